Context: an optimization exercise on an open-source flow, tuned for small area. The choices shown serve that exercise and are no tape-out recipe.
At most, simulation tests tie the RTL to the original design; equivalence was not proved.
Order is by start time. A run may have started before the one above it ended, and the first run may already hold edits.
Some runs may be left out. An edit can pass the tests and still lose a function that they never use.
Function not checked in runs 2 and 3: the RTL went through the layout flow alone.

`config.mk`:
```
export PLATFORM = sky130hd
export DESIGN_NAME = spi_ram
export DESIGN_NICKNAME = spi_ram
export VERILOG_FILES = /design/flow/design.v
export SDC_FILE = /design/flow/constraint.sdc
export NUM_CORES = 4
export LEC_CHECK = 0
export CAP_MARGIN = 20
export CORE_MARGIN = 2
export CORE_UTILIZATION = 40
export SLEW_MARGIN = 20
```
`constraint.sdc`:
```
create_clock -name core_clock -period 4.0 [get_ports {clk}]
set_input_delay 0.8000 -clock core_clock [delete_from_list [all_inputs] [get_ports {clk}]]
set_output_delay 0.8000 -clock core_clock [all_outputs]
set_load 0.01 [all_outputs]
```
`design.v`:
```
module spi_ram #(
  parameter int MEM_DEPTH = 256,
  parameter int ADDR_SIZE = 8
) (
  input  logic       clk,
  input  logic       rst,
  input  logic [9:0] rx_data,
  input  logic       rx_valid,
  output logic [7:0] tx_data,
  output logic       tx_valid
);
  typedef enum logic [1:0] {
    CMD_WR_ADDR = 2'b00,
    CMD_WR_DATA = 2'b01,
    CMD_RD_ADDR = 2'b10,
    CMD_RD_DATA = 2'b11
  } cmd_e;
  logic [7:0]           mem [MEM_DEPTH];
  logic [ADDR_SIZE-1:0] wr_addr_q, wr_addr_d;
  logic [ADDR_SIZE-1:0] rd_addr_q, rd_addr_d;
  logic [7:0]           tx_data_q, tx_data_d;
  logic                 tx_valid_q, tx_valid_d;
  logic                 mem_we;
  cmd_e                 cmd;
  assign cmd = cmd_e'(rx_data[9:8]);
  always_comb begin
    wr_addr_d  = wr_addr_q;
    rd_addr_d  = rd_addr_q;
    tx_data_d  = tx_data_q;
    tx_valid_d = 1'b0;
    mem_we     = 1'b0;
    if (rx_valid) begin
      case (cmd)
        CMD_WR_ADDR: wr_addr_d = rx_data[ADDR_SIZE-1:0];
        CMD_WR_DATA: begin
          mem_we = 1'b1;
          wr_addr_d = wr_addr_q + ADDR_SIZE'(1);
        end
        CMD_RD_ADDR: rd_addr_d = rx_data[ADDR_SIZE-1:0];
        CMD_RD_DATA: begin
          tx_data_d  = mem[rd_addr_q];
          tx_valid_d = 1'b1;
          rd_addr_d = rd_addr_q + ADDR_SIZE'(1);
        end
        default: ;
      endcase
    end
  end
  always_ff @(posedge clk or posedge rst) begin
    if (rst) begin
      wr_addr_q  <= '0;
      rd_addr_q  <= '0;
      tx_data_q  <= 8'h00;
      tx_valid_q <= 1'b0;
    end else begin
      wr_addr_q  <= wr_addr_d;
      rd_addr_q  <= rd_addr_d;
      tx_data_q  <= tx_data_d;
      tx_valid_q <= tx_valid_d;
    end
  end
  always_ff @(posedge clk) begin
    if (mem_we && !rst) mem[wr_addr_q] <= rx_data[7:0];
  end
  assign tx_data  = tx_data_q;
  assign tx_valid = tx_valid_q;
endmodule
```
`run.sh`:
```
#!/bin/bash
# synth_recipe.tcl (not shown) runs the flow's synth.tcl, then flattens the netlist and writes it again
# the make line also repeats each setting of config.mk as NAME=value (left out here)
make -C /OpenROAD-flow-scripts/flow DESIGN_CONFIG=/design/flow/config.mk WORK_HOME=/design/flow/orfs CLKGATE_MAP_FILE= SYNTH_SCRIPT=/design/flow/synth_recipe.tcl finish
```
==> results of run 1 <==
## area by class of cell
class,count,area (um2),area share
Antenna cell,1,2.50,0.0000266
Clock buffer,248,5340,0.0568
Clock inverter,130,1290,0.0137
Inverter,9,38.8,0.000412
Multi-Input combinational cell,1491,17600,0.187
Sequential cell,2073,62100,0.661
Tap cell,2672,3340,0.0355
Timing Repair Buffer,491,4260,0.0453
## per-layer routing
layer | vias to the layer above | wire length [um] | global-route usage
li1 | 16800 | - | -
met5 | - | 52 | 0
met2 | 1771 | 101000 | 0.326
met1 | 21800 | 88500 | 0.291
met4 | 6 | 8800 | 0.0810
met3 | 381 | 15700 | 0.0371
## how the worst min path moves through the flow
stage,from,to,slack [ns],cells after the start
6_report,rx_data[6],mem[20][6]$_DFFE_PP_,0.48,1
5_1_grt,rx_data[0],mem[109][0]$_DFFE_PP_,0.48,1
4_1_cts,rx_data[0],mem[107][0]$_DFFE_PP_,0.45,1
3_5_place_dp,wr_addr_q[1]$_DFFE_PP0P_,wr_addr_q[1]$_DFFE_PP0P_,0.65,2
3_3_place_gp,wr_addr_q[1]$_DFFE_PP0P_,wr_addr_q[1]$_DFFE_PP0P_,0.62,2
2_1_floorplan,tx_data_q[6]$_DFFE_PP0P_,tx_data_q[6]$_DFFE_PP0P_,0.52,2
## worst register-to-register path: stages, from the launching register on
cell	delay, ns
dfrtp_4	0.69
buf_12	0.34
buf_12	0.30
buf_12	0.25
mux4_2	0.58
mux4_2	0.51
mux2_2	0.34
o211ai_1	0.58
o31ai_1	0.16
## flip-flops by register name, summed over array words and instances, names as in the netlist
signal	count
tx_valid_q	1
wr_addr_q	8
tx_data_q	8
rd_addr_q	8
mem	2048
## cell usage after synthesis, types with 15 or more instances
master / number
edfxtp_1: 2048
mux4_2: 509
nor2_1: 309
mux2i_1: 199
clkbuf_1: 92
nand2_1: 76
buf_2: 72
a21oi_1: 59
nand3_1: 40
o22ai_1: 39
buf_4: 28
o21ai_0: 28
dfrtp_1: 25
a221oi_1: 23
buf_6: 22
nor2b_1: 20
buf_1: 18
mux2_2: 18
a211oi_1: 15
## kinds of logic (layout without fill, tap and decap cells)
| family | Yosys count | count (layout) | synth area share |
|---|---|---|---|
| AOI/OAI and AO/OA | 261 | 261 | 0.0219 |
| adders and majority gates | 5 | 5 | 0.000772 |
| buffers and inverters | 243 | 878 | 0.0157 |
| DFF | 2073 | 2073 | 0.767 |
| muxes | 726 | 726 | 0.169 |
| other | 0 | 1 | 0 |
| and+or+nand+nor | 499 | 499 | 0.0261 |
## through the flow
stage	hold slack (ns)	std cells	util	setup slack, ns
global route	0.476	7114	0.466	0.0784
finish	0.476	7115	0.466	0.0831
floorplan	0.524	3807	-	0.687
CTS	0.450	7114	0.466	0.120
detailed placement	0.650	6736	0.433	0.133
global placement	0.623	6736	0.433	0.149
==> metrics.cfg, run 1 <==
[sta]
slew_violations=0
clock_skew_ns=0.0579
rsz0062_at_grt=false
setup_violations=0
worstMarginPinSlew_ns=1.26
fmax_mhz=255
finalHoldViolCount=0
setup_tns_ns=0
min_period_ns=3.92
relSlewSlack=0.154
fin_crit_sh=0.979

[logic_synthesis]
synth.top_cell.area_share=0.759
yosysSeqAreaShare=0.767
syn_inst=3807
yosys-top-cells-area=edfxtp_1 (76%), mux4_2 (14%), mux2i_1 (2.5%)
synth.largest_area_cell=edfxtp_1
ys_warn_count=1
ys_types=61
synth.avg_cell_area_um2=21.3
synth_area_mm2=0.0810
yosys_register_bits=2073
synth-edff-count=2048
synth_ff_type=edfxtp_1
ys_async_sr_fraction=0.0121

[critical_path]
start_kind=flop
cp_max_fo=24
cp-endpoint=tx_data_q[2]$_DFFE_PP0P_
critical-path-top-delay-family=multiplexers
worstPathBufferInverterCount=3
reg2reg_from=rd_addr_q[0]$_DFFE_PP0P_
crit_slowest_cell=dfrtp_4
crit_path_max_incr_delay_ns=0.69
crit_path_end_kind=flop
arrival_ns=4.61
worstSetupPathDepth=8
crit_top_cell=buf_12
reg2reg_to=tx_data_q[2]$_DFFE_PP0P_
ff2ff_setup_slack_ns=0.08
rr_worst_depth=8
cp-startpoint=rd_addr_q[0]$_DFFE_PP0P_
required_ns=4.70
path_class=reg -> reg
path_cells=buf_12 -> buf_12 -> buf_12 -> mux4_2 -> mux4_2 -> mux2_2 -> o211ai_1 -> o31ai_1

[floorplan]
core_mm2=0.202
dieArea_mm2=0.206
die_h_um=454
rows=165
start_util=0.402
fp.dieW_um=454
io_pins=22

[global_routing]
overflow=0
grt_usage=0.208
grt_pass1_wl_mm=306
grt_max_degree=116
grt_pass1_vias=40900
antenna_found_initial=5

[final_layout]
drive_gt1_frac=0.296
layout_commonest_cell=edfxtp_1
num-fill-cells=16500
nets=4289
final_area_mm2=0.0940
most-common-layout-cells=edfxtp_1 (2048), mux4_2 (509), buf_4 (431)
area_delta_synth_final_pct=16.1

[clocking]
cts.repair.resized=0
h-tree-depth=4
clkLatencyLatePin_ns=0.86
cts_hold_buffers=0
clockBufferDepth=3
cts_root_buf=clkbuf_16
cts_sinks=2073
cts_buffers=205
path_clk_slew_ns=0.06
post_cts_buffers=0
cts_tree=done

[placement]
port_buffers=21
dp_hpwl_mm=135
postPlaceCellArea_mm2=0.0874
gp_congestion=0.900

[route]
finalWirelength_mm=214
routed-via-count=40700
drc=0
first_iter_violations=4806
routedWlPerCell_um=30.0
via_per_inst=5.72
first_pass_iters=5
ant_nets=0

[worst_hold_path]
hp-class=in -> reg

[run]
maxCapViolations=0

[outcome]
outcome=finished clean

Power of run 1 is not shown: the default activity estimate is doubtful for this run.
==> run 2, diff against run 1 <==
==> design.v (replaced) <==
module spi_ram_ao22 (
  input  logic a1, a2, b1, b2,
  output logic y
);
  assign y = (a1 & a2) | (b1 & b2);
endmodule
module spi_ram_aoi222 (
  input  logic a1, a2, b1, b2, c1, c2,
  output logic y
);
  assign y = ~((a1 & a2) | (b1 & b2) | (c1 & c2));
endmodule
module spi_ram_aoi22 (
  input  logic a1, a2, b1, b2,
  output logic y
);
  assign y = ~((a1 & a2) | (b1 & b2));
endmodule
module spi_ram_nor2 (
  input  logic a, b,
  output logic y
);
  assign y = ~(a | b);
endmodule
module spi_ram_nand2 (
  input  logic a, b,
  output logic y
);
  assign y = ~(a & b);
endmodule
module spi_ram_predec (
  input  logic [3:0]  a,
  input  logic        en,
  output logic [15:0] y,
  output logic [15:0] y_n
);
  for (genvar i = 0; i < 16; i++) begin : g_y
    assign y[i]   = en & (a == 4'(i));
    assign y_n[i] = ~(en & (a == 4'(i)));
  end
endmodule
module spi_ram_predec_n (
  input  logic [3:0]  a,
  output logic [15:0] y_n
);
  for (genvar i = 0; i < 16; i++) begin : g_y
    assign y_n[i] = ~(a == 4'(i));
  end
endmodule
module spi_ram_rdor (
  input  logic [85:0] x_n,
  output logic        y
);
  assign y = ~&x_n;
endmodule
module spi_ram #(
  parameter int MEM_DEPTH = 256,
  parameter int ADDR_SIZE = 8
) (
  input  logic       clk,
  input  logic       rst,
  input  logic [9:0] rx_data,
  input  logic       rx_valid,
  output logic [7:0] tx_data,
  output logic       tx_valid
);
  logic [8*MEM_DEPTH-1:0] mem_q, mem_d;
  logic [ADDR_SIZE-1:0]   wr_addr_q, rd_addr_q;
  logic [7:0]             tx_data_q;
  logic                   tx_valid_q;
  logic cmd_wr_addr, cmd_wr_data, cmd_rd_addr, cmd_rd_data;
  assign cmd_wr_addr = rx_valid & (rx_data[9:8] == 2'b00);
  assign cmd_wr_data = rx_valid & (rx_data[9:8] == 2'b01);
  assign cmd_rd_addr = rx_valid & (rx_data[9:8] == 2'b10);
  assign cmd_rd_data = rx_valid & (rx_data[9:8] == 2'b11);
  logic [ADDR_SIZE-1:0] wr_addr_d, rd_addr_d;
  always_comb begin
    wr_addr_d = wr_addr_q;
    if (cmd_wr_addr) wr_addr_d = rx_data[ADDR_SIZE-1:0];
    else if (cmd_wr_data) wr_addr_d = wr_addr_q + ADDR_SIZE'(1);
    rd_addr_d = rd_addr_q;
    if (cmd_rd_addr) rd_addr_d = rx_data[ADDR_SIZE-1:0];
    else if (cmd_rd_data) rd_addr_d = rd_addr_q + ADDR_SIZE'(1);
  end
  logic [15:0] whi, whi_n, wlo, wlo_n;
  spi_ram_predec u_whi (.a(wr_addr_q[7:4]), .en(cmd_wr_data & ~rst), .y(whi), .y_n(whi_n));
  spi_ram_predec u_wlo (.a(wr_addr_q[3:0]), .en(1'b1),               .y(wlo), .y_n(wlo_n));
  logic [MEM_DEPTH-1:0] row_we, row_we_n;
  for (genvar r = 0; r < MEM_DEPTH; r++) begin : g_row
    spi_ram_nor2  u_we   (.a(whi_n[r/16]), .b(wlo_n[r%16]), .y(row_we[r]));
    spi_ram_nand2 u_we_n (.a(whi[r/16]),   .b(wlo[r%16]),   .y(row_we_n[r]));
    for (genvar b = 0; b < 8; b++) begin : g_bit
      spi_ram_ao22 u_hold (
        .a1(row_we[r]),   .a2(rx_data[b]),
        .b1(row_we_n[r]), .b2(mem_q[8*r+b]),
        .y (mem_d[8*r+b])
      );
    end
  end
  always_ff @(posedge clk) begin
    mem_q <= mem_d;
  end
  logic [15:0] rhi_n, rlo_n;
  spi_ram_predec_n u_rhi (.a(rd_addr_q[7:4]), .y_n(rhi_n));
  spi_ram_predec_n u_rlo (.a(rd_addr_q[3:0]), .y_n(rlo_n));
  logic [MEM_DEPTH-1:0] row_rd;
  for (genvar r = 0; r < MEM_DEPTH; r++) begin : g_rsel
    spi_ram_nor2 u_rd (.a(rhi_n[r/16]), .b(rlo_n[r%16]), .y(row_rd[r]));
  end
  logic [7:0] rdata;
  for (genvar b = 0; b < 8; b++) begin : g_rbit
    logic [85:0] term_n;
    for (genvar g = 0; g < 84; g++) begin : g_t3
      spi_ram_aoi222 u_aoi (
        .a1(row_rd[3*g]),   .a2(mem_q[8*(3*g)+b]),
        .b1(row_rd[3*g+1]), .b2(mem_q[8*(3*g+1)+b]),
        .c1(row_rd[3*g+2]), .c2(mem_q[8*(3*g+2)+b]),
        .y (term_n[g])
      );
    end
    for (genvar g = 0; g < 2; g++) begin : g_t2
      spi_ram_aoi22 u_aoi (
        .a1(row_rd[252+2*g]),   .a2(mem_q[8*(252+2*g)+b]),
        .b1(row_rd[252+2*g+1]), .b2(mem_q[8*(252+2*g+1)+b]),
        .y (term_n[84+g])
      );
    end
    spi_ram_rdor u_or (.x_n(term_n), .y(rdata[b]));
  end
  always_ff @(posedge clk or posedge rst) begin
    if (rst) begin
      wr_addr_q  <= '0;
      rd_addr_q  <= '0;
      tx_valid_q <= 1'b0;
    end else begin
      wr_addr_q  <= wr_addr_d;
      rd_addr_q  <= rd_addr_d;
      tx_valid_q <= cmd_rd_data;
    end
  end
  always_ff @(posedge clk) begin
    tx_data_q <= rdata;
  end
  assign tx_data  = tx_data_q;
  assign tx_valid = tx_valid_q;
endmodule
--- a/config.mk
+++ b/config.mk
@@ -9,3 +9,4 @@
 export CORE_MARGIN = 2
-export CORE_UTILIZATION = 40
+export CORE_UTILIZATION = 55
 export SLEW_MARGIN = 20
+export SYNTH_HIERARCHICAL = 1
==> run 2 against run 1 <==
Via count grew 58%. Fmax shrank 5.6%. Sequential share of layout area shrank 17 points. Global-route usage grew 20 points. Now fails the layout checks on setup timing. Clock skew shrank 0.028 ns. Critical path type unchanged. Register-to-register slack lost 0.23 ns. Largest cell class unchanged. Die area shrank 35%. Non-clock buffer count shrank 210. Synthesized cell count grew 59%. Sequential cell count is the same. Wire length grew 33%. Critical path depth grew 2.
==> metrics.cfg, run 2 <==
[outcome]
outcome=complete, but fails checks
check.faults=setup timing

[critical_path]
path_class=reg -> reg
rr_worst_depth=10
cp_max_fo=16
reg2reg_to=tx_data_q[1]$_DFF_P_
crit_path_max_incr_delay_ns=0.63
crit_path_end_kind=flop
ff2ff_setup_slack_ns=-0.15
arrival_ns=4.85
reg2reg_from=rd_addr_q[6]$_DFFE_PP0P_
crit_top_cell=buf_4
path_cells=buf_4 -> nand4bb_1 -> buf_4 -> nor2_1 -> a222oi_1 -> nand4_1 -> nor4_1 -> nand4_1 -> buf_4 -> or4_1
required_ns=4.70
crit_slowest_cell=a222oi_1
start_kind=flop

[logic_synthesis]
synth.avg_cell_area_um2=11.9
synth.top_cell.area_share=0.570
synth.top_cells.by_count=dfxtp_1 (2056), a22o_1 (2048), a222oi_1 (672)
synth-adder-area-share=0.000347
yosys_register_bits=2073
ys_async_sr_fraction=0.00820
synth.largest_area_cell=dfxtp_1
synth-edff-count=0
synth-compound-area-share=0.348
muxShareOfSynthArea=0
yosysSeqAreaShare=0.576
synth_area_mm2=0.0722
ys_types=44
yosys-top-cells-area=dfxtp_1 (57%), a22o_1 (25%), a222oi_1 (9.3%)
synth_xor_area_frac=0
ys_warn_count=7
syn_inst=6043
synth_comb_area_leader=compound AO/OA/AOI/OAI gates
synth-simple-area-share=0.0747
synth_ff_type=dfxtp_1
yosys.cell_count.top_type=dfxtp_1

[global_routing]
grt_pass1_vias=58400
grt_max_degree=91
grt_usage=0.404
antenna_found_initial=18
grt_pass1_wl_mm=410
overflow=0

[clocking]
cts_tree=done
clockBufferDepth=3
cts_buffers=201
cts_root_buf=clkbuf_16
cts_sinks=2073
clkLatencyLatePin_ns=0.83
cts_hold_buffers=0
path_clk_slew_ns=0.06
h-tree-depth=4

[sta]
worst_slack_ns=-0.149
slew_violations=0
relSlewSlack=0.177
clock_skew_ns=0.0302
min_period_ns=4.15
worstMarginPinSlew_ns=1.23
setup_violations=2
fmax_mhz=241
fin_crit_sh=1.04
rsz0062_at_grt=true
finalHoldViolCount=0

[route]
drc=0
first_pass_iters=13
ant_nets=0
via_per_inst=7.61
first_iter_violations=11800
finalWirelength_mm=285
routedWlPerCell_um=33.8
routed-via-count=64200

[final_layout]
final_area_mm2=0.0847
largest_register_ff_count=2048
layout_commonest_cell=dfxtp_1
num-fill-cells=10100
area_delta_synth_final_pct=17.3
drive_gt1_frac=0.107
nets=6530
most-common-layout-cells=dfxtp_1 (2056), a22o_1 (2048), a222oi_1 (672)
top_register=mem_q

[placement]
gp_congestion=0.970
dp_hpwl_mm=184
port_buffers=21
postPlaceCellArea_mm2=0.0770

[floorplan]
rows=132
die_h_um=366
dieArea_mm2=0.134
fp.dieW_um=366
core_mm2=0.130
start_util=0.556
io_pins=22

[worst_hold_path]
whs_path_depth=1
hold-path-endpoint=mem_q[157]$_DFF_P_
hp-start=mem_q[157]$_DFF_P_
hp-class=reg -> reg

[run]
maxCapViolations=0

-- run 2: cell types whose count changed after synthesis, moves of 43 or more --
cell,change
a21oi_1,-43
a222oi_1,+669
a22o_1,+2041
buf_2,-68
clkbuf_1,-79
dfxtp_1,+2056
edfxtp_1,-2048
mux2i_1,-199
mux4_2,-509
nand2_1,+225
nand4_1,+175
nor2_1,+233
-- run 2: repair_timing --
item | 4_1_cts | 5_1_grt
setup endpoints to repair | 8 | 7
pin swaps | 6 | 27
resized for setup | 31 | 26
setup buffers | 5 | 19
-- run 2: logic make-up after synthesis --
logic type,count (synthesis)
AOI/OAI and AO/OA,2776
adders and majority gates,2
buffers and inverters,20
DFF,2073
other,1
and+or+nand+nor,1171
-- run 2: how the worst max path moves through the flow --
| stage | startpoint | cells past startpoint | slack [ns] | to |
|---|---|---|---|---|
| global placement | rd_addr_q[1]$_DFFE_PP0P_ | 9 | -0.66 | tx_data_q[3]$_DFF_P_ |
| CTS | rd_addr_q[3]$_DFFE_PP0P_ | 9 | -0.01 | tx_data_q[3]$_DFF_P_ |
| floorplan | rx_data[8] | 7 | 0.72 | mem_q[544]$_DFF_P_ |
| finish | rd_addr_q[6]$_DFFE_PP0P_ | 10 | -0.15 | tx_data_q[1]$_DFF_P_ |
| global route | rd_addr_q[1]$_DFFE_PP0P_ | 11 | -0.04 | tx_data_q[3]$_DFF_P_ |
| detailed placement | rd_addr_q[1]$_DFFE_PP0P_ | 9 | -0.73 | tx_data_q[3]$_DFF_P_ |
-- run 2: area by class of cell --
class                      count  area [um2]  area share
antenna                        7        17.5    0.000207
clock buffer                 294        6070      0.0717
clock inverter                78         966      0.0114
inverter                       1        3.75   0.0000443
multi-input combinational   3957       31000       0.367
sequential                  2073       41600       0.491
tap                         1742        2180      0.0257
timing repair buffer         281        2780      0.0329
-- run 2: layer usage --
metal	vias up	GRT usage	wire, um	part of all wire
met3	898	0.105	36100	0.13
met2	4754	0.580	119000	0.42
met5	-	0	118	0.00041
li1	27000	-	-	-
met4	18	0.200	15900	0.056
met1	31500	0.561	114000	0.40
-- run 2: per-module statistics from Yosys (local to each module, per instance) --
module | cells inside | copies in the design
spi_ram_ao22 | 1 | 2048
spi_ram_aoi22 | 1 | 16
spi_ram_predec | 48 | 2
spi_ram_nand2 | 1 | 256
spi_ram | 2171 | 1
spi_ram_rdor | 29 | 8
spi_ram_predec_n | 20 | 2
spi_ram_nor2 | 1 | 512
spi_ram_aoi222 | 1 | 672
-- run 2: critical path: cells and delay by family, from the launching register on --
kind	cells	cell delay (ns)
flops	1	0.50
compound gates	1	0.63
buf+inv	3	0.70
simple gates	6	2.19
-- run 2: stage by stage --
| step | hold WS [ns] | util | setup slack, ns | instances | TNS [ns] |
|---|---|---|---|---|---|
| after detailed placement | 0.451 | 0.593 | -0.734 | 8030 | -4.03 |
| final | 0.470 | 0.652 | -0.149 | 8433 | -0.239 |
| after floorplan | 0.438 | - | 0.716 | 6050 | 0 |
| after global placement | 0.451 | 0.593 | -0.660 | 8030 | -3.40 |
| after global routing | 0.478 | 0.652 | -0.0362 | 8426 | -0.0440 |
| after CTS | 0.472 | 0.650 | -0.0109 | 8407 | -0.0109 |
Power of run 2 is not shown: the default activity estimate is doubtful for this run.
==> run 3, diff against run 2 <==
--- a/design.v
+++ b/design.v
@@ -1,2 +1,2 @@
-module spi_ram_ao22 (
+module spi_ram_oai22 (
   input  logic a1, a2, b1, b2,
@@ -4,3 +4,3 @@
 );
-  assign y = (a1 & a2) | (b1 & b2);
+  assign y = ~((a1 | a2) & (b1 | b2));
 endmodule
@@ -11,8 +11,2 @@
   assign y = ~((a1 & a2) | (b1 & b2) | (c1 & c2));
-endmodule
-module spi_ram_aoi22 (
-  input  logic a1, a2, b1, b2,
-  output logic y
-);
-  assign y = ~((a1 & a2) | (b1 & b2));
 endmodule
@@ -67,2 +61,3 @@
   logic [8*MEM_DEPTH-1:0] mem_q, mem_d;
+  logic                   phase_q;
   logic [ADDR_SIZE-1:0]   wr_addr_q, rd_addr_q;
@@ -87,2 +82,4 @@
   spi_ram_predec u_wlo (.a(wr_addr_q[3:0]), .en(1'b1),               .y(wlo), .y_n(wlo_n));
+  logic [7:0] wdata;
+  assign wdata = rx_data[7:0] ^ {8{phase_q}};
   logic [MEM_DEPTH-1:0] row_we, row_we_n;
@@ -92,5 +89,5 @@
     for (genvar b = 0; b < 8; b++) begin : g_bit
-      spi_ram_ao22 u_hold (
-        .a1(row_we[r]),   .a2(rx_data[b]),
-        .b1(row_we_n[r]), .b2(mem_q[8*r+b]),
+      spi_ram_oai22 u_cell (
+        .a1(mem_q[8*r+b]), .a2(row_we[r]),
+        .b1(row_we_n[r]),  .b2(wdata[b]),
         .y (mem_d[8*r+b])
@@ -100,3 +97,4 @@
   always_ff @(posedge clk) begin
-    mem_q <= mem_d;
+    mem_q   <= mem_d;
+    phase_q <= ~phase_q;
   end
@@ -112,3 +110,3 @@
     logic [85:0] term_n;
-    for (genvar g = 0; g < 84; g++) begin : g_t3
+    for (genvar g = 0; g < 85; g++) begin : g_t3
       spi_ram_aoi222 u_aoi (
@@ -120,9 +118,3 @@
     end
-    for (genvar g = 0; g < 2; g++) begin : g_t2
-      spi_ram_aoi22 u_aoi (
-        .a1(row_rd[252+2*g]),   .a2(mem_q[8*(252+2*g)+b]),
-        .b1(row_rd[252+2*g+1]), .b2(mem_q[8*(252+2*g+1)+b]),
-        .y (term_n[84+g])
-      );
-    end
+    spi_ram_nand2 u_last (.a(row_rd[255]), .b(mem_q[8*255+b]), .y(term_n[85]));
     spi_ram_rdor u_or (.x_n(term_n), .y(rdata[b]));
@@ -141,3 +133,3 @@
   always_ff @(posedge clk) begin
-    tx_data_q <= rdata;
+    tx_data_q <= rdata ^ {8{phase_q}};
   end
--- a/config.mk
+++ b/config.mk
@@ -9,3 +9,4 @@
 export CORE_MARGIN = 2
-export CORE_UTILIZATION = 55
+export CORE_UTILIZATION = 60
+export CTS_BUF_LIST = sky130_fd_sc_hd__clkbuf_4
 export SLEW_MARGIN = 20
==> run 3 against run 2 <==
The layout still fails its checks (setup timing). Clock skew rose by 0.069 ns. Synthesized area is 7.0% lower. Die area is 15% lower. Sequential cell count increased by 1. Critical endpoint is now tx_data_q[2]$_DFF_P_. Largest cell class unchanged. Highest routed layer unchanged.
==> metrics.cfg, run 3 <==
[sta]
setup_tns_ns=-0.754
worst_slack_ns=-0.164
setup_violations=7
fin_crit_sh=1.04
finalHoldViolCount=0
hold_slack_ns=0.333
rsz0062_at_grt=true
slew_violations=0
relSlewSlack=0.136
worstMarginPinSlew_ns=1.29
min_period_ns=4.16
fmax_mhz=240
clock_skew_ns=0.0993

[final_layout]
stdcell_count=8643
nets=6855
layout_commonest_cell=dfxtp_1
largest_register_ff_count=2048
most-common-layout-cells=dfxtp_1 (2056), o22ai_1 (2053), a222oi_1 (680)
top_register=mem_q
regArea_mm2=0.0416
area_delta_synth_final_pct=16.7
drive_gt1_frac=0.153
num-fill-cells=8593
multi_input_area_mm2=0.0261

[critical_path]
crit_slowest_cell=nor4_4
path_class=reg -> reg
start_kind=flop
path_cells=buf_2 -> nand4bb_2 -> buf_4 -> nor2_1 -> a222oi_1 -> nand4_1 -> nor4_4 -> buf_4 -> nand4_1 -> buf_4 -> or4_1 -> xor2_1
reg2reg_to=tx_data_q[2]$_DFF_P_
crit_top_cell=buf_4
crit_path_end_kind=flop
ff2ff_setup_slack_ns=-0.16
worstPathBufferInverterCount=4
arrival_ns=5.41
required_ns=5.24
crit_path_max_incr_delay_ns=0.67
rr_worst_depth=12
cp_max_fo=8
reg2reg_from=rd_addr_q[1]$_DFFE_PP0P_
critical-path-top-delay-family=simple AND/OR/NAND/NOR gates

[floorplan]
io_pins=22
dieArea_mm2=0.115
rows=122
die_h_um=339
fp.dieW_um=339
core_mm2=0.111
start_util=0.606

[logic_synthesis]
synth-edff-count=0
ys_types=47
synth.largest_area_cell=dfxtp_1
ys_async_sr_fraction=0.00820
ys_warn_count=7
synth.top_cells.by_count=dfxtp_1 (2057), o22ai_1 (2053), a222oi_1 (680)
synth_ff_type=dfxtp_1
synth.avg_cell_area_um2=11.1
yosys_register_bits=2074
yosys.cell_count.top_type=dfxtp_1
synth.top_cell.area_share=0.613
yosys-top-cells-area=dfxtp_1 (61%), o22ai_1 (19%), a222oi_1 (10%)
yosysSeqAreaShare=0.620
synth_area_mm2=0.0672
syn_inst=6057

[route]
first_iter_violations=13300
ant_nets=0
routed-via-count=66400
routedWlPerCell_um=31.2
drc=0
finalWirelength_mm=270
first_pass_iters=14
via_per_inst=7.68

[global_routing]
grt_usage=0.449
antenna_found_initial=16
use_met3=0.136
grt_pass1_vias=61600
overflow=0
grt_max_degree=137
busiest_layer=met2
grt_pass1_wl_mm=394
met1_usage=0.602
grt.met2_usage=0.627

[clocking]
cts_sinks=2074
cts_buffers=495
h-tree-depth=5
path_clk_slew_ns=0.08
clockBufferDepth=4
clkLatencyLatePin_ns=1.41
cts_tree=done
cts_root_buf=clkbuf_4

[placement]
dp_hpwl_mm=173
place_ws_ns=-0.572
port_buffers=21
gp_congestion=1.02
dp_cells=7797

[worst_hold_path]
hp-start=rx_valid
hp-class=in -> reg
hold-path-endpoint=tx_valid_q$_DFF_PP0_
whs_path_depth=2

[run]
maxCapViolations=0

[outcome]
outcome=complete, but fails checks
check.faults=setup timing

==> run 3: cell types whose count changed in the layout (fill, tap and decap cells not counted), sizes merged, moves of 8 or more <==
cell,change
diode,+8
a22o,-2048
clkinv,+71
a222oi,+8
buf,+8
a22oi,-16
clkbuf,+382
xor2,+16
clkinvlp,-11
bufinv,-14
clkdlybuf4s50,+8
o22ai,+2044
==> run 3: cells by family after synthesis <==
group / synth area share
flops: 0.620
other cells: 0.0000558
simple gates: 0.0803
xor+xnor: 0.00209
buf+inv: 0.00164
compound gates: 0.296
fa+ha+maj: 0.000373
==> run 3: through the flow <==
stage               instance area, um2   util
finish                           78400  0.707
global route                     78300  0.707
CTS                              77800  0.702
detailed placement               71900  0.649
global placement                 71900  0.649
floorplan                        67300      -
==> run 3: what timing repair did <==
action	in CTS	in global routing
endpoints found under the hold margin	17	0
hold buffers	1	0
resized for setup	30	53
pin swaps	11	49
endpoints found under the setup margin	8	8
setup buffers	2	31
==> run 3: how the worst max path moves through the flow <==
| stage | startpoint | endpoint | slack, ns | cells past startpoint |
|---|---|---|---|---|
| finish | rd_addr_q[1]$_DFFE_PP0P_ | tx_data_q[2]$_DFF_P_ | -0.16 | 12 |
| global route | rd_addr_q[7]$_DFFE_PP0P_ | tx_data_q[4]$_DFF_P_ | -0.08 | 11 |
| CTS | rd_addr_q[0]$_DFFE_PP0P_ | tx_data_q[4]$_DFF_P_ | 0.01 | 11 |
| detailed placement | rd_addr_q[0]$_DFFE_PP0P_ | tx_data_q[4]$_DFF_P_ | -0.57 | 11 |
| global placement | rd_addr_q[0]$_DFFE_PP0P_ | tx_data_q[2]$_DFF_P_ | -0.67 | 11 |
| floorplan | rx_data[7] | mem_q[1295]$_DFF_P_ | -0.49 | 2 |
==> run 3: final cells by class <==
| type | count | area share |
|---|---|---|
| Timing Repair Buffer | 299 | 0.0390 |
| Inverter | 3 | 0.000144 |
| Clock buffer | 675 | 0.0647 |
| Antenna cell | 15 | 0.000479 |
| Multi-Input combinational cell | 3967 | 0.333 |
| Tap cell | 1488 | 0.0238 |
| Clock inverter | 122 | 0.00790 |
| Sequential cell | 2074 | 0.531 |
==> run 3: modules after synthesis (local to each module, per instance) <==
module            copies in the design  area (um2)  cells inside  flops+latches
spi_ram_nor2                       512        3.75             1              0
spi_ram_aoi222                     680        10.0             1              0
spi_ram_predec_n                     2         186            20              0
spi_ram_predec                       2         249            48              0
spi_ram_oai22                     2048        6.26             1              0
spi_ram_nand2                      264        3.75             1              0
spi_ram                              1       42300          2185           2074
spi_ram_rdor                         8         181            29              0
==> run 3: routing by layer <==
layer | routed length, um | vias to the layer above | part of all wire
li1 | - | 28000 | -
met1 | 100000 | 31700 | 0.37
met2 | 110000 | 5557 | 0.41
met3 | 39900 | 1096 | 0.15
met4 | 19200 | 12 | 0.071
met5 | 177 | - | 0.00066
Power of run 3 is not shown: the default activity estimate is doubtful for this run.
==> run 4, diff against run 3 <==
--- a/design.v
+++ b/design.v
@@ -43,7 +43,19 @@
 endmodule
-module spi_ram_rdor (
-  input  logic [85:0] x_n,
-  output logic        y
+module spi_ram_nand4 (
+  input  logic a, b, c, d,
+  output logic y
 );
-  assign y = ~&x_n;
+  assign y = ~(a & b & c & d);
+endmodule
+module spi_ram_nor4 (
+  input  logic a, b, c, d,
+  output logic y
+);
+  assign y = ~(a | b | c | d);
+endmodule
+module spi_ram_nand3 (
+  input  logic a, b, c,
+  output logic y
+);
+  assign y = ~(a & b & c);
 endmodule
@@ -63,3 +75,2 @@
   logic [ADDR_SIZE-1:0]   wr_addr_q, rd_addr_q;
-  logic [7:0]             tx_data_q;
   logic                   tx_valid_q;
@@ -107,5 +118,7 @@
   end
-  logic [7:0] rdata;
+  logic [7:0] rpart0, rpart1;
   for (genvar b = 0; b < 8; b++) begin : g_rbit
     logic [85:0] term_n;
+    logic [21:0] or1;
+    logic [5:0]  or2_n;
     for (genvar g = 0; g < 85; g++) begin : g_t3
@@ -119,3 +132,14 @@
     spi_ram_nand2 u_last (.a(row_rd[255]), .b(mem_q[8*255+b]), .y(term_n[85]));
-    spi_ram_rdor u_or (.x_n(term_n), .y(rdata[b]));
+    for (genvar g = 0; g < 21; g++) begin : g_l1
+      spi_ram_nand4 u_nand (.a(term_n[4*g]), .b(term_n[4*g+1]), .c(term_n[4*g+2]), .d(term_n[4*g+3]),
+                            .y(or1[g]));
+    end
+    spi_ram_nand2 u_l1_last (.a(term_n[84]), .b(term_n[85]), .y(or1[21]));
+    for (genvar g = 0; g < 5; g++) begin : g_l2
+      spi_ram_nor4 u_nor (.a(or1[4*g]), .b(or1[4*g+1]), .c(or1[4*g+2]), .d(or1[4*g+3]),
+                          .y(or2_n[g]));
+    end
+    spi_ram_nor2 u_l2_last (.a(or1[20]), .b(or1[21]), .y(or2_n[5]));
+    spi_ram_nand3 u_p0 (.a(or2_n[0]), .b(or2_n[1]), .c(or2_n[2]), .y(rpart0[b]));
+    spi_ram_nand3 u_p1 (.a(or2_n[3]), .b(or2_n[4]), .c(or2_n[5]), .y(rpart1[b]));
   end
@@ -132,6 +156,8 @@
   end
+  logic [7:0] rpart0_q, rpart1_q;
   always_ff @(posedge clk) begin
-    tx_data_q <= rdata ^ {8{phase_q}};
+    rpart0_q <= rpart0;
+    rpart1_q <= rpart1;
   end
-  assign tx_data  = tx_data_q;
+  assign tx_data  = (rpart0_q | rpart1_q) ^ {8{~phase_q}};
   assign tx_valid = tx_valid_q;
--- a/config.mk
+++ b/config.mk
@@ -10,3 +10,6 @@
 export CORE_UTILIZATION = 60
-export CTS_BUF_LIST = sky130_fd_sc_hd__clkbuf_4
+export CTS_BUF_LIST = sky130_fd_sc_hd__clkbuf_16
+export CTS_CLUSTER_DIAMETER = 80
+export CTS_CLUSTER_SIZE = 24
+export SETUP_SLACK_MARGIN = 0.3
 export SLEW_MARGIN = 20
==> run 4 against run 3 <==
Now clean on timing, DRC and antenna. Global-route usage shrank 1.6 points. Cell area shrank 4.8%. Synthesized area grew 0.63%. Die area grew 0.63%. Largest cell class unchanged.
==> metrics.cfg, run 4 <==
[route]
ant_nets=0
first_iter_violations=12700
routedWlPerCell_um=33.0
drc=0
first_pass_iters=13
routed-via-count=62800
finalWirelength_mm=261
via_per_inst=7.92

[floorplan]
fp.dieW_um=340
core_mm2=0.112
rows=123
die_h_um=340
dieArea_mm2=0.115
start_util=0.603
io_pins=22

[final_layout]
most-common-layout-cells=dfxtp_1 (2065), o22ai_1 (2053), a222oi_1 (680)
stdcell_count=7920
num-fill-cells=8953
top_register=mem_q
drive_gt1_frac=0.0670
nets=6409
layout_commonest_cell=dfxtp_1
largest_register_ff_count=2048
area_delta_synth_final_pct=10.4

[global_routing]
grt_pass1_vias=57300
busiest_layer=met2
met1_usage=0.592
overflow=0
use_met3=0.132
antenna_found_initial=9
grt_max_degree=142
grt_pass1_wl_mm=380
grt.met2_usage=0.603
grt_usage=0.433

[clocking]
clkLatencyLatePin_ns=0.73
clockBufferDepth=3
cts_root_buf=clkbuf_16
cts_sinks=2082
h-tree-depth=3
path_clk_slew_ns=0.10
cts_buffers=97
cts_tree=done

[logic_synthesis]
ys_async_sr_fraction=0.00817
synth_ff_type=dfxtp_1
synth.avg_cell_area_um2=11.1
yosys_register_bits=2082
ys_types=48
yosys.cell_count.top_type=dfxtp_1
synth-edff-count=0
syn_inst=6080
synth.largest_area_cell=dfxtp_1
yosysSeqAreaShare=0.618
synth.top_cells.by_count=dfxtp_1 (2065), o22ai_1 (2053), a222oi_1 (680)
ys_warn_count=7
synth.top_cell.area_share=0.612
synth_area_mm2=0.0676
yosys-top-cells-area=dfxtp_1 (61%), o22ai_1 (19%), a222oi_1 (10%)

[critical_path]
arrival_ns=4.26
start_kind=flop
cp_max_fo=19
required_ns=4.59
path_class=reg -> reg
crit_path_end_kind=flop

[sta]
finalHoldViolCount=0
relSlewSlack=0.146
setup_tns_ns=0
setup_violations=0
worstMarginPinSlew_ns=1.28
slew_violations=0
worst_slack_ns=0.334
min_period_ns=3.67
fin_crit_sh=0.917
clock_skew_ns=0.0179
rsz0062_at_grt=false
fmax_mhz=273

[placement]
dp_cells=7792
port_buffers=21
dp_hpwl_mm=170
place_ws_ns=0.224
gp_congestion=1.02

[run]
maxCapViolations=0

[outcome]
outcome=finished clean

[worst_hold_path]
hp-class=in -> async

==> run 4: changes by cell type in the layout (fill, tap and decap cells not counted), moves of 16 or more <==
cell / previous run / this run
buf_12: 56 / 32
buf_4: 204 / 174
clkbuf_16: 0 / 102
clkbuf_4: 676 / 0
clkinv_1: 90 / 0
clkinv_2: 21 / 1
nand3_1: 15 / 31
nor2_1: 514 / 547
nor2_2: 18 / 1
nor4_2: 8 / 38
or4_1: 16 / 0
==> run 4: Yosys stat by module, one instance, submodules excluded, excerpt <==
module,times used,cells inside,area [um2],flops+latches
spi_ram,1,2200,42500,2082
spi_ram_nand3,16,1,5.00,0
spi_ram_nand4,168,1,6.26,0
spi_ram_nor2,520,1,3.75,0
spi_ram_nor4,40,1,12.5,0
spi_ram_oai22,2048,1,6.26,0
spi_ram_predec,2,48,249,0
spi_ram_predec_n,2,20,186,0
==> run 4: layer usage <==
layer	up-vias	wire length (um)
met4	12	17800
met5	-	69
met3	949	37800
li1	26800	-
met2	4765	106000
met1	30300	99500
==> run 4: cell families (layout without fill, tap and decap cells) <==
family,after synthesis,in the layout,share of synthesized area
and+or+nand+nor,1189,1189,0.0838
buffers and inverters,22,339,0.00156
xor gates and xnor gates,16,16,0.00207
adders and majority gates,2,2,0.000370
other,1,24,0.0000555
DFF,2082,2082,0.618
AOI/OAI and AO/OA,2768,2768,0.294
==> run 4: timing repair <==
action                     in CTS  in global routing
hold buffers                    0                  0
hold endpoints to repair        0                  0
setup buffers                   3                  0
setup endpoints to repair       3                  7
resized for setup               2                  6
==> run 4: cell type report <==
class | instances | area [um2] | share of cell area
antenna | 16 | 40.0 | 0.000537
clock buffer | 102 | 2550 | 0.0342
clock inverter | 7 | 58.8 | 0.000788
inverter | 3 | 11.3 | 0.000151
multi-input combinational | 3983 | 26100 | 0.350
sequential | 2082 | 41800 | 0.560
tap | 1500 | 1880 | 0.0252
timing repair buffer | 227 | 2160 | 0.0289
==> run 4: worst max-delay path, cell delays in order (launching register included) <==
cell      delay [ns]
dfrtp_1         0.71
nand4b_1        0.55
buf_4           0.46
nor2_1          0.22
a222oi_1        0.58
nand4_1         0.25
nor4_2          0.58
nand3_1         0.14
==> run 4: per-stage QoR <==
stage               area, um2  utilization  hold slack [ns]
finish                  74600        0.666            0.411
global route            74600        0.665            0.458
CTS                     74500        0.665            0.406
detailed placement      71900        0.641            0.436
global placement        71900        0.641            0.428
floorplan               67800            -            0.421
==> run 4: worst paths after layout <==
kind | from | slack, ns | to | cells past startpoint
min in group core_clock | mem_q[333]$_DFF_P_ | 0.45 | mem_q[333]$_DFF_P_ | 1
worst max register to register | rd_addr_q[0]$_DFFE_PP0P_ | 0.33 | rpart1_q[5]$_DFF_P_ | 7
worst min-delay path | rst | 0.41 | wr_addr_q[2]$_DFFE_PP0P_ | 3
worst min register to register | mem_q[333]$_DFF_P_ | 0.45 | mem_q[333]$_DFF_P_ | 1
max in group asynchronous | rst | 3.35 | rd_addr_q[3]$_DFFE_PP0P_ | 3
worst max-delay path | rd_addr_q[0]$_DFFE_PP0P_ | 0.33 | rpart1_q[5]$_DFF_P_ | 7
Power of run 4 is not shown: the default activity estimate is doubtful for this run.
==> run 5, diff against run 4 <==
--- a/config.mk
+++ b/config.mk
@@ -9,6 +9,6 @@
 export CORE_MARGIN = 2
-export CORE_UTILIZATION = 60
-export CTS_BUF_LIST = sky130_fd_sc_hd__clkbuf_16
-export CTS_CLUSTER_DIAMETER = 80
-export CTS_CLUSTER_SIZE = 24
+export CORE_UTILIZATION = 50
+export CTS_BUF_LIST = sky130_fd_sc_hd__clkbuf_8
+export CTS_CLUSTER_DIAMETER = 60
+export CTS_CLUSTER_SIZE = 16
 export SETUP_SLACK_MARGIN = 0.3
==> run 5 against run 4 <==
Still clean on timing, DRC and antenna. Hold slack worse by 0.11 ns. Clock skew up 0.026 ns. Wire length grew 2.5%. Synthesized area unchanged. Fmax decreased by 2.6%. Utilization is 10 points lower. Largest cell class unchanged.
==> metrics.cfg, run 5 <==
[floorplan]
rows=134
dieArea_mm2=0.138
fp.dieW_um=372
io_pins=22
start_util=0.505
core_mm2=0.134
die_h_um=372

[route]
drc=0
via_per_inst=7.46
first_iter_violations=9659
first_pass_iters=8
finalWirelength_mm=268
ant_nets=0
routedWlPerCell_um=32.3
routed-via-count=61900

[logic_synthesis]
ys_types=48
synth-compound-area-share=0.294
ys_warn_count=7
synth-adder-area-share=0.000370
synth-edff-count=0
yosys_register_bits=2082
synth_area_mm2=0.0676
yosysSeqAreaShare=0.618
synth.top_cells.by_count=dfxtp_1 (2065), o22ai_1 (2053), a222oi_1 (680)
muxShareOfSynthArea=0
yosys.cell_count.top_type=dfxtp_1
syn_inst=6080
synth_xor_area_frac=0.00207
ys_async_sr_fraction=0.00817
synth-simple-area-share=0.0838
synth.largest_area_cell=dfxtp_1
synth_comb_area_leader=compound AO/OA/AOI/OAI gates
synth.avg_cell_area_um2=11.1
synth_ff_type=dfxtp_1
yosys-top-cells-area=dfxtp_1 (61%), o22ai_1 (19%), a222oi_1 (10%)
synth.top_cell.area_share=0.612

[final_layout]
top_register=mem_q
drive_gt1_frac=0.0808
stdcell_count=8292
largest_register_ff_count=2048
area_delta_synth_final_pct=11.4
most-common-layout-cells=dfxtp_1 (2065), o22ai_1 (2053), a222oi_1 (680)
layout_commonest_cell=dfxtp_1
nets=6477
final_area_mm2=0.0753

[clocking]
cts_buffers=156
cts_root_buf=clkbuf_8
post_cts_buffers=0
h-tree-depth=4
clockBufferDepth=3
cts_sinks=2082
path_clk_slew_ns=0.11
cts_tree=done
clkLatencyLatePin_ns=0.94

[sta]
rsz0062_at_grt=false
hold_slack_ns=0.300
worstMarginPinSlew_ns=1.12
worst_slack_ns=0.235
fin_crit_sh=0.941
setup_violations=0
slew_violations=0
fmax_mhz=266
min_period_ns=3.77
relSlewSlack=0.251
clock_skew_ns=0.0436
finalHoldViolCount=0

[worst_hold_path]
hp-class=in -> async

[global_routing]
antenna_found_initial=8
grt_pass1_vias=56900
grt_max_degree=124
overflow=0
grt_pass1_wl_mm=388
grt_usage=0.375

[critical_path]
path_class=reg -> reg
arrival_ns=4.55
required_ns=4.79
worstPathBufferInverterCount=1
crit_slowest_cell=dfrtp_1
worstSetupPathDepth=7
crit_path_end_kind=flop
cp-startpoint=rd_addr_q[0]$_DFFE_PP0P_
start_kind=flop
critical-path-top-delay-family=simple AND/OR/NAND/NOR gates
reg2reg_from=rd_addr_q[0]$_DFFE_PP0P_
crit_path_max_incr_delay_ns=0.78
cp_max_fo=21
rr_worst_depth=7
path_cells=or4_4 -> buf_4 -> nor2_1 -> a222oi_1 -> nand4_1 -> nor4_4 -> nand3_1

[placement]
gp_congestion=0.978
dp_hpwl_mm=177
port_buffers=21
postPlaceCellArea_mm2=0.0724
dp_cells=8072
place_ws_ns=-0.0189

[run]
maxCapViolations=0

[outcome]
outcome=finished clean

==> run 5: what timing repair did <==
action	CTS	global route
gates cloned	0	0
setup endpoints to repair	7	11
gates resized for setup	4	6
hold endpoints to repair	0	0
hold buffers	0	0
==> run 5: per-module statistics from Yosys (local to each module, per instance) <==
module            times used  flops+latches  cell area (um2)
spi_ram_nand4            168              0             6.26
spi_ram_nand2            272              0             3.75
spi_ram_aoi222           680              0             10.0
spi_ram_nor4              40              0             12.5
spi_ram                    1           2082            42500
spi_ram_oai22           2048              0             6.26
spi_ram_nor2             520              0             3.75
spi_ram_predec_n           2              0              186
spi_ram_predec             2              0              249
spi_ram_nand3             16              0             5.00
==> run 5: tightest hold or removal path: stages <==
cell,delay (ns)
clkdlybuf4s50_1,0.39
inv_1,0.13
buf_4,0.30
==> run 5: stage by stage <==
step                      setup TNS, ns  utilization
after floorplan                 -679.28            -
after global placement         -0.00678        0.541
after detailed placement        -0.0189        0.541
after CTS                             0        0.562
after global routing                  0        0.563
final                                 0        0.563
==> run 5: cells by family after synthesis <==
group,after synthesis
buffers and inverters,22
xor gates and xnor gates,16
adders and majority gates,2
other,1
DFF,2082
AOI/OAI and AO/OA,2768
and+or+nand+nor,1189
==> run 5: metal layers <==
| layer | track usage | wire [um] | up-vias |
|---|---|---|---|
| li1 | - | - | 26900 |
| met3 | 0.0933 | 31300 | 780 |
| met5 | 0.00594 | 183 | - |
| met4 | 0.202 | 16400 | 12 |
| met1 | 0.518 | 109000 | 30200 |
| met2 | 0.535 | 111000 | 3975 |
==> run 5: layout make-up <==
type / count / area, um2
Tap cell: 1768 / 2210
Fill cell: 11800 / 58500
Multi-Input combinational cell: 3983 / 26200
Clock buffer: 174 / 2390
Antenna cell: 4 / 10.0
Timing Repair Buffer: 236 / 2300
Inverter: 3 / 11.3
Clock inverter: 42 / 424
Sequential cell: 2082 / 41800
==> run 5: path summary, 6_finish.rpt <==
path / to / slack [ns]
max: rpart1_q[7]$_DFF_P_ / 0.23
min: wr_addr_q[3]$_DFFE_PP0P_ / 0.30
max reg2reg: rpart1_q[7]$_DFF_P_ / 0.23
min reg2reg: mem_q[242]$_DFF_P_ / 0.45
max in group asynchronous: rd_addr_q[1]$_DFFE_PP0P_ / 3.44
min in group core_clock: mem_q[242]$_DFF_P_ / 0.45
Power of run 5 is not shown: the default activity estimate is doubtful for this run.
==> run 6, diff against run 5 <==
--- a/design.v
+++ b/design.v
@@ -27,9 +27,13 @@
   input  logic        en,
-  output logic [15:0] y,
-  output logic [15:0] y_n
+  output logic [15:0] y
 );
   for (genvar i = 0; i < 16; i++) begin : g_y
-    assign y[i]   = en & (a == 4'(i));
-    assign y_n[i] = ~(en & (a == 4'(i)));
+    assign y[i] = en & (a == 4'(i));
   end
+endmodule
+module spi_ram_inv (
+  input  logic a,
+  output logic y
+);
+  assign y = ~a;
 endmodule
@@ -90,5 +94,5 @@
   end
-  logic [15:0] whi, whi_n, wlo, wlo_n;
-  spi_ram_predec u_whi (.a(wr_addr_q[7:4]), .en(cmd_wr_data & ~rst), .y(whi), .y_n(whi_n));
-  spi_ram_predec u_wlo (.a(wr_addr_q[3:0]), .en(1'b1),               .y(wlo), .y_n(wlo_n));
+  logic [15:0] whi, wlo;
+  spi_ram_predec u_whi (.a(wr_addr_q[7:4]), .en(cmd_wr_data & ~rst), .y(whi));
+  spi_ram_predec u_wlo (.a(wr_addr_q[3:0]), .en(1'b1),               .y(wlo));
   logic [7:0] wdata;
@@ -97,4 +101,4 @@
   for (genvar r = 0; r < MEM_DEPTH; r++) begin : g_row
-    spi_ram_nor2  u_we   (.a(whi_n[r/16]), .b(wlo_n[r%16]), .y(row_we[r]));
-    spi_ram_nand2 u_we_n (.a(whi[r/16]),   .b(wlo[r%16]),   .y(row_we_n[r]));
+    spi_ram_nand2 u_we_n (.a(whi[r/16]), .b(wlo[r%16]), .y(row_we_n[r]));
+    spi_ram_inv   u_we   (.a(row_we_n[r]), .y(row_we[r]));
     for (genvar b = 0; b < 8; b++) begin : g_bit
--- a/config.mk
+++ b/config.mk
@@ -9,7 +9,7 @@
 export CORE_MARGIN = 2
-export CORE_UTILIZATION = 50
-export CTS_BUF_LIST = sky130_fd_sc_hd__clkbuf_8
-export CTS_CLUSTER_DIAMETER = 60
-export CTS_CLUSTER_SIZE = 16
-export SETUP_SLACK_MARGIN = 0.3
+export CORE_UTILIZATION = 55
+export CTS_BUF_LIST = sky130_fd_sc_hd__clkbuf_16
+export CTS_CLUSTER_DIAMETER = 70
+export CTS_CLUSTER_SIZE = 30
+export SETUP_SLACK_MARGIN = 0.2
 export SLEW_MARGIN = 20
==> run 6 against run 5 <==
Critical path depth down 1. Clock skew down 0.015 ns. Highest routed layer unchanged. Sequential cell count unchanged. First-iteration DRC count up 2.3%. Register-to-register slack better by 0.06 ns. Utilization rose by 5.6 points. Synthesized cell count shrank 0.82%. Count of clock-buffer cells in the layout is 66 lower. Hold slack better by 0.11 ns. Non-clock buffer count decreased by 52.
==> metrics.cfg, run 6 <==
[logic_synthesis]
synth.top_cells.by_count=dfxtp_1 (2065), o22ai_1 (2053), a222oi_1 (680)
yosys-top-cells-area=dfxtp_1 (61%), o22ai_1 (19%), a222oi_1 (10%)
synth_ff_type=dfxtp_1
synth.avg_cell_area_um2=11.2
synth.top_cell.area_share=0.614
yosysSeqAreaShare=0.620
ys_types=46
synth.largest_area_cell=dfxtp_1
synth-edff-count=0
syn_inst=6030
yosys.cell_count.top_type=dfxtp_1
ys_async_sr_fraction=0.00817
yosys_register_bits=2082
synth_area_mm2=0.0673
ys_warn_count=7

[route]
ant_nets=0
finalWirelength_mm=238
routed-via-count=59300
routedWlPerCell_um=29.6
first_pass_iters=10
first_iter_violations=9885
via_per_inst=7.39
drc=0

[run]
maxCapViolations=0

[global_routing]
grt_pass1_vias=54100
grt_pass1_wl_mm=351
antenna_found_initial=7
overflow=0
grt_max_degree=122
grt_usage=0.363

[clocking]
cts_buffers=106
cts_sinks=2082
cts_root_buf=clkbuf_16
path_clk_slew_ns=0.11
cts_hold_buffers=0
clockBufferDepth=3
post_cts_buffers=0
h-tree-depth=3
cts.repair.resized=0
clkLatencyLatePin_ns=0.78
cts_tree=done

[sta]
worstMarginPinSlew_ns=1.17
relSlewSlack=0.219
fmax_mhz=270
rsz0062_at_grt=false
min_period_ns=3.70
worst_slack_ns=0.297
finalHoldViolCount=0
clock_skew_ns=0.0283
fin_crit_sh=0.926
slew_violations=0
setup_violations=0

[final_layout]
most-common-layout-cells=dfxtp_1 (2065), o22ai_1 (2053), a222oi_1 (680)
final_area_mm2=0.0752
layout_commonest_cell=dfxtp_1
drive_gt1_frac=0.0682
area_delta_synth_final_pct=11.8
multi_input_area_mm2=0.0249
largest_register_ff_count=2048
top_register=mem_q
nets=6325
regArea_mm2=0.0418
num-fill-cells=9962

[floorplan]
dieArea_mm2=0.125
core_mm2=0.122
rows=128
fp.dieW_um=354
start_util=0.554
io_pins=22
die_h_um=354

[critical_path]
worstSetupPathDepth=6
ff2ff_setup_slack_ns=0.30
cp_max_fo=20
crit_path_end_kind=flop
crit_path_max_incr_delay_ns=0.79
arrival_ns=4.30
critical-path-top-delay-family=simple AND/OR/NAND/NOR gates
path_class=reg -> reg
required_ns=4.60
start_kind=flop
rr_worst_depth=6
crit_slowest_cell=dfrtp_1
path_cells=or4_4 -> nor2_1 -> a222oi_1 -> nand4_1 -> nor4_2 -> nand3_1
worstPathBufferInverterCount=0

[placement]
port_buffers=21
gp_congestion=0.954
postPlaceCellArea_mm2=0.0714
dp_hpwl_mm=155
place_ws_ns=0.277

[worst_hold_path]
hp-class=in -> async

[outcome]
outcome=finished clean

## run 6: worst paths after layout
| path | start | to |
|---|---|---|
| worst max-delay path | rd_addr_q[1]$_DFFE_PP0P_ | rpart0_q[5]$_DFF_P_ |
| worst min-delay path | rst | wr_addr_q[6]$_DFFE_PP0P_ |
| worst max register to register | rd_addr_q[1]$_DFFE_PP0P_ | rpart0_q[5]$_DFF_P_ |
| worst min register to register | mem_q[1761]$_DFF_P_ | mem_q[1761]$_DFF_P_ |
| max in group asynchronous | rst | wr_addr_q[1]$_DFFE_PP0P_ |
| min in group core_clock | mem_q[1761]$_DFF_P_ | mem_q[1761]$_DFF_P_ |
## run 6: cells by family after synthesis
kind of cell | Yosys count | synth area share
compound gates | 2768 | 0.295
xor+xnor | 16 | 0.00208
fa+ha+maj | 2 | 0.000372
buf+inv | 274 | 0.0155
flops | 2082 | 0.620
other cells | 1 | 0.0000557
simple gates | 887 | 0.0663
## run 6: modules after synthesis (local to each module, per instance)
module / cell area [um2] / cells inside
spi_ram: 42500 / 2200
spi_ram_aoi222: 10.0 / 1
spi_ram_inv: 3.75 / 1
spi_ram_nand2: 3.75 / 1
spi_ram_nand3: 5.00 / 1
spi_ram_nand4: 6.26 / 1
spi_ram_nor2: 3.75 / 1
spi_ram_nor4: 12.5 / 1
spi_ram_oai22: 6.26 / 1
spi_ram_predec: 118 / 23
spi_ram_predec_n: 186 / 20
## run 6: area by class of cell
class | count | share of cell area
Sequential cell | 2082 | 0.555
Tap cell | 1625 | 0.0270
Clock inverter | 81 | 0.0143
Clock buffer | 108 | 0.0359
Antenna cell | 5 | 0.000166
Timing Repair Buffer | 184 | 0.0242
Multi-Input combinational cell | 3677 | 0.330
Inverter | 259 | 0.0129
## run 6: worst register-to-register path: stages, from the launching register on
cell	delay [ns]
dfrtp_1	0.79
or4_4	0.59
nor2_1	0.32
a222oi_1	0.69
nand4_1	0.36
nor4_2	0.56
nand3_1	0.25
## run 6: stage by stage
step	setup TNS [ns]	hold slack, ns	cells	util
2_1_floorplan	-679.28	0.421	6033	-
3_3_place_gp	0	0.428	7827	0.588
3_5_place_dp	0	0.436	7827	0.588
4_1_cts	0	0.406	8016	0.619
5_1_grt	0	0.420	8016	0.619
6_report	0	0.411	8021	0.619
## run 6: metal layers
layer | global-route usage | wire length, um
met2 | 0.526 | 99900
met5 | 0 | 58
met3 | 0.0682 | 24600
met4 | 0.155 | 11100
met1 | 0.529 | 102000
Power of run 6 is not shown: the default activity estimate is doubtful for this run.
==> run 7, diff against run 6 <==
--- a/config.mk
+++ b/config.mk
@@ -9,7 +9,7 @@
 export CORE_MARGIN = 2
-export CORE_UTILIZATION = 55
+export CORE_UTILIZATION = 60
 export CTS_BUF_LIST = sky130_fd_sc_hd__clkbuf_16
-export CTS_CLUSTER_DIAMETER = 70
-export CTS_CLUSTER_SIZE = 30
-export SETUP_SLACK_MARGIN = 0.2
+export CTS_CLUSTER_DIAMETER = 80
+export CTS_CLUSTER_SIZE = 24
+export SETUP_SLACK_MARGIN = 0.3
 export SLEW_MARGIN = 20
==> run 7 against run 6 <==
Global-route usage grew 2.2 points. Largest cell class unchanged. Synthesized cell count is the same. Register-to-register slack lost 0.06 ns. Non-clock buffer count shrank 31. Cell area shrank 2.3%. Synthesized area is the same. Hold slack gained 0.035 ns. Critical path depth grew 1. Utilization grew 4.3 points. Sequential cell count is the same. Critical path type unchanged. Wire length shrank 2.1%. Clock skew shrank 0.0045 ns. Critical endpoint is now rpart1_q[1]$_DFF_P_.
==> metrics.cfg, run 7 <==
[outcome]
outcome=finished clean

[clocking]
post_cts_buffers=0
h-tree-depth=3
cts_sinks=2082
path_clk_slew_ns=0.10
clkLatencyLatePin_ns=0.72
cts_root_buf=clkbuf_16
cts_hold_buffers=0
clockBufferDepth=3
cts_buffers=96
cts_tree=done

[worst_hold_path]
whs_path_depth=1
hold-path-endpoint=mem_q[585]$_DFF_P_
hp-class=reg -> reg
hp-start=mem_q[585]$_DFF_P_

[critical_path]
rr_worst_depth=7
required_ns=4.57
arrival_ns=4.34
ff2ff_setup_slack_ns=0.23
start_kind=flop
cp_max_fo=22
reg2reg_from=rd_addr_q[2]$_DFFE_PP0P_
reg2reg_to=rpart1_q[1]$_DFF_P_
path_class=reg -> reg
crit_path_end_kind=flop

[route]
routed-via-count=59200
ant_nets=0
first_iter_violations=10600
via_per_inst=7.62
finalWirelength_mm=233
first_pass_iters=11
routedWlPerCell_um=29.9
drc=0

[final_layout]
largest_register_ff_count=2048
regArea_mm2=0.0418
layout_commonest_cell=dfxtp_1
top_register=mem_q
most-common-layout-cells=dfxtp_1 (2065), o22ai_1 (2053), a222oi_1 (680)
drive_gt1_frac=0.0507
multi_input_area_mm2=0.0248
nets=6284
area_delta_synth_final_pct=9.17
num-fill-cells=8943

[sta]
min_period_ns=3.77
setup_violations=0
worstMarginPinSlew_ns=1.21
hold_slack_ns=0.446
relSlewSlack=0.189
worst_slack_ns=0.234
rsz0062_at_grt=false
finalHoldViolCount=0
slew_violations=0
fmax_mhz=266
clock_skew_ns=0.0238
fin_crit_sh=0.942

[logic_synthesis]
synth.top_cell.area_share=0.614
synth_area_mm2=0.0673
yosys-top-cells-area=dfxtp_1 (61%), o22ai_1 (19%), a222oi_1 (10%)
synth.top_cells.by_count=dfxtp_1 (2065), o22ai_1 (2053), a222oi_1 (680)
ys_warn_count=7
syn_inst=6030
yosys_register_bits=2082
ys_async_sr_fraction=0.00817
synth.largest_area_cell=dfxtp_1
synth.avg_cell_area_um2=11.2
yosysSeqAreaShare=0.620
synth_ff_type=dfxtp_1
synth-edff-count=0
yosys.cell_count.top_type=dfxtp_1
ys_types=46

[floorplan]
io_pins=22
start_util=0.607
fp.dieW_um=339
core_mm2=0.111
dieArea_mm2=0.115
die_h_um=339
rows=122

[global_routing]
overflow=0
grt_pass1_wl_mm=344
grt_max_degree=136
grt_pass1_vias=53400
grt_usage=0.385
antenna_found_initial=13

[placement]
port_buffers=21
dp_hpwl_mm=151
place_ws_ns=0.145
gp_congestion=0.953

[run]
maxCapViolations=0

-- run 7: metrics by stage --
stage | setup TNS [ns] | area [um2] | utilization | std cells
floorplan | -679.28 | 67500 | - | 6033
global placement | 0 | 71000 | 0.640 | 7659
detailed placement | 0 | 71000 | 0.640 | 7659
CTS | 0 | 73500 | 0.662 | 7764
global route | 0 | 73500 | 0.662 | 7765
finish | 0 | 73500 | 0.662 | 7772
-- run 7: layout make-up --
class / instances / share of cell area
Antenna cell: 8 / 0.000272
Clock buffer: 97 / 0.0330
Clock inverter: 8 / 0.000460
Inverter: 259 / 0.0132
Multi-Input combinational cell: 3677 / 0.338
Sequential cell: 2082 / 0.568
Tap cell: 1488 / 0.0253
Timing Repair Buffer: 153 / 0.0215
-- run 7: critical path, cell delays in order (launching register included) --
cell      delay [ns]
dfrtp_1         0.77
or4b_2          0.72
buf_4           0.37
nor2_1          0.20
a222oi_1        0.62
nand4_1         0.31
nor4_2          0.50
nand3_1         0.13
-- run 7: worst max-delay path by stage --
| stage | from | slack (ns) | cells after the start | to |
|---|---|---|---|---|
| 2_1_floorplan | rx_data[7] | -0.49 | 2 | mem_q[1007]$_DFF_P_ |
| 4_1_cts | rd_addr_q[2]$_DFFE_PP0P_ | 0.40 | 7 | rpart0_q[3]$_DFF_P_ |
| 3_3_place_gp | rx_valid | 0.22 | 10 | mem_q[447]$_DFF_P_ |
| 3_5_place_dp | rx_valid | 0.14 | 10 | mem_q[407]$_DFF_P_ |
| 6_report | rd_addr_q[2]$_DFFE_PP0P_ | 0.23 | 7 | rpart1_q[1]$_DFF_P_ |
| 5_1_grt | rd_addr_q[2]$_DFFE_PP0P_ | 0.32 | 6 | rpart0_q[5]$_DFF_P_ |
-- run 7: cell families (layout without fill, tap and decap cells) --
kind of cell    count (synthesis)  count (layout)  share of synthesized area
buf+inv                       274             517                     0.0155
flops                        2082            2082                      0.620
simple gates                  887             887                     0.0663
compound gates               2768            2768                      0.295
xor+xnor                       16              16                    0.00208
other cells                     1              12                  0.0000557
fa+ha+maj                       2               2                   0.000372
-- run 7: modules after synthesis (local to each module, per instance), a selection --
module	flops+latches	cells
spi_ram_predec	0	23
spi_ram_nand3	0	1
spi_ram_nand4	0	1
spi_ram_oai22	0	1
spi_ram_nor2	0	1
spi_ram_nand2	0	1
-- run 7: repair_timing --
item / in CTS / in global routing
endpoints found under the setup margin: 0 / 4
resized for setup: 0 / 3
hold endpoints to repair: 0 / 0
-- run 7: routing by layer --
metal / vias up / share of wire / wire, um / GRT usage
met5: - / 0.00046 / 106 / 0
met4: 16 / 0.046 / 10700 / 0.158
met3: 557 / 0.12 / 27500 / 0.0859
met2: 3779 / 0.42 / 98500 / 0.564
met1: 28700 / 0.41 / 95900 / 0.551
li1: 26200 / - / - / -
Power of run 7 is not shown: the default activity estimate is doubtful for this run.
==> run 8, diff against run 7 <==
--- a/config.mk
+++ b/config.mk
@@ -7,3 +7,3 @@
 export LEC_CHECK = 0
-export CAP_MARGIN = 20
+export CAP_MARGIN = 5
 export CORE_MARGIN = 2
@@ -14,3 +14,3 @@
 export SETUP_SLACK_MARGIN = 0.3
-export SLEW_MARGIN = 20
+export SLEW_MARGIN = 5
 export SYNTH_HIERARCHICAL = 1
==> run 8 against run 7 <==
Cell area is the same. Utilization is the same. Sequential share of layout area is the same. Critical path depth stayed put. Sequential cell count is the same. Via count did not move. Global-route usage stayed put. Hold slack unchanged. Fmax unchanged. Wire length did not move. Critical endpoint unchanged.
==> metrics.cfg, run 8 <==
[logic_synthesis]
synth-compound-area-share=0.295
ys_types=46
ys_warn_count=7
synth.avg_cell_area_um2=11.2
synth_area_mm2=0.0673
yosys_register_bits=2082
synth-edff-count=0
yosys.cell_count.top_type=dfxtp_1
synth.largest_area_cell=dfxtp_1
synth_comb_area_leader=compound AO/OA/AOI/OAI gates
synth.top_cells.by_count=dfxtp_1 (2065), o22ai_1 (2053), a222oi_1 (680)
synth-adder-area-share=0.000372
synth_xor_area_frac=0.00208
synth-simple-area-share=0.0663
syn_inst=6030
ys_async_sr_fraction=0.00817
muxShareOfSynthArea=0
yosys-top-cells-area=dfxtp_1 (61%), o22ai_1 (19%), a222oi_1 (10%)
yosysSeqAreaShare=0.620
synth.top_cell.area_share=0.614
synth_ff_type=dfxtp_1

[sta]
setup_tns_ns=0
clock_skew_ns=0.0238
worst_slack_ns=0.234
worstMarginPinSlew_ns=1.21
fmax_mhz=266
rsz0062_at_grt=false
finalHoldViolCount=0
setup_violations=0
relSlewSlack=0.189
slew_violations=0
min_period_ns=3.77
fin_crit_sh=0.942

[global_routing]
grt_max_degree=136
grt_pass1_wl_mm=344
grt_usage=0.385
grt_pass1_vias=53400
antenna_found_initial=13
overflow=0

[clocking]
clkLatencyLatePin_ns=0.72
h-tree-depth=3
cts_root_buf=clkbuf_16
clockBufferDepth=3
cts_sinks=2082
cts_buffers=96
path_clk_slew_ns=0.10
cts_tree=done

[route]
routed-via-count=59200
first_iter_violations=10600
via_per_inst=7.62
routedWlPerCell_um=29.9
drc=0
ant_nets=0
first_pass_iters=11
finalWirelength_mm=233

[floorplan]
die_h_um=339
start_util=0.607
core_mm2=0.111
io_pins=22
dieArea_mm2=0.115
fp.dieW_um=339
rows=122

[critical_path]
crit_slowest_cell=dfrtp_1
crit_path_end_kind=flop
required_ns=4.57
cp-startpoint=rd_addr_q[2]$_DFFE_PP0P_
cp_max_fo=22
cp-endpoint=rpart1_q[1]$_DFF_P_
reg2reg_from=rd_addr_q[2]$_DFFE_PP0P_
crit_path_max_incr_delay_ns=0.77
rr_worst_depth=7
path_class=reg -> reg
path_cells=or4b_2 -> buf_4 -> nor2_1 -> a222oi_1 -> nand4_1 -> nor4_2 -> nand3_1
start_kind=flop
reg2reg_to=rpart1_q[1]$_DFF_P_
arrival_ns=4.34
ff2ff_setup_slack_ns=0.23

[final_layout]
largest_register_ff_count=2048
area_delta_synth_final_pct=9.17
most-common-layout-cells=dfxtp_1 (2065), o22ai_1 (2053), a222oi_1 (680)
top_register=mem_q
nets=6284
layout_commonest_cell=dfxtp_1
drive_gt1_frac=0.0507

[run]
maxCapViolations=0

[placement]
gp_congestion=0.953
place_ws_ns=0.145
port_buffers=21
dp_hpwl_mm=151

[outcome]
outcome=finished clean

[worst_hold_path]
hp-class=reg -> reg
hp-start=mem_q[585]$_DFF_P_

run 8: layout make-up:
type | instances | area (um2)
diodes | 8 | 20.0
clock buffers | 97 | 2430
clock inverters | 8 | 33.8
fillers | 8943 | 37500
inverters | 259 | 972
multi-input cells | 3677 | 24800
flip-flops and latches | 2082 | 41800
well taps | 1488 | 1860
repair buffers | 153 | 1580
run 8: metal layers:
layer / part of all wire / wire, um / GRT usage / vias to the layer above
met1: 0.41 / 95900 / 0.551 / 28700
met5: 0.00046 / 106 / 0 / -
met4: 0.046 / 10700 / 0.158 / 16
li1: - / - / - / 26200
met3: 0.12 / 27500 / 0.0859 / 557
met2: 0.42 / 98500 / 0.564 / 3779
run 8: per-stage QoR:
stage	hold slack [ns]	std cells	util	cell area (um2)
floorplan	0.421	6033	-	67500
global placement	0.428	7659	0.640	71000
detailed placement	0.436	7659	0.640	71000
CTS	0.449	7764	0.662	73500
global route	0.456	7765	0.662	73500
finish	0.446	7772	0.662	73500
run 8: how the worst min path moves through the flow:
stage | endpoint | cells after the start
6_report | mem_q[585]$_DFF_P_ | 1
5_1_grt | mem_q[1073]$_DFF_P_ | 1
3_5_place_dp | mem_q[1467]$_DFF_P_ | 1
3_3_place_gp | mem_q[1396]$_DFF_P_ | 1
4_1_cts | mem_q[627]$_DFF_P_ | 1
2_1_floorplan | mem_q[0]$_DFF_P_ | 1
run 8: logic make-up after synthesis:
kind of cell | count (synthesis)
xor gates and xnor gates | 16
buffers and inverters | 274
AOI/OAI and AO/OA | 2768
and+or+nand+nor | 887
adders and majority gates | 2
DFF | 2082
other | 1
run 8: what timing repair did:
| action | 4_1_cts | 5_1_grt |
|---|---|---|
| setup endpoints to repair | 0 | 4 |
| setup buffers | 0 | 0 |
| endpoints found under the hold margin | 0 | 0 |
| hold buffers | 0 | 0 |
| resized for setup | 0 | 3 |
run 8: per-module statistics from Yosys (local to each module, per instance), a selection:
module,cell area (um2),cells,flops+latches
spi_ram,42500,2200,2082
spi_ram_predec_n,186,20,0
spi_ram_predec,118,23,0
spi_ram_nor4,12.5,1,0
spi_ram_nand4,6.26,1,0
spi_ram_oai22,6.26,1,0
spi_ram_nand3,5.00,1,0
spi_ram_inv,3.75,1,0
spi_ram_nand2,3.75,1,0
run 8: critical path, delay by kind of cell (launching register included):
| kind | cells | cell delay, ns |
|---|---|---|
| compound gates | 1 | 0.62 |
| buf+inv | 1 | 0.37 |
| flops | 1 | 0.77 |
| simple gates | 5 | 1.86 |
Power of run 8 is not shown: the default activity estimate is doubtful for this run.
==> run 9, diff against run 8 <==
==> config.mk (replaced) <==
export PLATFORM = sky130hd
export DESIGN_NAME = spi_ram
export DESIGN_NICKNAME = spi_ram
export VERILOG_FILES = /design/flow/design.v
export SDC_FILE = /design/flow/constraint.sdc
export NUM_CORES = 4
export LEC_CHECK = 0
export CAP_MARGIN = 20
export CORE_MARGIN = 2
export CORE_UTILIZATION = 60
export CTS_BUF_LIST = sky130_fd_sc_hd__clkbuf_8
export CTS_CLUSTER_DIAMETER = 45
export CTS_CLUSTER_SIZE = 20
export SETUP_SLACK_MARGIN = 0.3
export SLEW_MARGIN = 20
export SYNTH_HIERARCHICAL = 1
==> run 9 against run 8 <==
Fmax rose by 2.4%. Synthesized area did not move. Sequential share of layout area fell by 1.1 points. Highest routed layer unchanged.
==> metrics.cfg, run 9 <==
[floorplan]
start_util=0.607
die_h_um=339
dieArea_mm2=0.115
core_mm2=0.111
fp.dieW_um=339
io_pins=22
rows=122

[clocking]
path_clk_slew_ns=0.10
clkLatencyLatePin_ns=0.92
cts_hold_buffers=0
cts_tree=done
clockBufferDepth=3
cts.repair.resized=0
cts_root_buf=clkbuf_8
post_cts_buffers=0
cts_buffers=169
h-tree-depth=4
cts_sinks=2082

[sta]
finalHoldViolCount=0
rsz0062_at_grt=false
slew_violations=0
relSlewSlack=0.190
min_period_ns=3.68
fmax_mhz=272
setup_violations=0
fin_crit_sh=0.919
worstMarginPinSlew_ns=1.21
clock_skew_ns=0.0315

[logic_synthesis]
synth.top_cells.by_count=dfxtp_1 (2065), o22ai_1 (2053), a222oi_1 (680)
yosys-top-cells-area=dfxtp_1 (61%), o22ai_1 (19%), a222oi_1 (10%)
synth.largest_area_cell=dfxtp_1
synth.avg_cell_area_um2=11.2
yosysSeqAreaShare=0.620
syn_inst=6030
synth_ff_type=dfxtp_1
yosys_register_bits=2082
ys_types=46
synth-edff-count=0
ys_warn_count=7
synth.top_cell.area_share=0.614
yosys.cell_count.top_type=dfxtp_1
ys_async_sr_fraction=0.00817
synth_area_mm2=0.0673

[final_layout]
nets=6357
layout_commonest_cell=dfxtp_1
stdcell_count=7983
drive_gt1_frac=0.0805
top_register=mem_q
area_delta_synth_final_pct=11.3
num-fill-cells=8773
most-common-layout-cells=dfxtp_1 (2065), o22ai_1 (2053), a222oi_1 (680)
largest_register_ff_count=2048

[global_routing]
overflow=0
antenna_found_initial=13
grt_pass1_vias=54000
grt_usage=0.388
grt_pass1_wl_mm=346
grt_max_degree=136

[critical_path]
cp_max_fo=22
required_ns=4.76
rr_worst_depth=7
path_class=reg -> reg
arrival_ns=4.43
ff2ff_setup_slack_ns=0.32
start_kind=flop
reg2reg_to=rpart1_q[1]$_DFF_P_
crit_path_end_kind=flop
reg2reg_from=rd_addr_q[2]$_DFFE_PP0P_

[route]
routedWlPerCell_um=29.3
drc=0
via_per_inst=7.45
ant_nets=0
routed-via-count=59500
finalWirelength_mm=234
first_iter_violations=10700
first_pass_iters=10

[placement]
dp_hpwl_mm=151
gp_congestion=0.953
dp_cells=7659
port_buffers=21

[outcome]
outcome=finished clean

[worst_hold_path]
hp-class=in -> async

[run]
maxCapViolations=0

==> run 9: final cells by class <==
cell class                      count  area, um2  share of cell area
Tap cell                         1488       1860              0.0248
Antenna cell                       10       25.0            0.000334
Inverter                          259        972              0.0130
Clock buffer                      185       2550              0.0340
Sequential cell                  2082      41800               0.557
Multi-Input combinational cell   3677      24800               0.331
Clock inverter                    129       1370              0.0182
Timing Repair Buffer              153       1580              0.0210
==> run 9: Yosys stat by module, one instance, submodules excluded, excerpt <==
module            copies in the design  area, um2
spi_ram_nand3                       16       5.00
spi_ram_aoi222                     680       10.0
spi_ram_nand2                      272       3.75
spi_ram                              1      42500
spi_ram_nor4                        40       12.5
spi_ram_predec_n                     2        186
spi_ram_oai22                     2048       6.26
spi_ram_nand4                      168       6.26
spi_ram_nor2                       264       3.75
spi_ram_inv                        256       3.75
==> run 9: per-stage QoR <==
| step | cell area [um2] | hold slack, ns | utilization | setup WS (ns) | setup TNS [ns] |
|---|---|---|---|---|---|
| floorplan | 67500 | 0.421 | - | -0.485 | -679.28 |
| global placement | 71000 | 0.428 | 0.640 | 0.216 | 0 |
| detailed placement | 71000 | 0.436 | 0.640 | 0.145 | 0 |
| CTS | 74900 | 0.310 | 0.675 | 0.406 | 0 |
| global route | 74900 | 0.367 | 0.675 | 0.312 | 0 |
| finish | 74900 | 0.357 | 0.675 | 0.323 | 0 |
==> run 9: critical path, stage by stage, from the launching register on <==
cell	delay [ns]
dfrtp_1	0.76
or4b_2	0.70
buf_4	0.36
nor2_1	0.20
a222oi_1	0.59
nand4_1	0.32
nor4_2	0.47
nand3_1	0.12
==> run 9: metal layers <==
metal / GRT usage / wire length [um]
met3: 0.0861 / 28400
met1: 0.557 / 95900
met2: 0.565 / 99100
met4: 0.162 / 10400
met5: 0 / 103
==> run 9: logic make-up (layout without fill, tap and decap cells) <==
family	count (synthesis)	count (layout)	synth area share
simple gates	887	887	0.0663
buf+inv	274	726	0.0155
flops	2082	2082	0.620
xor+xnor	16	16	0.00208
other cells	1	14	0.0000557
compound gates	2768	2768	0.295
fa+ha+maj	2	2	0.000372
==> run 9: worst max path at each step <==
stage	from	to	depth (start not counted)
after floorplan	rx_data[7]	mem_q[1007]$_DFF_P_	2
final	rd_addr_q[2]$_DFFE_PP0P_	rpart1_q[1]$_DFF_P_	7
after global placement	rx_valid	mem_q[447]$_DFF_P_	10
after CTS	rd_addr_q[5]$_DFFE_PP0P_	rpart0_q[5]$_DFF_P_	6
after detailed placement	rx_valid	mem_q[407]$_DFF_P_	10
after global routing	rd_addr_q[2]$_DFFE_PP0P_	rpart0_q[5]$_DFF_P_	6
Power of run 9 is not shown: the default activity estimate is doubtful for this run.
==> run 10, diff against run 9 <==
--- a/design.v
+++ b/design.v
@@ -1,2 +1,2 @@
-module spi_ram_oai22 (
+module spi_ram_ao22 (
   input  logic a1, a2, b1, b2,
@@ -4,3 +4,3 @@
 );
-  assign y = ~((a1 | a2) & (b1 | b2));
+  assign y = (a1 & a2) | (b1 & b2);
 endmodule
@@ -77,3 +77,2 @@
   logic [8*MEM_DEPTH-1:0] mem_q, mem_d;
-  logic                   phase_q;
   logic [ADDR_SIZE-1:0]   wr_addr_q, rd_addr_q;
@@ -97,4 +96,2 @@
   spi_ram_predec u_wlo (.a(wr_addr_q[3:0]), .en(1'b1),               .y(wlo));
-  logic [7:0] wdata;
-  assign wdata = rx_data[7:0] ^ {8{phase_q}};
   logic [MEM_DEPTH-1:0] row_we, row_we_n;
@@ -104,5 +101,5 @@
     for (genvar b = 0; b < 8; b++) begin : g_bit
-      spi_ram_oai22 u_cell (
-        .a1(mem_q[8*r+b]), .a2(row_we[r]),
-        .b1(row_we_n[r]),  .b2(wdata[b]),
+      spi_ram_ao22 u_hold (
+        .a1(row_we[r]),   .a2(rx_data[b]),
+        .b1(row_we_n[r]), .b2(mem_q[8*r+b]),
         .y (mem_d[8*r+b])
@@ -112,4 +109,3 @@
   always_ff @(posedge clk) begin
-    mem_q   <= mem_d;
-    phase_q <= ~phase_q;
+    mem_q <= mem_d;
   end
@@ -165,3 +161,3 @@
   end
-  assign tx_data  = (rpart0_q | rpart1_q) ^ {8{~phase_q}};
+  assign tx_data  = rpart0_q | rpart1_q;
   assign tx_valid = tx_valid_q;
--- a/config.mk
+++ b/config.mk
@@ -10,5 +10,5 @@
 export CORE_UTILIZATION = 60
-export CTS_BUF_LIST = sky130_fd_sc_hd__clkbuf_8
-export CTS_CLUSTER_DIAMETER = 45
-export CTS_CLUSTER_SIZE = 20
+export CTS_BUF_LIST = sky130_fd_sc_hd__clkbuf_16
+export CTS_CLUSTER_DIAMETER = 80
+export CTS_CLUSTER_SIZE = 24
 export SETUP_SLACK_MARGIN = 0.3
==> run 10 against run 9 <==
Still clean on timing, DRC and antenna. Via count up 1.2%. Register-to-register slack improved by 0.02 ns. Wire length up 5.2%. Sequential share of layout area is 2.9 points lower. Synthesized cell count down 0.22%. Critical path type unchanged. Critical endpoint is now rpart0_q[1]$_DFF_P_.
==> metrics.cfg, run 10 <==
[outcome]
outcome=finished clean

[global_routing]
antenna_found_initial=8
grt_pass1_vias=54500
grt_usage=0.382
grt_pass1_wl_mm=361
overflow=0
grt_max_degree=89

[critical_path]
path_class=reg -> reg
critical-path-top-delay-family=simple AND/OR/NAND/NOR gates
start_kind=flop
required_ns=4.58
crit_path_end_kind=flop
arrival_ns=4.24
cp_max_fo=22
path_cells=nand4bb_2 -> buf_12 -> nor2_1 -> a222oi_1 -> nand4_1 -> nor4_2 -> nand3_1
crit_path_max_incr_delay_ns=0.87
crit_slowest_cell=nor4_2
worstPathBufferInverterCount=1

[placement]
gp_congestion=1.02
dp_hpwl_mm=159
port_buffers=21
postPlaceCellArea_mm2=0.0764

[final_layout]
largest_register_ff_count=2048
nets=6309
layout_commonest_cell=dfxtp_1
num-fill-cells=9327
final_area_mm2=0.0791
most-common-layout-cells=dfxtp_1 (2064), a22o_1 (2048), a222oi_1 (680)
area_delta_synth_final_pct=9.40
multi_input_area_mm2=0.0297
utilization=0.661
top_register=mem_q
drive_gt1_frac=0.0588
regArea_mm2=0.0417

[logic_synthesis]
synth.largest_area_cell=dfxtp_1
yosysSeqAreaShare=0.577
yosys_register_bits=2081
ys_types=39
muxShareOfSynthArea=0
synth.top_cells.by_count=dfxtp_1 (2064), a22o_1 (2048), a222oi_1 (680)
synth_xor_area_frac=0
synth.avg_cell_area_um2=12.0
synth_comb_area_leader=compound AO/OA/AOI/OAI gates
ys_warn_count=7
synth-edff-count=0
syn_inst=6017
ys_async_sr_fraction=0.00817
synth-adder-area-share=0.000346
synth.top_cell.area_share=0.572
synth_area_mm2=0.0723
synth-simple-area-share=0.0624
yosys.cell_count.top_type=dfxtp_1
synth-compound-area-share=0.345
synth_ff_type=dfxtp_1
yosys-top-cells-area=dfxtp_1 (57%), a22o_1 (25%), a222oi_1 (9.4%)

[sta]
fin_crit_sh=0.915
clock_skew_ns=0.0293
setup_violations=0
finalHoldViolCount=0
setup_tns_ns=0
fmax_mhz=273
relSlewSlack=0.257
slew_violations=0
worstMarginPinSlew_ns=1.11
min_period_ns=3.66
rsz0062_at_grt=false
hold_slack_ns=0.477

[clocking]
cts_buffers=98
h-tree-depth=3
cts_tree=done
cts_sinks=2081
cts_root_buf=clkbuf_16
path_clk_slew_ns=0.10
cts.repair.resized=0
cts_hold_buffers=0
clockBufferDepth=3
clkLatencyLatePin_ns=0.74
post_cts_buffers=0

[floorplan]
fp.dieW_um=351
dieArea_mm2=0.123
start_util=0.604
io_pins=22
rows=127
die_h_um=351
core_mm2=0.120

[route]
finalWirelength_mm=246
routedWlPerCell_um=31.1
routed-via-count=60200
first_pass_iters=14
via_per_inst=7.60
drc=0
ant_nets=0
first_iter_violations=11200

[worst_hold_path]
hp-class=reg -> reg

[run]
maxCapViolations=0

run 10: final timing paths:
path,start,endpoint,slack [ns],cells past startpoint
worst min-delay path,mem_q[656]$_DFF_P_,mem_q[656]$_DFF_P_,0.48,1
worst max register to register,rd_addr_q[0]$_DFFE_PP0P_,rpart0_q[1]$_DFF_P_,0.34,7
worst max-delay path,rd_addr_q[0]$_DFFE_PP0P_,rpart0_q[1]$_DFF_P_,0.34,7
worst min register to register,mem_q[656]$_DFF_P_,mem_q[656]$_DFF_P_,0.48,1
max in group asynchronous,rst,wr_addr_q[0]$_DFFE_PP0P_,3.04,3
min in group asynchronous,rst,tx_valid_q$_DFF_PP0_,0.75,3
run 10: kinds of logic (layout without fill, tap and decap cells):
kind of cell,Yosys count,in the layout
compound gates,2768,2768
fa+ha+maj,2,2
buf+inv,272,562
flops,2081,2081
other cells,1,6
simple gates,893,893
run 10: worst reg2reg max path: stages (launching register included):
cell and delay [ns]:
dfrtp_1 0.82, nand4bb_2 0.34, buf_12 0.25, nor2_1 0.22, a222oi_1 0.59, nand4_1 0.28
nor4_2 0.88, nand3_1 0.15
run 10: area by class of cell:
cell class	instances	area share
Timing Repair Buffer	189	0.0251
Sequential cell	2081	0.528
Clock buffer	104	0.0329
Tap cell	1612	0.0255
Clock inverter	12	0.00112
Antenna cell	2	0.0000633
Inverter	257	0.0122
Multi-Input combinational cell	3667	0.375
run 10: layer usage:
| layer | vias to the layer above | share of wire | global-route usage |
|---|---|---|---|
| met5 | - | 0.00030 | 0 |
| met4 | 10 | 0.047 | 0.164 |
| met3 | 619 | 0.11 | 0.0725 |
| met2 | 3961 | 0.42 | 0.553 |
| met1 | 29600 | 0.42 | 0.555 |
| li1 | 26000 | - | - |
run 10: per-module statistics from Yosys (local to each module, per instance):
module / flip-flops and latches / cells / area, um2
spi_ram: 2081 / 2187 / 42300
spi_ram_predec_n: 0 / 20 / 186
spi_ram_predec: 0 / 23 / 118
spi_ram_nor4: 0 / 1 / 12.5
spi_ram_aoi222: 0 / 1 / 10.0
spi_ram_ao22: 0 / 1 / 8.76
spi_ram_nand4: 0 / 1 / 6.26
spi_ram_nand3: 0 / 1 / 5.00
spi_ram_inv: 0 / 1 / 3.75
spi_ram_nand2: 0 / 1 / 3.75
spi_ram_nor2: 0 / 1 / 3.75
run 10: through the flow:
stage / instances / setup slack (ns)
after floorplan: 6020 / 0.666
after global routing: 7922 / 0.350
after global placement: 7806 / 0.366
after detailed placement: 7806 / 0.333
final: 7924 / 0.339
after CTS: 7922 / 0.499
Power of run 10 is not shown: the default activity estimate is doubtful for this run.
==> run 11, diff against run 10 <==
--- a/design.v
+++ b/design.v
@@ -1,2 +1,2 @@
-module spi_ram_ao22 (
+module spi_ram_oai22 (
   input  logic a1, a2, b1, b2,
@@ -4,3 +4,3 @@
 );
-  assign y = (a1 & a2) | (b1 & b2);
+  assign y = ~((a1 | a2) & (b1 | b2));
 endmodule
@@ -77,2 +77,3 @@
   logic [8*MEM_DEPTH-1:0] mem_q, mem_d;
+  logic                   phase_q;
   logic [ADDR_SIZE-1:0]   wr_addr_q, rd_addr_q;
@@ -96,2 +97,4 @@
   spi_ram_predec u_wlo (.a(wr_addr_q[3:0]), .en(1'b1),               .y(wlo));
+  logic [7:0] wdata;
+  assign wdata = rx_data[7:0] ^ {8{phase_q}};
   logic [MEM_DEPTH-1:0] row_we, row_we_n;
@@ -101,5 +104,5 @@
     for (genvar b = 0; b < 8; b++) begin : g_bit
-      spi_ram_ao22 u_hold (
-        .a1(row_we[r]),   .a2(rx_data[b]),
-        .b1(row_we_n[r]), .b2(mem_q[8*r+b]),
+      spi_ram_oai22 u_cell (
+        .a1(mem_q[8*r+b]), .a2(row_we[r]),
+        .b1(row_we_n[r]),  .b2(wdata[b]),
         .y (mem_d[8*r+b])
@@ -109,3 +112,4 @@
   always_ff @(posedge clk) begin
-    mem_q <= mem_d;
+    mem_q   <= mem_d;
+    phase_q <= ~phase_q;
   end
@@ -161,3 +165,3 @@
   end
-  assign tx_data  = rpart0_q | rpart1_q;
+  assign tx_data  = (rpart0_q | rpart1_q) ^ {8{~phase_q}};
   assign tx_valid = tx_valid_q;
--- a/config.mk
+++ b/config.mk
@@ -9,5 +9,5 @@
 export CORE_MARGIN = 2
-export CORE_UTILIZATION = 60
+export CORE_UTILIZATION = 68
 export CTS_BUF_LIST = sky130_fd_sc_hd__clkbuf_16
-export CTS_CLUSTER_DIAMETER = 80
+export CTS_CLUSTER_DIAMETER = 70
 export CTS_CLUSTER_SIZE = 24
==> run 11 against run 10 <==
Non-clock buffer count is 20 lower. Clock skew decreased by 0.00082 ns. Die area shrank 18%. Critical path depth down 1. Fmax is 3.4% lower. Synthesized cell count increased by 0.22%.
==> metrics.cfg, run 11 <==
[clocking]
path_clk_slew_ns=0.09
clockBufferDepth=3
cts_buffers=103
cts_sinks=2082
h-tree-depth=3
cts_hold_buffers=0
cts_root_buf=clkbuf_16
clkLatencyLatePin_ns=0.74
cts_tree=done
cts.repair.resized=0
post_cts_buffers=0

[logic_synthesis]
ys_types=46
synth-edff-count=0
synth_area_mm2=0.0673
synth.top_cell.area_share=0.614
yosys_register_bits=2082
yosysSeqAreaShare=0.620
yosys-top-cells-area=dfxtp_1 (61%), o22ai_1 (19%), a222oi_1 (10%)
yosys.cell_count.top_type=dfxtp_1
ys_warn_count=7
ys_async_sr_fraction=0.00817
synth.top_cells.by_count=dfxtp_1 (2065), o22ai_1 (2053), a222oi_1 (680)
synth.largest_area_cell=dfxtp_1
syn_inst=6030
synth_ff_type=dfxtp_1
synth.avg_cell_area_um2=11.2

[final_layout]
area_delta_synth_final_pct=9.96
num-fill-cells=6893
most-common-layout-cells=dfxtp_1 (2065), o22ai_1 (2053), a222oi_1 (680)
stdcell_count=7618
drive_gt1_frac=0.0582
largest_register_ff_count=2048
top_register=mem_q
layout_commonest_cell=dfxtp_1
utilization=0.753
nets=6307

[global_routing]
grt_max_degree=135
overflow=0
grt_pass1_wl_mm=339
antenna_found_initial=8
grt_usage=0.428
grt_pass1_vias=54400

[route]
route.met3.wl_mm=30.7
met1_length_mm=88.1
first_pass_iters=12
ant_nets=0
via_per_inst=7.90
routedWlPerCell_um=29.9
highest_layer=met5
wl_met2_mm=94.8
drc=0
finalWirelength_mm=228
first_iter_violations=11100
routed-via-count=60200

[critical_path]
cp_max_fo=19
start_kind=flop
ff2ff_setup_slack_ns=0.21
required_ns=4.59
crit_path_end_kind=flop
rr_worst_depth=6
arrival_ns=4.38
path_class=reg -> reg
reg2reg_to=rpart0_q[6]$_DFF_P_
reg2reg_from=rd_addr_q[7]$_DFFE_PP0P_

[sta]
min_period_ns=3.79
finalHoldViolCount=0
setup_violations=0
rsz0062_at_grt=false
setup_tns_ns=0
worstMarginPinSlew_ns=1.03
clock_skew_ns=0.0285
worst_slack_ns=0.210
relSlewSlack=0.309
slew_violations=0
fmax_mhz=264
fin_crit_sh=0.948

[worst_hold_path]
hp-class=in -> async

[outcome]
outcome=finished clean

[placement]
place_ws_ns=0.345
gp_congestion=0.978
port_buffers=21
dp_hpwl_mm=148
dp_cells=7474

[floorplan]
die_h_um=319
dieArea_mm2=0.102
io_pins=22
rows=115
fp.dieW_um=319
core_mm2=0.0983
start_util=0.685

[run]
maxCapViolations=0

[run 11: modules after synthesis, one instance, submodules excluded]
module	cells inside	area (um2)	copies in the design	flops+latches
spi_ram_nor2	1	3.75	264	0
spi_ram_nand4	1	6.26	168	0
spi_ram_oai22	1	6.26	2048	0
spi_ram_aoi222	1	10.0	680	0
spi_ram_nand3	1	5.00	16	0
spi_ram_predec	23	118	2	0
spi_ram_nand2	1	3.75	272	0
spi_ram_inv	1	3.75	256	0
spi_ram	2200	42500	1	2082
spi_ram_predec_n	20	186	2	0
spi_ram_nor4	1	12.5	40	0
[run 11: worst max-delay path by stage]
stage,from,to,slack (ns),cells after the start
floorplan,rx_data[7],mem_q[1007]$_DFF_P_,-0.49,2
global placement,rx_valid,mem_q[410]$_DFF_P_,0.41,9
detailed placement,rx_valid,mem_q[436]$_DFF_P_,0.34,9
CTS,rd_addr_q[2]$_DFFE_PP0P_,rpart0_q[3]$_DFF_P_,0.45,7
global route,rd_addr_q[2]$_DFFE_PP0P_,rpart0_q[3]$_DFF_P_,0.30,7
finish,rd_addr_q[7]$_DFFE_PP0P_,rpart0_q[6]$_DFF_P_,0.21,6
[run 11: kinds of logic (layout without fill, tap and decap cells)]
group / count (synthesis) / after routing / synth area share
DFF: 2082 / 2082 / 0.620
buffers and inverters: 274 / 568 / 0.0155
xor gates and xnor gates: 16 / 16 / 0.00208
and+or+nand+nor: 887 / 887 / 0.0663
AOI/OAI and AO/OA: 2768 / 2768 / 0.295
other: 1 / 8 / 0.0000557
adders and majority gates: 2 / 2 / 0.000372
[run 11: worst max-delay path, cell delays in order (launching register included)]
cell and delay (ns):
dfrtp_1 0.79, or4b_1 0.71, nor2_1 0.28, a222oi_1 0.62, nand4_1 0.25, nor4_2 0.80
nand3_1 0.17
[run 11: final cells by class]
class                           instances  area, um2  share of cell area
Antenna cell                            4       10.0            0.000135
Timing Repair Buffer                  169       1700              0.0229
Tap cell                             1287       1610              0.0218
Clock buffer                          107       2680              0.0362
Sequential cell                      2082      41800               0.564
Multi-Input combinational cell       3677      24800               0.335
Inverter                              259        972              0.0131
Clock inverter                         33        465             0.00629
[run 11: layer usage]
layer	GRT usage	vias up
met5	0	-
met4	0.223	12
met3	0.0977	803
met2	0.613	4346
met1	0.607	28800
li1	-	26200
[run 11: metrics by stage]
stage | area, um2 | hold WS (ns)
after floorplan | 67500 | 0.421
after global placement | 70900 | 0.428
after detailed placement | 70900 | 0.436
after CTS | 74000 | 0.425
after global routing | 74000 | 0.445
final | 74000 | 0.437
Power of run 11 is not shown: the default activity estimate is doubtful for this run.
==> run 12, diff against run 11 <==
--- a/design.v
+++ b/design.v
@@ -43,4 +43,14 @@
 );
+  logic [3:0] a_n;
+  for (genvar k = 0; k < 4; k++) begin : g_inv
+    spi_ram_inv u_inv (.a(a[k]), .y(a_n[k]));
+  end
   for (genvar i = 0; i < 16; i++) begin : g_y
-    assign y_n[i] = ~(a == 4'(i));
+    spi_ram_nand4 u_nand (
+      .a(i[0] ? a[0] : a_n[0]),
+      .b(i[1] ? a[1] : a_n[1]),
+      .c(i[2] ? a[2] : a_n[2]),
+      .d(i[3] ? a[3] : a_n[3]),
+      .y(y_n[i])
+    );
   end
--- a/config.mk
+++ b/config.mk
@@ -9,5 +9,5 @@
 export CORE_MARGIN = 2
-export CORE_UTILIZATION = 68
+export CORE_UTILIZATION = 60
 export CTS_BUF_LIST = sky130_fd_sc_hd__clkbuf_16
-export CTS_CLUSTER_DIAMETER = 70
+export CTS_CLUSTER_DIAMETER = 80
 export CTS_CLUSTER_SIZE = 24
==> run 12 against run 11 <==
Register-to-register slack improved by 0.13 ns. Utilization fell by 8.7 points. Synthesized cell count is the same. Sequential cell count unchanged. Clock skew shrank 0.0089 ns. Sequential share of layout area up 0.15 points. Critical path type unchanged. First-iteration DRC count shrank 5.6%.
==> metrics.cfg, run 12 <==
[route]
routed-via-count=59400
first_pass_iters=13
ant_nets=0
drc=0
routedWlPerCell_um=30.0
via_per_inst=7.60
finalWirelength_mm=234
first_iter_violations=10500

[logic_synthesis]
synth.largest_area_cell=dfxtp_1
synth_area_mm2=0.0672
synth.top_cells.by_count=dfxtp_1 (2065), o22ai_1 (2053), a222oi_1 (680)
synth.top_cell.area_share=0.615
ys_async_sr_fraction=0.00817
yosys-top-cells-area=dfxtp_1 (62%), o22ai_1 (19%), a222oi_1 (10%)
yosys.cell_count.top_type=dfxtp_1
ys_warn_count=7
syn_inst=6030
ys_types=41
synth-edff-count=0
yosys_register_bits=2082
synth_ff_type=dfxtp_1
synth.avg_cell_area_um2=11.1
yosysSeqAreaShare=0.622

[clocking]
cts_root_buf=clkbuf_16
cts_sinks=2082
clkLatencyLatePin_ns=0.73
cts_buffers=96
clockBufferDepth=3
path_clk_slew_ns=0.10
cts_hold_buffers=0
cts_tree=done
h-tree-depth=3

[global_routing]
grt_max_degree=139
grt_pass1_wl_mm=347
grt_pass1_vias=53900
antenna_found_initial=16
grt_usage=0.389
overflow=0

[placement]
port_buffers=21
dp_hpwl_mm=154
gp_congestion=0.983
place_ws_ns=0.315
dp_cells=7693

[final_layout]
nets=6320
utilization=0.666
top_register=mem_q
largest_register_ff_count=2048
area_delta_synth_final_pct=9.91
drive_gt1_frac=0.0535
stdcell_count=7812
layout_commonest_cell=dfxtp_1
num-fill-cells=8860
multi_input_area_mm2=0.0247
most-common-layout-cells=dfxtp_1 (2065), o22ai_1 (2053), a222oi_1 (680)
regArea_mm2=0.0418

[critical_path]
reg2reg_from=rd_addr_q[4]$_DFFE_PP0P_
required_ns=4.56
critical-path-top-delay-family=simple AND/OR/NAND/NOR gates
path_class=reg -> reg
worstPathBufferInverterCount=2
start_kind=flop
cp-startpoint=rd_addr_q[4]$_DFFE_PP0P_
crit_path_max_incr_delay_ns=0.65
arrival_ns=4.22
crit_path_end_kind=flop
crit_top_cell=nand4_1
path_cells=inv_1 -> nand4_1 -> nor2_1 -> a222oi_1 -> nand4_1 -> nor4_2 -> buf_4 -> nand3_1
crit_slowest_cell=nand4_1
cp_max_fo=15

[sta]
rsz0062_at_grt=false
clock_skew_ns=0.0196
worstMarginPinSlew_ns=0.985
slew_violations=0
finalHoldViolCount=0
min_period_ns=3.66
worst_slack_ns=0.338
fmax_mhz=273
setup_violations=0
relSlewSlack=0.342
fin_crit_sh=0.915

[floorplan]
rows=122
die_h_um=339
io_pins=22
core_mm2=0.111
fp.dieW_um=339
dieArea_mm2=0.115
start_util=0.606

[worst_hold_path]
hp-class=reg -> reg
hp-start=mem_q[1301]$_DFF_P_

[run]
maxCapViolations=0

[outcome]
outcome=finished clean

[run 12: cell count changes in the layout (fill, tap and decap cells not counted), sizes merged, moves of 2 or more]
cell,change
diode,+4
nand4,+30
clkbuf,-6
bufinv,-8
nand4b,-8
or4,-2
buf,+12
or4b,-8
clkinv,-9
nand4bb,-12
[run 12: path summary, 6_finish.rpt]
path,slack (ns),to,cells after the start
setup / recovery,0.34,rpart0_q[1]$_DFF_P_,8
hold / removal,0.45,mem_q[1301]$_DFF_P_,1
setup reg to reg,0.34,rpart0_q[1]$_DFF_P_,8
hold reg to reg,0.45,mem_q[1301]$_DFF_P_,1
max in group asynchronous,3.31,wr_addr_q[3]$_DFFE_PP0P_,3
min in group asynchronous,0.48,tx_valid_q$_DFF_PP0_,3
[run 12: layout make-up]
cell class / count / share of cell area
Clock inverter: 8 / 0.000593
Multi-Input combinational cell: 3677 / 0.335
Antenna cell: 8 / 0.000271
Timing Repair Buffer: 181 / 0.0254
Inverter: 267 / 0.0136
Sequential cell: 2082 / 0.566
Tap cell: 1488 / 0.0252
Clock buffer: 101 / 0.0342
[run 12: cell families after synthesis]
family          after synthesis  share of synthesized area
other cells                   1                  0.0000558
xor+xnor                     16                    0.00209
fa+ha+maj                     2                   0.000372
simple gates                887                     0.0645
flops                      2082                      0.622
compound gates             2768                      0.296
buf+inv                     274                     0.0153
[run 12: through the flow]
stage	hold slack, ns	cell area [um2]	TNS (ns)
detailed placement	0.436	71200	0
finish	0.447	73800	0
global route	0.459	73800	0
floorplan	0.421	67300	-679.28
global placement	0.427	71200	0
CTS	0.441	73700	0
[run 12: timing repair]
item                                   4_1_cts  5_1_grt
endpoints found under the hold margin        0        0
setup buffers                                0        2
setup endpoints to repair                    1        8
resized for setup                            1        7
pin swaps                                    0        3
[run 12: Yosys stat by module (local to each module, per instance), excerpt]
module | copies in the design | flops+latches | cell area [um2]
spi_ram_nand4 | 200 | 0 | 6.26
spi_ram_inv | 264 | 0 | 3.75
spi_ram_predec | 2 | 0 | 118
spi_ram_nand2 | 272 | 0 | 3.75
spi_ram_nor4 | 40 | 0 | 12.5
spi_ram_nand3 | 16 | 0 | 5.00
spi_ram_nor2 | 264 | 0 | 3.75
[run 12: layer usage]
layer / up-vias / global-route usage / wire [um]
met5: - / 0 / 81
met4: 14 / 0.183 / 12400
met3: 681 / 0.0910 / 28100
met2: 3802 / 0.558 / 97900
met1: 28700 / 0.555 / 95900
li1: 26200 / - / -
Power of run 12 is not shown: the default activity estimate is doubtful for this run.
==> run 13, diff against run 12 <==
--- a/config.mk
+++ b/config.mk
@@ -11,4 +11,4 @@
 export CTS_BUF_LIST = sky130_fd_sc_hd__clkbuf_16
-export CTS_CLUSTER_DIAMETER = 80
-export CTS_CLUSTER_SIZE = 24
+export CTS_CLUSTER_DIAMETER = 100
+export CTS_CLUSTER_SIZE = 26
 export SETUP_SLACK_MARGIN = 0.3
==> run 13 against run 12 <==
Wire length grew 0.13%. Clock skew is 0.019 ns higher. Global-route usage fell by 0.054 points. Critical endpoint is now rpart1_q[2]$_DFF_P_. Largest cell class unchanged.
==> metrics.cfg, run 13 <==
[outcome]
outcome=finished clean

[sta]
clock_skew_ns=0.0390
worstMarginPinSlew_ns=0.975
fmax_mhz=267
hold_slack_ns=0.447
finalHoldViolCount=0
rsz0062_at_grt=false
relSlewSlack=0.348
setup_violations=0
min_period_ns=3.75
fin_crit_sh=0.938
slew_violations=0

[route]
finalWirelength_mm=235
routed-via-count=59400
ant_nets=0
via_per_inst=7.61
drc=0
first_iter_violations=10900
routedWlPerCell_um=30.1
first_pass_iters=11

[floorplan]
dieArea_mm2=0.115
rows=122
start_util=0.606
fp.dieW_um=339
core_mm2=0.111
die_h_um=339
io_pins=22

[logic_synthesis]
synth-edff-count=0
ys_warn_count=7
ys_types=41
synth.top_cells.by_count=dfxtp_1 (2065), o22ai_1 (2053), a222oi_1 (680)
ys_async_sr_fraction=0.00817
syn_inst=6030
synth.top_cell.area_share=0.615
yosys.cell_count.top_type=dfxtp_1
yosysSeqAreaShare=0.622
yosys_register_bits=2082
yosys-top-cells-area=dfxtp_1 (62%), o22ai_1 (19%), a222oi_1 (10%)
synth.largest_area_cell=dfxtp_1
synth_area_mm2=0.0672
synth.avg_cell_area_um2=11.1
synth_ff_type=dfxtp_1

[clocking]
cts_root_buf=clkbuf_16
cts_sinks=2082
cts_hold_buffers=0
cts_tree=done
clkLatencyLatePin_ns=0.75
cts_buffers=90
path_clk_slew_ns=0.12
h-tree-depth=3
clockBufferDepth=3

[critical_path]
cp-startpoint=rd_addr_q[2]$_DFFE_PP0P_
cp-endpoint=rpart1_q[2]$_DFF_P_
cp_max_fo=15
crit_path_end_kind=flop
required_ns=4.58
path_class=reg -> reg
arrival_ns=4.33
reg2reg_to=rpart1_q[2]$_DFF_P_
start_kind=flop
rr_worst_depth=8
ff2ff_setup_slack_ns=0.25
reg2reg_from=rd_addr_q[2]$_DFFE_PP0P_

[global_routing]
grt_pass1_wl_mm=346
grt_pass1_vias=53700
antenna_found_initial=14
overflow=0
grt_usage=0.389
grt_max_degree=139

[run]
maxCapViolations=0

[placement]
postPlaceCellArea_mm2=0.0712
gp_congestion=0.983
port_buffers=21
dp_hpwl_mm=154

[final_layout]
utilization=0.664
layout_commonest_cell=dfxtp_1
largest_register_ff_count=2048
top_register=mem_q
drive_gt1_frac=0.0525
nets=6312
area_delta_synth_final_pct=9.61
most-common-layout-cells=dfxtp_1 (2065), o22ai_1 (2053), a222oi_1 (680)
final_area_mm2=0.0736

[worst_hold_path]
hp-class=in -> async

==> run 13: final cells by class <==
type,count,area [um2]
inverter,267,1000
antenna,7,17.5
fill,8926,37200
clock inverter,12,116
clock buffer,91,2280
multi-input combinational,3677,24700
timing repair buffer,179,1860
tap,1488,1860
sequential,2082,41800
==> run 13: logic make-up after synthesis <==
family | synth area share
other cells | 0.0000558
buf+inv | 0.0153
xor+xnor | 0.00209
compound gates | 0.296
flops | 0.622
simple gates | 0.0645
fa+ha+maj | 0.000372
==> run 13: modules after synthesis (local to each module, per instance), excerpt <==
module          flip-flops and latches  copies in the design  cells  area [um2]
spi_ram_aoi222                       0                   680      1        10.0
spi_ram_nor4                         0                    40      1        12.5
spi_ram_predec                       0                     2     23         118
spi_ram_inv                          0                   264      1        3.75
spi_ram_nand4                        0                   200      1        6.26
spi_ram_oai22                        0                  2048      1        6.26
spi_ram_nand2                        0                   272      1        3.75
spi_ram_nor2                         0                   264      1        3.75
spi_ram_nand3                        0                    16      1        5.00
spi_ram                           2082                     1   2200       42500
==> run 13: worst min path at each step <==
stage	to	slack [ns]	from	depth (start not counted)
floorplan	mem_q[0]$_DFF_P_	0.42	mem_q[0]$_DFF_P_	1
global placement	mem_q[1248]$_DFF_P_	0.43	mem_q[1248]$_DFF_P_	1
detailed placement	mem_q[2018]$_DFF_P_	0.44	mem_q[2018]$_DFF_P_	1
CTS	rd_addr_q[6]$_DFFE_PP0P_	0.43	rst	3
global route	rd_addr_q[0]$_DFFE_PP0P_	0.44	rst	3
finish	rd_addr_q[0]$_DFFE_PP0P_	0.45	rst	3
==> run 13: per-stage QoR <==
stage               cells  setup slack, ns  setup TNS [ns]
floorplan            6033           -0.485         -679.28
global placement     7693            0.352               0
global route         7797            0.299               0
detailed placement   7693            0.315               0
finish               7803            0.250               0
CTS                  7796            0.312               0
==> run 13: metal layers <==
metal / global-route usage / vias up / part of all wire
met2: 0.563 / 3745 / 0.42
li1: - / 26200 / -
met3: 0.0860 / 676 / 0.12
met4: 0.171 / 18 / 0.052
met5: 0 / - / 0.00049
met1: 0.557 / 28800 / 0.41
==> run 13: worst max-delay path, cell delays in order, from the launching register on <==
cell,delay [ns]
dfrtp_2,0.53
inv_1,0.18
nand4_1,0.44
buf_4,0.33
nor2_1,0.21
a222oi_1,0.57
nand4_1,0.28
nor4_2,0.87
nand3_1,0.17
==> run 13: timing repair <==
item,in CTS,in global routing
resized for setup,1,7
setup endpoints to repair,1,8
pin swaps,0,3
setup buffers,0,0
Power of run 13 is not shown: the default activity estimate is doubtful for this run.
==> run 14, diff against run 13 <==
--- a/design.v
+++ b/design.v
@@ -43,14 +43,4 @@
 );
-  logic [3:0] a_n;
-  for (genvar k = 0; k < 4; k++) begin : g_inv
-    spi_ram_inv u_inv (.a(a[k]), .y(a_n[k]));
-  end
   for (genvar i = 0; i < 16; i++) begin : g_y
-    spi_ram_nand4 u_nand (
-      .a(i[0] ? a[0] : a_n[0]),
-      .b(i[1] ? a[1] : a_n[1]),
-      .c(i[2] ? a[2] : a_n[2]),
-      .d(i[3] ? a[3] : a_n[3]),
-      .y(y_n[i])
-    );
+    assign y_n[i] = ~(a == 4'(i));
   end
==> run 14 against run 13 <==
Still clean on timing, DRC and antenna. Register-to-register slack improved by 0.04 ns. Clock skew fell by 0.0061 ns. Non-clock buffer count fell by 21. Via count fell by 0.79%. First-iteration DRC count fell by 4.7%. Hold slack barely moved. Synthesized area rose by 0.21%. Worst setup slack improved by 0.038 ns. Global-route usage fell by 0.39 points. Final cell count fell by 0.41%. Critical path type unchanged.
==> metrics.cfg, run 14 <==
[outcome]
outcome=finished clean

[floorplan]
start_util=0.607
dieArea_mm2=0.115
die_h_um=339
core_mm2=0.111
fp.dieW_um=339
rows=122
io_pins=22

[logic_synthesis]
synth.top_cell.area_share=0.614
synth-edff-count=0
yosys.cell_count.top_type=dfxtp_1
synth_ff_type=dfxtp_1
ys_warn_count=7
yosys-top-cells-area=dfxtp_1 (61%), o22ai_1 (19%), a222oi_1 (10%)
ys_types=46
yosys_register_bits=2082
ys_async_sr_fraction=0.00817
synth.largest_area_cell=dfxtp_1
synth.top_cells.by_count=dfxtp_1 (2065), o22ai_1 (2053), a222oi_1 (680)
syn_inst=6030
yosysSeqAreaShare=0.620
synth_area_mm2=0.0673
synth.avg_cell_area_um2=11.2

[sta]
finalHoldViolCount=0
min_period_ns=3.71
clock_skew_ns=0.0329
relSlewSlack=0.210
slew_violations=0
fin_crit_sh=0.928
worstMarginPinSlew_ns=1.18
rsz0062_at_grt=false
setup_violations=0
fmax_mhz=269

[critical_path]
start_kind=flop
crit_path_end_kind=flop
arrival_ns=4.27
reg2reg_from=rd_addr_q[2]$_DFFE_PP0P_
rr_worst_depth=6
path_class=reg -> reg
required_ns=4.55
ff2ff_setup_slack_ns=0.29
reg2reg_to=rpart0_q[7]$_DFF_P_
cp_max_fo=22

[clocking]
cts_tree=done
clockBufferDepth=3
clkLatencyLatePin_ns=0.73
path_clk_slew_ns=0.11
cts_sinks=2082
cts_buffers=90
h-tree-depth=3
cts_root_buf=clkbuf_16
cts_hold_buffers=0

[global_routing]
grt_usage=0.385
grt_pass1_vias=53600
overflow=0
grt_pass1_wl_mm=344
busiest_layer=met2
antenna_found_initial=12
grt.met2_usage=0.561
grt_max_degree=136
met1_usage=0.550
use_met3=0.0847

[final_layout]
area_delta_synth_final_pct=9.18
largest_register_ff_count=2048
num-fill-cells=8957
most-common-layout-cells=dfxtp_1 (2065), o22ai_1 (2053), a222oi_1 (680)
top_register=mem_q
drive_gt1_frac=0.0513
nets=6283
final_area_mm2=0.0735
layout_commonest_cell=dfxtp_1

[placement]
postPlaceCellArea_mm2=0.0710
gp_congestion=0.953
dp_hpwl_mm=151
port_buffers=21

[worst_hold_path]
hp-start=mem_q[585]$_DFF_P_
hold-path-endpoint=mem_q[585]$_DFF_P_
whs_path_depth=1
hp-class=reg -> reg

[run]
maxCapViolations=0

[route]
first_pass_iters=12
via_per_inst=7.58
drc=0
routed-via-count=58900
ant_nets=0
routedWlPerCell_um=29.9
first_iter_violations=10400
finalWirelength_mm=232

[run 14: per-stage QoR]
step / utilization / cells / hold slack, ns / TNS, ns / worst slack, ns
5_1_grt: 0.662 / 7767 / 0.458 / 0 / 0.337
4_1_cts: 0.662 / 7761 / 0.450 / 0 / 0.360
6_report: 0.662 / 7771 / 0.447 / 0 / 0.288
3_3_place_gp: 0.640 / 7659 / 0.428 / 0 / 0.216
3_5_place_dp: 0.640 / 7659 / 0.436 / 0 / 0.145
2_1_floorplan: - / 6033 / 0.421 / -679.28 / -0.485
[run 14: critical path, cell delays in order, from the launching register on]
cell      delay (ns)
dfrtp_1         0.77
or4b_2          0.70
nor2_1          0.32
a222oi_1        0.49
nand4_1         0.37
nor4_2          0.67
nand3_1         0.20
[run 14: worst max-delay path by stage]
stage	depth (start not counted)	end	from	slack (ns)
CTS	6	rpart0_q[1]$_DFF_P_	rd_addr_q[5]$_DFFE_PP0P_	0.36
detailed placement	10	mem_q[407]$_DFF_P_	rx_valid	0.14
floorplan	2	mem_q[1007]$_DFF_P_	rx_data[7]	-0.49
global route	6	rpart0_q[1]$_DFF_P_	rd_addr_q[1]$_DFFE_PP0P_	0.34
global placement	10	mem_q[447]$_DFF_P_	rx_valid	0.22
finish	6	rpart0_q[7]$_DFF_P_	rd_addr_q[2]$_DFFE_PP0P_	0.29
[run 14: cell families after synthesis]
| group | synth area share |
|---|---|
| compound gates | 0.295 |
| xor+xnor | 0.00208 |
| fa+ha+maj | 0.000372 |
| buf+inv | 0.0155 |
| flops | 0.620 |
| other cells | 0.0000557 |
| simple gates | 0.0663 |
[run 14: cell type report]
| cell class | instances | area [um2] | share of cell area |
|---|---|---|---|
| antenna | 5 | 12.5 | 0.000170 |
| tap | 1488 | 1860 | 0.0253 |
| inverter | 259 | 972 | 0.0132 |
| sequential | 2082 | 41800 | 0.568 |
| clock buffer | 95 | 2380 | 0.0323 |
| clock inverter | 7 | 57.6 | 0.000783 |
| multi-input combinational | 3677 | 24800 | 0.338 |
| timing repair buffer | 158 | 1610 | 0.0220 |
[run 14: per-layer routing]
layer	share of wire	wire, um	vias to the layer above
met5	0.00036	83	-
met4	0.048	11200	14
met3	0.12	27300	572
met2	0.42	98300	3612
met1	0.41	95500	28500
li1	-	-	26200
[run 14: modules after synthesis, one instance, submodules excluded, excerpt]
module / cells / times used
spi_ram_nand3: 1 / 16
spi_ram_oai22: 1 / 2048
spi_ram_nand4: 1 / 168
spi_ram_nand2: 1 / 272
spi_ram_inv: 1 / 256
spi_ram_predec_n: 20 / 2
spi_ram_nor2: 1 / 264
spi_ram_aoi222: 1 / 680
[run 14: repair_timing]
action / in CTS / in global routing
gates resized for setup: 0 / 3
setup endpoints to repair: 0 / 6
setup buffers: 0 / 5
Power of run 14 is not shown: the default activity estimate is doubtful for this run.

## static timing again, ports no longer ideal
Ports are ideal in the flow. The routed layouts listed here were re-timed in OpenROAD. Step 1, drivers: a clkbuf_16 drives clk and a buf_2 each remaining input, both assumed. Step 2 adds t to the input delays and takes it off the output delays; t is the mean of the earliest and latest rising clock arrival at the registers after step 1. Input paths then give back, and output paths get back, about the clock's delay inside the block. Slacks: ideal ports / drivers / drivers and shift; pairs: ideal ports / drivers.
run | t (ns) | setup WS [ns] | cell pins on the clock port's net
run 1 | 0.923 | 0.083 / 0.083 / 0.083 | 1
run 2 | 0.895 | -0.149 / -0.149 / -0.149 | 1
run 3 | 1.438 | -0.164 / -0.164 / -0.245 | 1
run 4 | 0.802 | 0.334 / 0.334 / 0.334 | 1
run 5 | 1.000 | 0.235 / 0.235 / 0.229 | 1
run 6 | 0.851 | 0.297 / 0.297 / 0.185 | 1
run 7 | 0.784 | 0.234 / 0.234 / -0.040 | 1
run 8 | 0.784 | 0.234 / 0.234 / -0.040 | 1
run 9 | 0.977 | 0.323 / 0.323 / -0.025 | 1
run 10 | 0.808 | 0.339 / 0.339 / 0.153 | 1
run 11 | 0.804 | 0.210 / 0.210 / 0.210 | 1
run 12 | 0.793 | 0.338 / 0.338 / 0.278 | 1
run 13 | 0.807 | 0.250 / 0.250 / 0.250 | 1
run 14 | 0.796 | 0.288 / 0.288 / -0.045 | 1
Met with ideal ports but missed after step 2: setup timing in run 7, run 8, run 9 and run 14. The setup slack of run 9, which loses most, moves by 0.000 ns with the drivers and by -0.348 ns with both steps.
